This design comes from an exercise in tuning for small area on the open sky130 flow, not from production work.
Only simulation tests tie the RTL to the original design; equivalence was not proved.
Order is by start time. A run may have started before the one above it ended, and the first run may already hold edits.
Some runs may be left out. An edit can pass the tests and still lose a function that they never use.
Power figures rest on the tool's default switching activity, not on a simulated workload.

**flow/config.mk**
```make
export PLATFORM = sky130hd
export DESIGN_NAME = compass_calibrate_and_heading
export DESIGN_NICKNAME = compass_calibrate_and_heading
export VERILOG_FILES = /design/flow/design.v
export SDC_FILE = /design/flow/constraint.sdc
export NUM_CORES = 4
export LEC_CHECK = 0
export CAP_MARGIN = 20
export CORE_MARGIN = 2
export CORE_UTILIZATION = 40
export SLEW_MARGIN = 20
```
**flow/constraint.sdc**
```tcl
create_clock -name core_clock -period 12.0 [get_ports {i_clk}]
set_input_delay 2.4000 -clock core_clock [delete_from_list [all_inputs] [get_ports {i_clk}]]
set_output_delay 2.4000 -clock core_clock [all_outputs]
set_load 0.01 [all_outputs]
```
**flow/design.v**
```verilog
package cah_pkg;
    localparam int DEF_SAMPLE_BITS  = 16;
    localparam int DEF_CORDIC_STEPS = 16;
    localparam int CFG_W     = 15;
    localparam int HEAD_W    = 17;
    localparam int HEAD_PAD  = 24;
    localparam int GAIN_W    = 27;
    localparam int ANG_FRAC  = 12;
    localparam int ANG_W     = 29;
    localparam int ANGLE_W   = 15;
    localparam int DIV_STEPS = 27;
    localparam int CNT_W     = 5;
    localparam logic [GAIN_W-1:0] GAIN_MAX   = {GAIN_W{1'b1}};
    localparam logic [GAIN_W-1:0] GAIN_RESET = 27'd65536;
    localparam logic [GAIN_W-1:0] GAIN_NUM   = 27'd67108864;
    localparam logic signed [ANG_W-1:0] FULL_TURN_Z = 29'sd94371840;
    localparam logic signed [ANG_W-1:0] HALF_TURN_Z = 29'sd47185920;
    localparam logic signed [ANG_W-1:0] ROUND_HALF  = 29'sd2048;
    localparam logic [ANGLE_W+1:0]      FULL_TURN   = 17'd23040;
    localparam logic signed [CFG_W-1:0] DECL_RESET = 15'sd704;
    localparam logic signed [CFG_W-1:0] OFF_RESET  = 15'sd2240;
    localparam logic [1:0] KIND_SAMPLE = 2'd0;
    localparam logic [1:0] KIND_START  = 2'd1;
    localparam logic [1:0] KIND_FINISH = 2'd2;
    localparam logic CFG_DECLINATION = 1'b0;
    localparam logic CFG_OFFSET      = 1'b1;
    typedef enum logic [2:0] {
        S_IDLE, S_DECODE, S_DIV, S_COMMIT, S_INIT, S_ROT, S_FIN, S_OUT
    } t_state;
    typedef struct packed {
        logic             load_in;
        logic             seed;
        logic             widen;
        logic             div_start;
        logic             div_step;
        logic             div_commit;
        logic             mul;
        logic             cordic_init;
        logic             cordic_step;
        logic             finish;
        logic             load_out;
        logic [CNT_W-1:0] step;
    } t_cmd;
    typedef struct packed {
        logic [1:0] kind;
        logic       calibrating;
        logic       out_busy;
    } t_sts;
    function automatic logic [ANG_W-1:0] atan_at(input logic [CNT_W-1:0] i);
        logic [ANG_W-1:0] v;
        case (i)
            5'd0:    v = 29'd11796480;
            5'd1:    v = 29'd6963869;
            5'd2:    v = 29'd3679517;
            5'd3:    v = 29'd1867780;
            5'd4:    v = 29'd937515;
            5'd5:    v = 29'd469214;
            5'd6:    v = 29'd234664;
            5'd7:    v = 29'd117339;
            5'd8:    v = 29'd58671;
            5'd9:    v = 29'd29335;
            5'd10:   v = 29'd14668;
            5'd11:   v = 29'd7334;
            5'd12:   v = 29'd3667;
            5'd13:   v = 29'd1833;
            5'd14:   v = 29'd917;
            5'd15:   v = 29'd458;
            5'd16:   v = 29'd229;
            5'd17:   v = 29'd115;
            5'd18:   v = 29'd57;
            5'd19:   v = 29'd29;
            5'd20:   v = 29'd14;
            5'd21:   v = 29'd7;
            5'd22:   v = 29'd4;
            5'd23:   v = 29'd2;
            default: v = 29'd0;
        endcase
        atan_at = v;
    endfunction
endpackage
module cah_ctrl
#(
    parameter int CORDIC_STEPS = cah_pkg::DEF_CORDIC_STEPS
) (
    input  logic i_clk,
    input  logic i_rst_n,
    input  logic i_in_valid,
    output logic o_in_ready,
    input  cah_pkg::t_sts i_sts,
    output cah_pkg::t_cmd o_cmd
);
    localparam logic [cah_pkg::CNT_W-1:0] LAST_ROT = cah_pkg::CNT_W'(CORDIC_STEPS - 1);
    localparam logic [cah_pkg::CNT_W-1:0] LAST_DIV = cah_pkg::CNT_W'(cah_pkg::DIV_STEPS - 1);
    cah_pkg::t_state           r_state, n_state;
    logic [cah_pkg::CNT_W-1:0] r_cnt, n_cnt;
    always_ff @(posedge i_clk) begin
        if (!i_rst_n) begin
            r_state <= cah_pkg::S_IDLE;
            r_cnt   <= '0;
        end else begin
            r_state <= n_state;
            r_cnt   <= n_cnt;
        end
    end
    always_comb begin
        n_state    = r_state;
        n_cnt      = r_cnt;
        o_cmd      = '0;
        o_cmd.step = r_cnt;
        o_in_ready = 1'b0;
        unique case (r_state)
            cah_pkg::S_IDLE: begin
                o_in_ready = 1'b1;
                if (i_in_valid) begin
                    o_cmd.load_in = 1'b1;
                    n_state       = cah_pkg::S_DECODE;
                end
            end
            cah_pkg::S_DECODE: begin
                n_state = cah_pkg::S_IDLE;
                n_cnt   = '0;
                case (i_sts.kind)
                    cah_pkg::KIND_START:  o_cmd.seed = 1'b1;
                    cah_pkg::KIND_FINISH: begin
                        o_cmd.div_start = 1'b1;
                        n_state         = cah_pkg::S_DIV;
                    end
                    cah_pkg::KIND_SAMPLE: begin
                        if (i_sts.calibrating) begin
                            o_cmd.widen = 1'b1;
                        end else begin
                            o_cmd.mul = 1'b1;
                            n_state   = cah_pkg::S_INIT;
                        end
                    end
                    default: n_state = cah_pkg::S_IDLE;
                endcase
            end
            cah_pkg::S_DIV: begin
                o_cmd.div_step = 1'b1;
                n_cnt          = r_cnt + 1'b1;
                if (r_cnt == LAST_DIV) begin
                    n_state = cah_pkg::S_COMMIT;
                end
            end
            cah_pkg::S_COMMIT: begin
                o_cmd.div_commit = 1'b1;
                n_state          = cah_pkg::S_IDLE;
            end
            cah_pkg::S_INIT: begin
                o_cmd.cordic_init = 1'b1;
                n_cnt             = '0;
                n_state           = cah_pkg::S_ROT;
            end
            cah_pkg::S_ROT: begin
                o_cmd.cordic_step = 1'b1;
                n_cnt             = r_cnt + 1'b1;
                if (r_cnt == LAST_ROT) begin
                    n_state = cah_pkg::S_FIN;
                end
            end
            cah_pkg::S_FIN: begin
                o_cmd.finish = 1'b1;
                n_state      = cah_pkg::S_OUT;
            end
            cah_pkg::S_OUT: begin
                if (!i_sts.out_busy) begin
                    o_cmd.load_out = 1'b1;
                    n_state        = cah_pkg::S_IDLE;
                end
            end
            default: n_state = cah_pkg::S_IDLE;
        endcase
    end
endmodule
module cah_dp
#(
    parameter int SAMPLE_BITS = cah_pkg::DEF_SAMPLE_BITS
) (
    input  logic                     i_clk,
    input  logic                     i_rst_n,
    input  logic                     i_cfg_wen,
    input  logic                     i_cfg_idx,
    input  logic [cah_pkg::CFG_W-1:0]         i_cfg_wdata,
    input  logic [1:0]               i_kind,
    input  logic [SAMPLE_BITS-1:0]   i_sample_x,
    input  logic [SAMPLE_BITS-1:0]   i_sample_y,
    input  cah_pkg::t_cmd                     i_cmd,
    output cah_pkg::t_sts                     o_sts,
    input  logic                     i_out_ready,
    output logic                     o_out_valid,
    output logic [cah_pkg::HEAD_W-1:0]        o_heading
);
    localparam int S      = SAMPLE_BITS;
    localparam int D_W    = S + 1;
    localparam int SPAN_W = S + 1;
    localparam int REM_W  = S + 2;
    localparam int P_W    = S + 29;
    localparam int C_W    = P_W + 2;
    logic [1:0]                r_kind;
    logic signed [S-1:0]       r_s [2];
    logic                      r_calib;
    logic signed [S-1:0]       r_min [2];
    logic signed [S-1:0]       r_max [2];
    logic signed [S-1:0]       r_center [2];
    logic [cah_pkg::GAIN_W-1:0]         r_gain [2];
    logic signed [cah_pkg::CFG_W-1:0]   r_decl, r_off;
    logic [cah_pkg::GAIN_W-1:0]         r_num [2];
    logic [REM_W-1:0]          r_rem [2];
    logic [cah_pkg::GAIN_W-1:0]         r_quo [2];
    logic [SPAN_W-1:0]         r_span [2];
    logic                      r_sat [2];
    logic signed [P_W-1:0]     r_p [2];
    logic signed [C_W-1:0]     r_cx, r_cy;
    logic signed [cah_pkg::ANG_W-1:0]   r_cz;
    logic                      r_zero;
    logic signed [cah_pkg::HEAD_W-1:0]  r_head;
    logic                      r_out_valid;
    logic [cah_pkg::HEAD_W-1:0]         r_out_data;
    always_ff @(posedge i_clk) begin
        if (!i_rst_n) begin
            r_decl <= cah_pkg::DECL_RESET;
            r_off  <= cah_pkg::OFF_RESET;
        end else if (i_cfg_wen) begin
            unique case (i_cfg_idx)
                cah_pkg::CFG_DECLINATION: r_decl <= i_cfg_wdata;
                cah_pkg::CFG_OFFSET:      r_off  <= i_cfg_wdata;
                default:         r_off  <= r_off;
            endcase
        end
    end
    always_ff @(posedge i_clk) begin
        if (i_cmd.load_in) begin
            r_kind <= i_kind;
            r_s[0] <= i_sample_x;
            r_s[1] <= i_sample_y;
        end
    end
    always_ff @(posedge i_clk) begin
        logic signed [SPAN_W-1:0] span;
        logic signed [SPAN_W-1:0] sum;
        logic [REM_W-1:0]         rsh;
        logic [REM_W-1:0]         den;
        if (!i_rst_n) begin
            r_calib <= 1'b0;
            for (int a = 0; a < 2; a++) begin
                r_min[a]    <= '0;
                r_max[a]    <= '0;
                r_center[a] <= '0;
                r_gain[a]   <= cah_pkg::GAIN_RESET;
            end
        end else begin
            if (i_cmd.seed) begin
                r_calib <= 1'b1;
            end
            if (i_cmd.div_commit) begin
                r_calib <= 1'b0;
            end
            for (int a = 0; a < 2; a++) begin
                span = SPAN_W'(r_max[a]) - SPAN_W'(r_min[a]);
                sum  = SPAN_W'(r_max[a]) + SPAN_W'(r_min[a]);
                rsh  = {r_rem[a][REM_W-2:0], r_num[a][cah_pkg::GAIN_W-1]};
                den  = REM_W'(r_span[a]);
                if (i_cmd.seed) begin
                    r_min[a] <= r_s[a];
                    r_max[a] <= r_s[a];
                end
                if (i_cmd.widen) begin
                    if (r_s[a] < r_min[a]) r_min[a] <= r_s[a];
                    if (r_s[a] > r_max[a]) r_max[a] <= r_s[a];
                end
                if (i_cmd.div_start) begin
                    r_center[a] <= S'(sum >>> 1);
                    r_span[a]   <= span;
                    r_sat[a]    <= (span <= 0);
                    r_num[a]    <= cah_pkg::GAIN_NUM + cah_pkg::GAIN_W'(span[SPAN_W-1:1]);
                    r_rem[a]    <= '0;
                    r_quo[a]    <= '0;
                end
                if (i_cmd.div_step) begin
                    r_num[a] <= {r_num[a][cah_pkg::GAIN_W-2:0], 1'b0};
                    if (rsh >= den) begin
                        r_rem[a] <= rsh - den;
                        r_quo[a] <= {r_quo[a][cah_pkg::GAIN_W-2:0], 1'b1};
                    end else begin
                        r_rem[a] <= rsh;
                        r_quo[a] <= {r_quo[a][cah_pkg::GAIN_W-2:0], 1'b0};
                    end
                end
                if (i_cmd.div_commit) begin
                    r_gain[a] <= r_sat[a] ? cah_pkg::GAIN_MAX : r_quo[a];
                end
            end
        end
    end
    always_ff @(posedge i_clk) begin
        logic signed [D_W-1:0] diff;
        if (i_cmd.mul) begin
            for (int a = 0; a < 2; a++) begin
                diff   = D_W'(r_s[a]) - D_W'(r_center[a]);
                r_p[a] <= P_W'(diff * $signed({1'b0, r_gain[a]}));
            end
        end
    end
    always_ff @(posedge i_clk) begin
        logic signed [C_W-1:0] x0, y0, xs, ys;
        x0 = C_W'(r_p[0]);
        y0 = C_W'(r_p[1]);
        xs = r_cx >>> i_cmd.step;
        ys = r_cy >>> i_cmd.step;
        if (i_cmd.cordic_init) begin
            r_zero <= (r_p[0] == '0) && (r_p[1] == '0);
            if (x0 < 0) begin
                r_cx <= -x0;
                r_cy <= -y0;
                r_cz <= cah_pkg::HALF_TURN_Z;
            end else begin
                r_cx <= x0;
                r_cy <= y0;
                r_cz <= '0;
            end
        end
        if (i_cmd.cordic_step) begin
            if (r_cy >= 0) begin
                r_cx <= r_cx + ys;
                r_cy <= r_cy - xs;
                r_cz <= r_cz + $signed(cah_pkg::atan_at(i_cmd.step));
            end else begin
                r_cx <= r_cx - ys;
                r_cy <= r_cy + xs;
                r_cz <= r_cz - $signed(cah_pkg::atan_at(i_cmd.step));
            end
        end
    end
    always_ff @(posedge i_clk) begin
        logic signed [cah_pkg::ANG_W-1:0] zw, zr;
        logic [cah_pkg::ANGLE_W+1:0]      ang;
        zw  = (r_cz < 0) ? r_cz + cah_pkg::FULL_TURN_Z : r_cz;
        zr  = (zw + cah_pkg::ROUND_HALF) >>> cah_pkg::ANG_FRAC;
        ang = zr[cah_pkg::ANGLE_W+1:0];
        if (ang >= cah_pkg::FULL_TURN) ang = ang - cah_pkg::FULL_TURN;
        if (r_zero) ang = '0;
        if (i_cmd.finish) begin
            r_head <= $signed(ang) + cah_pkg::HEAD_W'(r_decl) + cah_pkg::HEAD_W'(r_off);
        end
    end
    always_ff @(posedge i_clk) begin
        if (!i_rst_n) begin
            r_out_valid <= 1'b0;
        end else if (i_cmd.load_out) begin
            r_out_valid <= 1'b1;
        end else if (i_out_ready) begin
            r_out_valid <= 1'b0;
        end
    end
    always_ff @(posedge i_clk) begin
        if (i_cmd.load_out) begin
            r_out_data <= r_head;
        end
    end
    assign o_out_valid      = r_out_valid;
    assign o_heading        = r_out_data;
    assign o_sts.kind        = r_kind;
    assign o_sts.calibrating = r_calib;
    assign o_sts.out_busy    = r_out_valid && !i_out_ready;
endmodule
module compass_calibrate_and_heading
#(
    parameter int SAMPLE_BITS  = cah_pkg::DEF_SAMPLE_BITS,
    parameter int CORDIC_STEPS = cah_pkg::DEF_CORDIC_STEPS
) (
    input  logic                                i_clk,
    input  logic                                i_rst_n,
    input  logic                                i_cfg_wen,
    input  logic                                i_cfg_idx,
    input  logic [cah_pkg::CFG_W-1:0]                    i_cfg_wdata,
    input  logic                                s_axis_tvalid,
    output logic                                s_axis_tready,
    input  logic [((2*SAMPLE_BITS+7)/8)*8-1:0]  s_axis_tdata,
    input  logic [1:0]                          s_axis_tuser,
    output logic                                m_axis_tvalid,
    input  logic                                m_axis_tready,
    output logic [cah_pkg::HEAD_PAD-1:0]                 m_axis_tdata
);
    cah_pkg::t_cmd              w_cmd;
    cah_pkg::t_sts              w_sts;
    logic [cah_pkg::HEAD_W-1:0] w_heading;
    cah_ctrl #(
        .CORDIC_STEPS (CORDIC_STEPS)
    ) u_ctrl (
        .i_clk      (i_clk),
        .i_rst_n    (i_rst_n),
        .i_in_valid (s_axis_tvalid),
        .o_in_ready (s_axis_tready),
        .i_sts      (w_sts),
        .o_cmd      (w_cmd)
    );
    cah_dp #(
        .SAMPLE_BITS (SAMPLE_BITS)
    ) u_dp (
        .i_clk       (i_clk),
        .i_rst_n     (i_rst_n),
        .i_cfg_wen   (i_cfg_wen),
        .i_cfg_idx   (i_cfg_idx),
        .i_cfg_wdata (i_cfg_wdata),
        .i_kind      (s_axis_tuser),
        .i_sample_x  (s_axis_tdata[SAMPLE_BITS-1:0]),
        .i_sample_y  (s_axis_tdata[2*SAMPLE_BITS-1:SAMPLE_BITS]),
        .i_cmd       (w_cmd),
        .o_sts       (w_sts),
        .i_out_ready (m_axis_tready),
        .o_out_valid (m_axis_tvalid),
        .o_heading   (w_heading)
    );
    assign m_axis_tdata = {{(cah_pkg::HEAD_PAD-cah_pkg::HEAD_W){1'b0}}, w_heading};
endmodule
```
**flow/run.sh**
```bash
#!/bin/bash
# synth_recipe.tcl (not shown) runs the flow's synth.tcl, then flattens the netlist and writes it again
# the make line also repeats each setting of config.mk as NAME=value (left out here)
make -C /OpenROAD-flow-scripts/flow DESIGN_CONFIG=/design/flow/config.mk WORK_HOME=/design/flow/orfs CLKGATE_MAP_FILE= SYNTH_SCRIPT=/design/flow/synth_recipe.tcl finish
```
==> run notes, run 1 <==
initial antenna violation count -> 4
count of pins over their slew limit -> 0
TritonCTS clock tree -> built
crit start category -> flip-flop
critical path's top delay family -> compound AO/OA/AOI/OAI gates
Buf/Inv on CP -> 4
H-tree Lvls -> 3
Syn Area/Cell -> 9.01 um2
Cell Area, Synth -> 79600 um2
Max Freq -> 93.2 MHz
drt wl/cell -> 19.3 um
worst-case vdd ir drop -> 85.7 uV
fill count -> 19200
unrepaired setup endpoints after global routing -> no
Clock Path Buffers -> 3
Layout area overhead -> 7.50%
leakage -> 37.8 nW
fin cells -> 11400
DRC violations left -> 0
die area -> 203000 um2
CTS Sinks -> 674
vias in the first global route -> 63600
largest net degree at the start of global routing -> 155
DIE WIDTH -> 450 um
1st-pass router iterations -> 8
most frequent cells in the layout -> 1219 x inv_1, 1005 x nand2_1, 776 x fa_1, 641 x ha_1, 620 x nor2_1
Rows -> 163
Total Power -> 0.00835 W
CP Class -> flip-flop to flip-flop
Netlist cell types -> 88
placed cell count -> 11200
worst-skew pair later-pin latency -> 0.73 ns
Final Cell Area -> 85600 um2
share of layout cells above drive strength 1 -> 0.0600
max-cap check violation count -> 0
hold crit path type -> flip-flop to flip-flop
GP Congestion -> 0.920
Total Routing Usage GR -> 0.215
io pins -> 81
Most common cell on crit path -> o21ai_0
Yosys warning count -> 13
Setup Slack @ Placement -> 1.31 ns
IO Port Bufs -> 73
post-synthesis sequential area ratio -> 0.227
CP arrival -> 11.20 ns
post-DR vias/cell -> 5.46
Crit. End Element -> flip-flop
CTS buffer count -> 81
dpl hpwl -> 169000 um
# diodes -> 0
die height -> 450 um
CORE AREA -> 198000 um2
sequential cell area -> 18100 um2
Synth async-reset ratio -> 0
Fin Setup TNS -> 0 ns
Vias -> 62100
CP max stage cell -> xor2_2
nets -> 10100
Worst Path Max Fanout -> 15
worst setup margin -> 1.27 ns
status -> finished clean
area of the multi-input gates -> 55500 um2
Synth Register Bits -> 674
post-route ant nets -> 0
PD cells -> 97.5 nW/um2
commonest non-fill, non-tap cell in the layout -> inv_1
final worst path period need -> 10.73 ns
Worst Path Required -> 12.46 ns
Hold Fails Final Rpt -> 0
Slew @ Worst Pin -> 1.11 ns
Resized cells post-CTS -> 0
setup violators final -> 0
Cells after Synth -> 8835
clock-pin slew on the worst setup and hold paths -> 0.06 ns
EDFF count, synth -> 460
CTS root buf -> clkbuf_16
Total Wirelength -> 219000 um
grt total ovfl -> 0
Max Clock Skew -> 0.0396 ns
Main synth FF type -> edfxtp_1
placed inst area -> 82900 um2
relative slew slack -> 0.260
Initial Util -> 0.403
1st-iter DRT viols -> 4463
fin crit share -> 0.895
Post-CTS Setup Bufs -> 0
Post-CTS Hold Fix Bufs -> 0
Critical Path Max Stage Delay -> 0.67 ns
first-pass GRT wire length -> 353000 um
-- power by group --
part           internal, W  leakage (nW)  switching [W]
Clock              0.00140          1.28        0.00110
Sequential         0.00265          5.97       0.000106
Combinational      0.00118          30.6        0.00191
Total              0.00523          37.8        0.00312
-- per-stage QoR --
step	hold slack, ns	util
finish	0.418	0.433
global route	0.428	0.433
CTS	0.412	0.433
detailed placement	0.405	0.420
global placement	0.401	0.420
floorplan	0.400	-
-- final timing paths --
check | startpoint | endpoint | slack, ns | cells after the start
max reg2reg | u_dp.r_s[0][2] | u_dp.r_p[0][44] | 1.27 | 34
max | u_dp.r_s[0][2] | u_dp.r_p[0][44] | 1.27 | 34
min reg2reg | u_dp.r_head[16] | u_dp.r_out_data[16] | 0.42 | 0
min | u_dp.r_head[16] | u_dp.r_out_data[16] | 0.42 | 0
-- registers in the layout (all words and copies together) (netlist names), 2 cells and up, named ones only --
signal           cells
u_dp.r_cz           29
u_dp.r_off          15
u_dp.r_s            32
u_dp.r_sat           2
u_dp.r_center       32
u_dp.r_num          54
u_dp.r_head         17
u_dp.r_kind          2
u_dp.r_max          32
u_ctrl.r_cnt         5
u_dp.r_span         34
u_dp.r_p            90
u_dp.r_quo          54
u_dp.r_min          32
u_dp.r_rem          34
u_dp.r_decl         15
u_ctrl.r_state       3
u_dp.r_cx           47
u_dp.r_out_data     17
u_dp.r_gain         54
u_dp.r_cy           47
-- kinds of logic (layout without fill, tap and decap cells) --
kind of cell    count (synthesis)  after routing  synth area share
simple gates                 2872           2872             0.170
xor+xnor                      466            466            0.0512
fa+ha+maj                    1417           1417             0.296
mux                           364            364            0.0658
compound gates               1394           1394             0.110
buf+inv                      1647           1536            0.0797
other cells                     1              7         0.0000471
flops                         674            674             0.227
-- cell usage after synthesis (21+ instances only) --
library cell,number,share of area
and3_1,151,0.012
nand2b_1,74,0.0058
mux2_2,65,0.0092
nand4_1,40,0.0031
or2_2,45,0.0035
inv_1,1221,0.058
o22ai_1,21,0.0016
nand2_1,1007,0.047
nor3_1,226,0.014
o41ai_1,26,0.0029
fa_1,776,0.20
dfxtp_1,214,0.054
and2_1,240,0.019
buf_2,26,0.0016
ha_1,641,0.10
nor4_1,40,0.0031
nor2b_1,174,0.014
o31ai_1,71,0.0067
a211oi_1,90,0.0085
xor2_1,152,0.017
mux2i_1,178,0.022
o21ai_0,390,0.025
o211ai_1,26,0.0025
mux4_2,121,0.034
o21bai_1,26,0.0025
nor2_1,636,0.030
a31oi_1,39,0.0031
o21a_1,41,0.0039
edfxtp_1,460,0.17
clkbuf_1,320,0.015
a21o_1,137,0.013
a21oi_1,347,0.022
a21boi_0,42,0.0040
or3_1,51,0.0040
xnor2_1,314,0.035
nand3_1,118,0.0074
buf_1,48,0.0023
-- layer usage --
layer / global-route usage / routed length (um) / up-vias
met5: 0 / 0 / -
met4: 0.0658 / 6760 / 0
met3: 0.0230 / 11400 / 380
met2: 0.357 / 102000 / 1734
met1: 0.295 / 98800 / 30800
li1: - / - / 29200
-- cell type report --
type | instances | area share
Multi-Input combinational cell | 6520 | 0.648
Clock inverter | 45 | 0.00531
Sequential cell | 674 | 0.212
Clock buffer | 102 | 0.0257
Tap cell | 2640 | 0.0386
Inverter | 1226 | 0.0538
Timing Repair Buffer | 163 | 0.0169
==> inputs of run 2 (changes only) <==
==> flow/design.v (replaced) <==
package cah_pkg;
    localparam int CFG_W    = 15;
    localparam int HEAD_W   = 17;
    localparam int HEAD_PAD = 24;
endpackage
module cah_rca #(
    parameter int W = 8
) (
    input  logic [W-1:0] i_a,
    input  logic [W-1:0] i_b,
    input  logic         i_c,
    output logic [W-1:0] o_s,
    output logic         o_c
);
    logic [W:0] c;
    assign c[0] = i_c;
    for (genvar k = 0; k < W; k++) begin : g_bit
        assign o_s[k]   = i_a[k] ^ i_b[k] ^ c[k];
        assign c[k + 1] = (i_a[k] & i_b[k]) | (c[k] & (i_a[k] ^ i_b[k]));
    end
    assign o_c = c[W];
endmodule
module compass_calibrate_and_heading (
    input  logic        i_clk,
    input  logic        i_rst_n,
    input  logic        i_cfg_wen,
    input  logic        i_cfg_idx,
    input  logic [14:0] i_cfg_wdata,
    input  logic        s_axis_tvalid,
    output logic        s_axis_tready,
    input  logic [31:0] s_axis_tdata,
    input  logic [1:0]  s_axis_tuser,
    output logic        m_axis_tvalid,
    input  logic        m_axis_tready,
    output logic [23:0] m_axis_tdata
);
    localparam logic [2:0] S_IDLE = 3'd1;
    localparam logic [2:0] S_WID  = 3'd2;
    localparam logic [2:0] S_HX   = 3'd3;
    localparam logic [2:0] S_XF   = 3'd4;
    localparam logic [2:0] S_HY   = 3'd5;
    localparam logic [2:0] S_COR  = 3'd6;
    localparam logic [2:0] S_POST = 3'd7;
    localparam logic [27:0] ZI_POS  = 28'd2048;
    localparam logic [27:0] ZI_NEG  = 28'd47187968;
    localparam logic [27:0] ZI_ZERO = 28'd242254243;
    localparam logic [27:0] FULL    = 28'd94371840;
    localparam logic [511:0] ATAN_BITS = 512'h000001ca000003950000072900000e5300001ca60000394c000072970000e52f0001ca5b000394a8000728de000e4e2b001c80040038251d006a429d00b40000;
    logic [2:0]         r_st;
    logic [5:0]         r_j;
    logic [3:0]         r_i;
    logic               r_calib, r_dflt, r_mval;
    logic signed [15:0] r_minx, r_maxx, r_miny, r_maxy;
    logic [14:0]        r_decl, r_off;
    logic [44:0]        r_x, r_y;
    logic [27:0]        r_z;
    logic [15:0]        r_rem;
    logic               r_sf;     
    logic               r_sx;     
    logic               r_zx;     
    logic               r_seen, r_c0, r_c1, r_c2;
    logic               r_q, r_nb;
    logic signed [15:0] s_x, s_y;
    assign s_x = s_axis_tdata[15:0];
    assign s_y = s_axis_tdata[31:16];
    wire st_idle = (r_st == S_IDLE);
    wire st_wid  = (r_st == S_WID);
    wire st_hx   = (r_st == S_HX);
    wire st_xf   = (r_st == S_XF);
    wire st_hy   = (r_st == S_HY);
    wire st_cor  = (r_st == S_COR);
    wire st_post = (r_st == S_POST);
    wire j_last45 = (r_j == 6'd44);
    logic [5:0] j_inc;
    logic [3:0] i_inc;
    logic       j_co, i_co;
    cah_rca #(.W(6)) u_jinc (
        .i_a(r_j), .i_b(6'd0), .i_c(1'b1), .o_s(j_inc), .o_c(j_co));
    cah_rca #(.W(4)) u_iinc (
        .i_a(r_i), .i_b(4'd0), .i_c(1'b1), .o_s(i_inc), .o_c(i_co));
    wire j_last29 = (r_j == 6'd28);
    wire axis = st_wid | st_hy;
    logic signed [15:0] s_a, min_a, max_a;
    assign s_a   = axis ? s_y    : s_x;
    assign min_a = axis ? r_miny : r_minx;
    assign max_a = axis ? r_maxy : r_maxx;
    logic [16:0] e, dif, gtd;
    logic [15:0] span;
    logic        gt_co, unused_co0, unused_co1, unused_co2;
    cah_rca #(.W(17)) u_e (
        .i_a({s_a[15], s_a}), .i_b(~{min_a[15], min_a}), .i_c(1'b1),
        .o_s(e), .o_c(unused_co0));
    cah_rca #(.W(16)) u_span (
        .i_a(max_a), .i_b(~min_a), .i_c(1'b1), .o_s(span), .o_c(unused_co1));
    cah_rca #(.W(17)) u_dif (
        .i_a(e), .i_b(~{2'b0, span[15:1]}), .i_c(1'b1), .o_s(dif), .o_c(unused_co2));
    cah_rca #(.W(17)) u_gt (
        .i_a({max_a[15], max_a}), .i_b(~{s_a[15], s_a}), .i_c(1'b1), .o_s(gtd), .o_c(gt_co));
    wire dneg = r_z[16];
    wire dz   = (r_z[16:0] == 17'd0);
    wire in_v     = s_axis_tvalid & st_idle;
    wire k_sample = (s_axis_tuser == 2'd0);
    wire k_start  = (s_axis_tuser == 2'd1);
    wire k_finish = (s_axis_tuser == 2'd2);
    wire do_start = in_v & k_start;
    wire do_fin   = in_v & k_finish;
    wire widen    = (in_v & k_sample & r_calib) | st_wid;
    wire go_head  = in_v & k_sample & !r_calib & !r_mval;
    wire done     = st_post & j_last29;
    assign s_axis_tready = (st_idle & !k_sample) | st_wid | done;
    wire fin_dflt = do_fin & r_dflt;
    wire wlt = widen & e[16];
    wire wgt = widen & gtd[16];
    always_ff @(posedge i_clk) begin
        if (!i_rst_n) begin
            r_calib <= 1'b0;
            r_dflt  <= 1'b1;
            r_minx  <= -16'sd512;
            r_maxx  <= 16'sd512;
            r_miny  <= -16'sd512;
            r_maxy  <= 16'sd512;
        end else begin
            if (do_start) r_calib <= 1'b1;
            if (do_fin)   r_calib <= 1'b0;
            if (do_start | do_fin) r_dflt <= 1'b0;
            if (fin_dflt) begin
                r_minx <= '0; r_maxx <= '0; r_miny <= '0; r_maxy <= '0;
            end
            if (do_start | (wlt & !axis)) r_minx <= s_x;
            if (do_start | (wgt & !axis)) r_maxx <= s_x;
            if (do_start | (wlt & axis))  r_miny <= s_y;
            if (do_start | (wgt & axis))  r_maxy <= s_y;
        end
    end
    always_ff @(posedge i_clk) begin
        if (!i_rst_n) begin
            r_decl <= 15'sd704;
            r_off  <= 15'sd2240;
        end else if (i_cfg_wen) begin
            if (i_cfg_idx) r_off  <= i_cfg_wdata;
            else           r_decl <= i_cfg_wdata;
        end
    end
    always_ff @(posedge i_clk) begin
        if (!i_rst_n) begin
            r_st   <= S_IDLE;
            r_j    <= '0;
            r_i    <= '0;
            r_mval <= 1'b0;
        end else begin
            r_j <= j_inc;
            if (done) r_mval <= 1'b1;
            else if (m_axis_tready) r_mval <= 1'b0;
            case (r_st)
                S_IDLE: begin
                    r_j <= '0;
                    if (in_v & k_sample & r_calib) r_st <= S_WID;
                    if (go_head) r_st <= S_HX;
                end
                S_WID: r_st <= S_IDLE;
                S_HX:  if (j_last45) begin r_st <= S_XF; r_j <= '0; end
                S_XF:  if (j_last45) begin r_st <= S_HY; r_j <= '0; end
                S_HY:  if (j_last45) begin r_st <= S_COR; r_j <= '0; r_i <= '0; end
                S_COR: if (j_last45) begin
                    r_j <= '0;
                    r_i <= i_inc;
                    if (r_i == 4'd15) r_st <= S_POST;
                end
                default: if (j_last29) r_st <= S_IDLE;
            endcase
        end
    end
    wire dstart = (r_j == 6'd17);
    logic nb_next;
    always_comb begin
        nb_next = (r_j == 6'd16);
        if (r_j >= 6'd28 && r_j <= 6'd42) nb_next = span[6'd43 - r_j];
    end
    wire [16:0] rsh  = {dstart ? 16'd0 : r_rem, r_nb};
    logic [16:0] rdif;
    logic        rco;
    cah_rca #(.W(17)) u_div (
        .i_a(rsh), .i_b(~{1'b0, span}), .i_c(1'b1), .o_s(rdif), .o_c(rco));
    wire        q    = (r_j >= 6'd17) & (r_j <= 6'd43) & rco;
    wire [15:0] addend = r_q ? (r_z[15:0] ^ {16{dneg}}) : 16'd0;
    logic [44:0] horner;
    logic [16:0] hc;
    assign hc[0] = 1'b0;
    for (genvar k = 0; k < 16; k++) begin : g_horner
        wire a_k = (k == 0) ? (r_q & dneg) : r_y[(k == 0) ? 0 : k - 1];
        assign horner[k] = a_k ^ addend[k] ^ hc[k];
        assign hc[k + 1] = (a_k & addend[k]) | (hc[k] & (a_k ^ addend[k]));
    end
    logic [29:0] ic;     
    logic [8:0]  bc;     
    assign bc[0] = hc[16];
    for (genvar b = 0; b < 8; b++) begin : g_blk
        localparam int LO = 16 + 4 * b;
        localparam int HI = (LO + 3 > 44) ? 44 : LO + 3;
        assign ic[LO - 16] = bc[b];
        for (genvar k = LO; k <= HI; k++) begin : g_inc
            assign horner[k] = r_y[k - 1] ^ ic[k - 16];
            if (k < HI) begin : g_c
                assign ic[k - 15] = ic[k - 16] & r_y[k - 1];
            end
        end
        assign bc[b + 1] = bc[b] & (&r_y[HI - 1:LO - 1]);
    end
    always_ff @(posedge i_clk) begin
        r_rem <= q ? rdif[15:0] : rsh[15:0];
    end
    wire pass0 = (r_i == 4'd0);
    wire d     = !r_sf;                        
    logic [5:0] ji;
    logic       ji_co;
    cah_rca #(.W(6)) u_ji (
        .i_a(r_j), .i_b({2'b0, r_i}), .i_c(1'b0), .o_s(ji), .o_c(ji_co));
    wire inr   = !(ji_co | (ji[5] & (ji[4] | (ji[3] & ji[2] & (ji[1] | ji[0])))));
    wire first = (r_j == 6'd0);
    wire ytrue = r_y[0] ^ (pass0 & r_sf & r_seen & !first);
    wire xs    = inr & r_x[r_i];
    wire ys    = pass0 ? ytrue : (inr ? r_y[r_i] : r_sf);
    wire cxi   = first ? !d : r_c0;
    wire cyi   = first ? d  : r_c1;
    wire czi   = first ? !d : r_c2;
    wire xo    = r_x[0];
    wire ya    = d ? ys : !ys;
    wire xa    = d ? !xs : xs;
    wire xn    = xo ^ ya ^ cxi;
    wire yn    = ytrue ^ xa ^ cyi;
    wire [27:0] zi = r_zx ? ZI_ZERO : (r_sx ? ZI_NEG : ZI_POS);
    wire zop   = pass0 ? zi[r_j[4:0]] : r_z[0];
    wire tb    = d ^ !ATAN_BITS[{r_i, r_j[4:0]}];
    wire zn    = zop ^ tb ^ czi;
    wire pfirst = (r_j == 6'd0);
    wire padd   = (r_j >= 6'd12);
    wire pstart = (r_j == 6'd12);
    wire fb     = r_sx & FULL[r_j[4:0]];
    wire wci    = pfirst ? 1'b0 : r_c0;
    wire wb     = r_z[0] ^ fb ^ wci;
    wire wco    = (r_z[0] & fb) | (r_z[0] & wci) | (fb & wci);
    wire ab     = padd & (r_j <= 6'd26) & wb;
    logic [3:0] kidx;
    always_comb begin
        kidx = 4'd14;
        if (r_j <= 6'd26) kidx = 4'(r_j - 6'd12);
    end
    wire db  = padd & r_decl[kidx];
    wire ob  = padd & r_off[kidx];
    wire c1i = pstart ? 1'b0 : r_c1;
    wire c2i = pstart ? 1'b0 : r_c2;
    wire s1  = ab ^ db ^ c1i;
    wire hb  = s1 ^ ob ^ c2i;
    always_ff @(posedge i_clk) begin
        if (st_hx | st_hy) begin
            r_y <= horner;
        end else begin
            r_y <= {yn, r_y[44:1]};
        end
        r_x <= {st_xf ? r_y[0] : (st_hy ? r_x[0] : xn), r_x[44:1]};
        if (st_cor & (r_j < 6'd28)) begin
            r_z <= {zn, r_z[27:1]};
        end else if ((st_hx | st_hy) & first) begin
            r_z[16:0] <= dif;
        end else if (st_post) begin
            r_z <= {hb, r_z[27:1]};
        end
        if (st_post) begin
            r_c0 <= wco;
            r_c1 <= (ab & db) | (ab & c1i) | (db & c1i);
            r_c2 <= (s1 & ob) | (s1 & c2i) | (ob & c2i);
        end else begin
            r_c0 <= (xo & ya) | (xo & cxi) | (ya & cxi);
            r_c1 <= (ytrue & xa) | (ytrue & cyi) | (xa & cyi);
            r_c2 <= (zop & tb) | (zop & czi) | (tb & czi);
        end
        r_seen <= (r_seen & !first) | r_y[0];
        r_q    <= (st_hx | st_hy) & q;
        r_nb   <= nb_next;
        if (st_hx & !first) begin
            r_sx <= dneg;
            r_zx <= dz;
        end
        if (st_hy & j_last45) begin
            r_sf <= (r_sx ^ dneg) & !dz;
            r_zx <= r_zx & dz;
        end
        if (st_cor & j_last45) r_sf <= yn;
        if (st_cor & (r_i == 4'd15) & (r_j == 6'd27)) r_sx <= zn;
    end
    assign m_axis_tvalid = r_mval;
    assign m_axis_tdata  = {7'd0, r_z[27:11]};
endmodule
==> run notes, run 2 <==
Most common cell on crit path -> fa_1 (was o21ai_0)
GP Congestion -> 0.852 (was 0.920)
# diodes -> 0 (unchanged)
Main synth FF type -> dfxtp_1 (was edfxtp_1)
largest area contributor in the netlist -> dfxtp_1 (was fa_1)
post-synth top area share -> 0.309 (was 0.195)
initial antenna violation count -> 0 (was 4)
Crit. End Element -> flip-flop (unchanged)
IO Port Bufs -> 73 (unchanged)
TritonCTS clock tree -> built (unchanged)
Max Freq -> 95.6 MHz (was 93.2 MHz)
Syn Area/Cell -> 9.66 um2 (was 9.01 um2)
post-DR vias/cell -> 5.19 (was 5.46)
DIE WIDTH -> 194 um (was 450 um)
CP max stage cell -> clkdlybuf4s50_1 (was xor2_2)
commonest non-fill, non-tap cell in the layout -> nand2_1 (was inv_1)
HP Start -> r_x[28] (was u_dp.r_head[16])
largest net degree at the start of global routing -> 69 (was 155)
Netlist cell types -> 76 (was 88)
Synth async-reset ratio -> 0 (unchanged)
vias in the first global route -> 10200 (was 63600)
worst setup margin -> 1.54 ns (was 1.27 ns)
worst-case vdd ir drop -> 122 uV (was 85.7 uV)
CP Launch Point -> s_axis_tdata[0] (was u_dp.r_s[0][2])
H-tree Lvls -> 1 (was 3)
clock-pin slew on the worst setup and hold paths -> 0.06 ns (about the same)
CP Class -> input pin to flip-flop (was flip-flop to flip-flop)
Post-CTS Hold Fix Bufs -> 0 (unchanged)
drt wl/cell -> 16.7 um (was 19.3 um)
Worst Path Required -> 12.45 ns (was 12.46 ns)
Compound-Gate Fraction of Synth Area -> 0.106 (was 0.110)
hold crit path type -> flip-flop to flip-flop (unchanged)
setup violators final -> 0 (unchanged)
Total Routing Usage GR -> 0.178 (was 0.215)
relative slew slack -> 0.301 (was 0.260)
Initial Util -> 0.405 (was 0.403)
post-synthesis sequential area ratio -> 0.374 (was 0.227)
Resized cells post-CTS -> 0 (unchanged)
Fin Setup TNS -> 0 ns (unchanged)
max-cap check violation count -> 0 (unchanged)
Adder-Cell Fraction of Synth Area -> 0.166 (was 0.296)
final worst path period need -> 10.46 ns (was 10.73 ns)
CORE AREA -> 35500 um2 (was 198000 um2)
Setup Slack @ Placement -> 0.920 ns (was 1.31 ns)
CTS Sinks -> 253 (was 674)
PD cells -> 188 nW/um2 (was 97.5 nW/um2)
most frequent cells in the layout -> 229 x nand2_1, 222 x dfxtp_1, 116 x inv_1, 87 x a21oi_1, 82 x fa_1 (was 1219 x inv_1, 1005 x nand2_1, 776 x fa_1, 641 x ha_1, 620 x nor2_1)
CTS root buf -> clkbuf_16 (unchanged)
die height -> 194 um (was 450 um)
Max Clock Skew -> 0.0294 ns (was 0.0396 ns)
status -> finished clean (unchanged)
nets -> 1709 (was 10100)
share of layout cells above drive strength 1 -> 0.107 (was 0.0600)
R2R Path Start -> r_st[0] (was u_dp.r_s[0][2])
grt total ovfl -> 0 (unchanged)
Cell Area, Synth -> 14400 um2 (was 79600 um2)
dpl hpwl -> 24400 um (was 169000 um)
DRC violations left -> 0 (unchanged)
crit start category -> input pin (was flip-flop)
biggest regs -> r_x: 45 flops, r_y: 45 flops, r_z: 28 flops
first-pass GRT wire length -> 54900 um (was 353000 um)
simple-gate portion of the synthesized area -> 0.142 (was 0.170)
Layout area overhead -> 13.1% (was 7.50%)
Synth Register Bits -> 253 (was 674)
Hold Fails Final Rpt -> 0 (unchanged)
count of pins over their slew limit -> 0 (unchanged)
Worst Path Max Fanout -> 17 (was 15)
EDFF count, synth -> 31 (was 460)
mux share of post-synthesis cell area -> 0.121 (was 0.0658)
fill count -> 3399 (was 19200)
Vias -> 10300 (was 62100)
most frequent cell after synthesis -> nand2_1 (was inv_1)
CP arrival -> 10.91 ns (was 11.20 ns)
leakage -> 6.38 nW (was 37.8 nW)
io pins -> 81 (unchanged)
Rows -> 69 (was 163)
Clock Path Buffers -> 3 (unchanged)
1st-pass router iterations -> 5 (was 8)
worst-skew pair later-pin latency -> 0.57 ns (was 0.73 ns)
XOR/XNOR share of the synthesized area -> 0.0225 (was 0.0512)
Yosys warning count -> 1 (was 13)
synth top area cells -> dfxtp_1 31%, fa_1 11%, edfxtp_1 6.5%, nand2_1 6.0%, ha_1 5.2% (was fa_1 20%, edfxtp_1 17%, ha_1 10%, inv_1 5.8%, dfxtp_1 5.4%)
1st-iter DRT viols -> 539 (was 4463)
die area -> 37500 um2 (was 203000 um2)
Slew @ Worst Pin -> 1.05 ns (was 1.11 ns)
Cells after Synth -> 1489 (was 8835)
top cells by count, synth -> 231 x nand2_1, 222 x dfxtp_1, 117 x inv_1, 87 x a21oi_1, 82 x fa_1 (was 1221 x inv_1, 1007 x nand2_1, 776 x fa_1, 641 x ha_1, 636 x nor2_1)
CTS buffer count -> 29 (was 81)
Critical Path Max Stage Delay -> 0.49 ns (was 0.67 ns)
fin crit share -> 0.871 (was 0.895)
largest family of logic cells by synthesized area -> adder cells (unchanged)
post-route ant nets -> 0 (unchanged)
Total Wirelength -> 33300 um (was 219000 um)
Post-CTS Setup Bufs -> 0 (unchanged)
unrepaired setup endpoints after global routing -> no (unchanged)
==> run 2: path summary, 6_finish.rpt <==
check | depth (start not counted) | slack (ns) | endpoint
setup reg to reg | 24 | 1.58 | r_rem[8]
setup / recovery | 26 | 1.54 | r_minx[10]
hold reg to reg | 0 | 0.33 | r_x[27]
hold / removal | 0 | 0.33 | r_x[27]
==> run 2: worst max-delay path: cells and delay by family <==
kind                     cells  cell delay, ns
AO/OA/AOI/OAI                3            0.45
adder cells (fa/ha/maj)     16            6.61
buffers and inverters        5            1.12
multiplexers                 1            0.21
AND/OR/NAND/NOR              1            0.12
==> run 2: layer usage <==
layer  wire length [um]  global-route usage  up-vias  part of all wire
met3               1420              0.0252       34             0.043
met1              16200               0.260     5017              0.49
met4                437              0.0291        0             0.013
met5                  0                   0        -                 0
met2              15200               0.284      215              0.46
li1                   -                   -     5082                 -
==> run 2: logic make-up after synthesis <==
group                      count (synthesis)
adders and majority gates                142
xor gates and xnor gates                  37
other                                      1
buffers and inverters                    226
and+or+nand+nor                          450
muxes                                    144
DFF                                      253
AOI/OAI and AO/OA                        236
==> run 2: layout make-up <==
type / count / area [um2] / share of cell area
inverters: 119 / 447 / 0.0275
clock inverters: 13 / 109 / 0.00669
repair buffers: 93 / 876 / 0.0538
well taps: 461 / 577 / 0.0355
clock buffers: 38 / 822 / 0.0505
flip-flops and latches: 253 / 5380 / 0.330
multi-input cells: 1016 / 8070 / 0.496
==> run 2: where the power goes <==
| group | switching, W | internal, W | total, W |
|---|---|---|---|
| combinational | 0.000537 | 0.000447 | 0.000984 |
| clock | 0.000357 | 0.000504 | 0.000860 |
| sequential | 0.000137 | 0.00107 | 0.00121 |
==> run 2: metrics by stage <==
step                      hold slack, ns  utilization  std cells  cell area, um2  power (W)
final                              0.325        0.459       1993           16300    0.00305
after global routing               0.333        0.459       1993           16300    0.00327
after CTS                          0.327        0.459       1993           16300    0.00308
after detailed placement           0.312        0.432       1942           15300    0.00222
after global placement             0.311        0.432       1942           15300    0.00219
after floorplan                    0.310            -       1495           14400    0.00192
==> inputs of run 3 (changes only) <==
--- a/flow/design.v
+++ b/flow/design.v
@@ -47,7 +47,7 @@
     localparam logic [27:0] FULL    = 28'd94371840;
     localparam logic [511:0] ATAN_BITS = 512'h000001ca000003950000072900000e5300001ca60000394c000072970000e52f0001ca5b000394a8000728de000e4e2b001c80040038251d006a429d00b40000;
     logic [2:0]         r_st;
-    logic [5:0]         r_j;
+    logic [6:0]         r_j;
     logic [3:0]         r_i;
     logic               r_calib, r_dflt, r_mval;
     logic signed [15:0] r_minx, r_maxx, r_miny, r_maxy;
@@ -59,7 +59,7 @@
     logic               r_sx;     
     logic               r_zx;     
     logic               r_seen, r_c0, r_c1, r_c2;
-    logic               r_q, r_nb;
+    logic               r_nb;     
     logic signed [15:0] s_x, s_y;
     assign s_x = s_axis_tdata[15:0];
     assign s_y = s_axis_tdata[31:16];
@@ -70,15 +70,20 @@
     wire st_hy   = (r_st == S_HY);
     wire st_cor  = (r_st == S_COR);
     wire st_post = (r_st == S_POST);
-    wire j_last45 = (r_j == 6'd44);
-    logic [5:0] j_inc;
+    wire st_h    = st_hx | st_hy;
+    wire first    = (r_j == 7'd0);
+    wire j_last45 = (r_j == 7'd44);
+    wire j_last54 = (r_j == 7'd53);
+    wire j_last81 = (r_j == 7'd80);
+    wire j_last29 = (r_j == 7'd28);
+    wire h_div    = (r_j <= 7'd26);
+    logic [6:0] j_inc;
     logic [3:0] i_inc;
     logic       j_co, i_co;
-    cah_rca #(.W(6)) u_jinc (
-        .i_a(r_j), .i_b(6'd0), .i_c(1'b1), .o_s(j_inc), .o_c(j_co));
+    cah_rca #(.W(7)) u_jinc (
+        .i_a(r_j), .i_b(7'd0), .i_c(1'b1), .o_s(j_inc), .o_c(j_co));
     cah_rca #(.W(4)) u_iinc (
         .i_a(r_i), .i_b(4'd0), .i_c(1'b1), .o_s(i_inc), .o_c(i_co));
-    wire j_last29 = (r_j == 6'd28);
     wire axis = st_wid | st_hy;
     logic signed [15:0] s_a, min_a, max_a;
     assign s_a   = axis ? s_y    : s_x;
@@ -158,9 +163,9 @@
                     if (go_head) r_st <= S_HX;
                 end
                 S_WID: r_st <= S_IDLE;
-                S_HX:  if (j_last45) begin r_st <= S_XF; r_j <= '0; end
-                S_XF:  if (j_last45) begin r_st <= S_HY; r_j <= '0; end
-                S_HY:  if (j_last45) begin r_st <= S_COR; r_j <= '0; r_i <= '0; end
+                S_HX:  if (j_last54) begin r_st <= S_XF; r_j <= '0; end
+                S_XF:  if (j_last81) begin r_st <= S_HY; r_j <= '0; end
+                S_HY:  if (j_last54) begin r_st <= S_COR; r_j <= '0; r_i <= '0; end
                 S_COR: if (j_last45) begin
                     r_j <= '0;
                     r_i <= i_inc;
@@ -170,53 +175,33 @@
             endcase
         end
     end
-    wire dstart = (r_j == 6'd17);
     logic nb_next;
     always_comb begin
-        nb_next = (r_j == 6'd16);
-        if (r_j >= 6'd28 && r_j <= 6'd42) nb_next = span[6'd43 - r_j];
-    end
-    wire [16:0] rsh  = {dstart ? 16'd0 : r_rem, r_nb};
+        nb_next = !st_h;
+        if (st_h && r_j >= 7'd11 && r_j <= 7'd25) nb_next = span[5'(7'd26 - r_j)];
+    end
+    wire [16:0] rsh = {first ? 16'd0 : r_rem, r_nb};
     logic [16:0] rdif;
-    logic        rco;
+    logic        q;
     cah_rca #(.W(17)) u_div (
-        .i_a(rsh), .i_b(~{1'b0, span}), .i_c(1'b1), .o_s(rdif), .o_c(rco));
-    wire        q    = (r_j >= 6'd17) & (r_j <= 6'd43) & rco;
-    wire [15:0] addend = r_q ? (r_z[15:0] ^ {16{dneg}}) : 16'd0;
-    logic [44:0] horner;
-    logic [16:0] hc;
-    assign hc[0] = 1'b0;
-    for (genvar k = 0; k < 16; k++) begin : g_horner
-        wire a_k = (k == 0) ? (r_q & dneg) : r_y[(k == 0) ? 0 : k - 1];
-        assign horner[k] = a_k ^ addend[k] ^ hc[k];
-        assign hc[k + 1] = (a_k & addend[k]) | (hc[k] & (a_k ^ addend[k]));
-    end
-    logic [29:0] ic;     
-    logic [8:0]  bc;     
-    assign bc[0] = hc[16];
-    for (genvar b = 0; b < 8; b++) begin : g_blk
-        localparam int LO = 16 + 4 * b;
-        localparam int HI = (LO + 3 > 44) ? 44 : LO + 3;
-        assign ic[LO - 16] = bc[b];
-        for (genvar k = LO; k <= HI; k++) begin : g_inc
-            assign horner[k] = r_y[k - 1] ^ ic[k - 16];
-            if (k < HI) begin : g_c
-                assign ic[k - 15] = ic[k - 16] & r_y[k - 1];
-            end
-        end
-        assign bc[b + 1] = bc[b] & (&r_y[HI - 1:LO - 1]);
-    end
+        .i_a(rsh), .i_b(~{1'b0, span}), .i_c(1'b1), .o_s(rdif), .o_c(q));
     always_ff @(posedge i_clk) begin
         r_rem <= q ? rdif[15:0] : rsh[15:0];
-    end
+        r_nb  <= nb_next;
+    end
+    wire        g      = r_y[0];
+    wire [15:0] addend = g ? (r_z[15:0] ^ {16{dneg}}) : 16'd0;
+    logic [17:0] msum;
+    logic        m_co;
+    cah_rca #(.W(18)) u_mul (
+        .i_a(r_y[44:27]), .i_b({2'b0, addend}), .i_c(g & dneg), .o_s(msum), .o_c(m_co));
     wire pass0 = (r_i == 4'd0);
     wire d     = !r_sf;                        
     logic [5:0] ji;
     logic       ji_co;
     cah_rca #(.W(6)) u_ji (
-        .i_a(r_j), .i_b({2'b0, r_i}), .i_c(1'b0), .o_s(ji), .o_c(ji_co));
+        .i_a(r_j[5:0]), .i_b({2'b0, r_i}), .i_c(1'b0), .o_s(ji), .o_c(ji_co));
     wire inr   = !(ji_co | (ji[5] & (ji[4] | (ji[3] & ji[2] & (ji[1] | ji[0])))));
-    wire first = (r_j == 6'd0);
     wire ytrue = r_y[0] ^ (pass0 & r_sf & r_seen & !first);
     wire xs    = inr & r_x[r_i];
     wire ys    = pass0 ? ytrue : (inr ? r_y[r_i] : r_sf);
@@ -232,18 +217,17 @@
     wire zop   = pass0 ? zi[r_j[4:0]] : r_z[0];
     wire tb    = d ^ !ATAN_BITS[{r_i, r_j[4:0]}];
     wire zn    = zop ^ tb ^ czi;
-    wire pfirst = (r_j == 6'd0);
-    wire padd   = (r_j >= 6'd12);
-    wire pstart = (r_j == 6'd12);
+    wire padd   = (r_j >= 7'd12);
+    wire pstart = (r_j == 7'd12);
     wire fb     = r_sx & FULL[r_j[4:0]];
-    wire wci    = pfirst ? 1'b0 : r_c0;
+    wire wci    = first ? 1'b0 : r_c0;
     wire wb     = r_z[0] ^ fb ^ wci;
     wire wco    = (r_z[0] & fb) | (r_z[0] & wci) | (fb & wci);
-    wire ab     = padd & (r_j <= 6'd26) & wb;
+    wire ab     = padd & (r_j <= 7'd26) & wb;
     logic [3:0] kidx;
     always_comb begin
         kidx = 4'd14;
-        if (r_j <= 6'd26) kidx = 4'(r_j - 6'd12);
+        if (r_j <= 7'd26) kidx = 4'(r_j - 7'd12);
     end
     wire db  = padd & r_decl[kidx];
     wire ob  = padd & r_off[kidx];
@@ -252,15 +236,17 @@
     wire s1  = ab ^ db ^ c1i;
     wire hb  = s1 ^ ob ^ c2i;
     always_ff @(posedge i_clk) begin
-        if (st_hx | st_hy) begin
-            r_y <= horner;
-        end else begin
-            r_y <= {yn, r_y[44:1]};
+        if (st_h & h_div) begin
+            r_y <= {18'd0, r_y[25:0], q};
+        end else if (st_h) begin
+            r_y <= {1'b0, msum, r_y[26:1]};
+        end else begin
+            r_y <= {st_xf ? r_y[0] : yn, r_y[44:1]};
         end
         r_x <= {st_xf ? r_y[0] : (st_hy ? r_x[0] : xn), r_x[44:1]};
-        if (st_cor & (r_j < 6'd28)) begin
+        if (st_cor & (r_j < 7'd28)) begin
             r_z <= {zn, r_z[27:1]};
-        end else if ((st_hx | st_hy) & first) begin
+        end else if (st_h & first) begin
             r_z[16:0] <= dif;
         end else if (st_post) begin
             r_z <= {hb, r_z[27:1]};
@@ -275,18 +261,16 @@
             r_c2 <= (zop & tb) | (zop & czi) | (tb & czi);
         end
         r_seen <= (r_seen & !first) | r_y[0];
-        r_q    <= (st_hx | st_hy) & q;
-        r_nb   <= nb_next;
         if (st_hx & !first) begin
             r_sx <= dneg;
             r_zx <= dz;
         end
-        if (st_hy & j_last45) begin
+        if (st_hy & j_last54) begin
             r_sf <= (r_sx ^ dneg) & !dz;
             r_zx <= r_zx & dz;
         end
         if (st_cor & j_last45) r_sf <= yn;
-        if (st_cor & (r_i == 4'd15) & (r_j == 6'd27)) r_sx <= zn;
+        if (st_cor & (r_i == 4'd15) & (r_j == 7'd27)) r_sx <= zn;
     end
     assign m_axis_tvalid = r_mval;
     assign m_axis_tdata  = {7'd0, r_z[27:11]};
--- a/flow/config.mk
+++ b/flow/config.mk
@@ -7,5 +7,7 @@
 export LEC_CHECK = 0
 export CAP_MARGIN = 20
 export CORE_MARGIN = 2
-export CORE_UTILIZATION = 40
+export CORE_UTILIZATION = 70
+export CTS_CLUSTER_DIAMETER = 100
+export CTS_CLUSTER_SIZE = 20
 export SLEW_MARGIN = 20
==> run notes, run 3 <==
IO Port Bufs -> 73 (unchanged)
commonest non-fill, non-tap cell in the layout -> nand2_1 (unchanged)
hold crit path type -> flip-flop to flip-flop (unchanged)
Synth Register Bits -> 253 (unchanged)
Main synth FF type -> dfxtp_1 (unchanged)
worst-skew pair later-pin latency -> 0.51 ns (was 0.57 ns)
die area -> 21300 um2 (was 37500 um2)
CORE AREA -> 19600 um2 (was 35500 um2)
CP Class -> flip-flop to flip-flop (was input pin to flip-flop)
largest net degree at the start of global routing -> 78 (was 69)
DIE WIDTH -> 146 um (was 194 um)
count of pins over their slew limit -> 0 (unchanged)
post-DR vias/cell -> 6.02 (was 5.19)
Resized cells post-CTS -> 0 (unchanged)
TritonCTS clock tree -> built (unchanged)
Layout area overhead -> 8.15% (was 13.1%)
first-pass GRT wire length -> 51900 um (was 54900 um)
nets -> 1627 (was 1709)
Cell Area, Synth -> 14100 um2 (was 14400 um2)
r2r setup slk -> 1.37 ns (was 1.58 ns)
Cells after Synth -> 1440 (was 1489)
relative slew slack -> 0.309 (was 0.301)
top cells by count, synth -> 249 x nand2_1, 222 x dfxtp_1, 109 x inv_1, 83 x fa_1, 72 x mux2i_1 (was 231 x nand2_1, 222 x dfxtp_1, 117 x inv_1, 87 x a21oi_1, 82 x fa_1)
clock-pin slew on the worst setup and hold paths -> 0.09 ns (was 0.06 ns)
Total Power -> 0.00304 W (was 0.00305 W)
GP Congestion -> 0.913 (was 0.852)
dpl hpwl -> 22500 um (was 24400 um)
largest area contributor in the netlist -> dfxtp_1 (unchanged)
worst setup margin -> 1.37 ns (was 1.54 ns)
initial antenna violation count -> 0 (unchanged)
share of layout cells above drive strength 1 -> 0.0894 (was 0.107)
synth top area cells -> dfxtp_1 32%, fa_1 12%, nand2_1 6.6%, edfxtp_1 6.6%, mux2i_1 5.1% (was dfxtp_1 31%, fa_1 11%, edfxtp_1 6.5%, nand2_1 6.0%, ha_1 5.2%)
Synth async-reset ratio -> 0 (unchanged)
unrepaired setup endpoints after global routing -> no (unchanged)
Vias -> 10300 (about the same)
final worst path period need -> 10.63 ns (was 10.46 ns)
CTS buffer count -> 16 (was 29)
Hold Fails Final Rpt -> 0 (unchanged)
Clock Path Buffers -> 3 (unchanged)
PD cells -> 199 nW/um2 (was 188 nW/um2)
Max Freq -> 94.1 MHz (was 95.6 MHz)
Reg2Reg Depth -> 25 (was 24)
1st-iter DRT viols -> 811 (was 539)
most frequent cell after synthesis -> nand2_1 (unchanged)
Total Wirelength -> 31800 um (was 33300 um)
status -> finished clean (unchanged)
Syn Area/Cell -> 9.79 um2 (was 9.66 um2)
CTS Sinks -> 253 (unchanged)
Slew @ Worst Pin -> 1.03 ns (was 1.05 ns)
H-tree Lvls -> 1 (unchanged)
Crit. End Element -> flip-flop (unchanged)
post-synth top area share -> 0.315 (was 0.309)
crit start category -> flip-flop (was input pin)
utilization after layout -> 0.779 (was 0.459)
io pins -> 81 (unchanged)
Fin Setup TNS -> 0 ns (unchanged)
Worst Path Max Fanout -> 20 (was 17)
vias in the first global route -> 10000 (was 10200)
Initial Util -> 0.720 (was 0.405)
drt wl/cell -> 18.5 um (was 16.7 um)
Yosys warning count -> 1 (unchanged)
final hold slack -> 0.330 ns (was 0.325 ns)
EDFF count, synth -> 31 (unchanged)
Max Clock Skew -> 0.0325 ns (was 0.0294 ns)
1st-pass router iterations -> 5 (unchanged)
CP arrival -> 11.01 ns (was 10.91 ns)
Setup Slack @ Placement -> 0.966 ns (was 0.920 ns)
die height -> 146 um (was 194 um)
post-route ant nets -> 0 (unchanged)
Post-CTS Setup Bufs -> 0 (unchanged)
worst-case vdd ir drop -> 116 uV (was 122 uV)
# diodes -> 0 (unchanged)
hold path depth -> 0 (unchanged)
leakage -> 6.02 nW (was 6.38 nW)
biggest regs -> r_x: 45 flops, r_y: 45 flops, r_z: 28 flops (unchanged)
CTS root buf -> clkbuf_16 (unchanged)
Netlist cell types -> 70 (was 76)
Post-CTS Hold Fix Bufs -> 0 (unchanged)
fin crit share -> 0.886 (was 0.871)
max-cap check violation count -> 0 (unchanged)
Worst Path Required -> 12.38 ns (was 12.45 ns)
Rows -> 51 (was 69)
DRC violations left -> 0 (unchanged)
most frequent cells in the layout -> 248 x nand2_1, 222 x dfxtp_1, 109 x inv_1, 83 x fa_1 (was 229 x nand2_1, 222 x dfxtp_1, 116 x inv_1, 87 x a21oi_1, 82 x fa_1)
post-synthesis sequential area ratio -> 0.381 (was 0.374)
setup violators final -> 0 (unchanged)
Total Routing Usage GR -> 0.299 (was 0.178)
grt total ovfl -> 0 (unchanged)
run 3: cell types whose count changed after synthesis, moves of 12 or more:
cell	previous run	this run
a21oi_1	87	34
a21boi_0	0	37
nor2_1	64	31
ha_1	60	42
nand2_1	231	249
clkbuf_1	42	57
nor2b_1	14	29
nand2b_1	17	5
run 3: area by class of cell:
class | instances | area (um2)
repair buffers | 89 | 846
multi-input cells | 976 | 7820
well taps | 265 | 332
clock inverters | 1 | 8.76
inverters | 111 | 417
clock buffers | 24 | 452
fillers | 1375 | 4340
flip-flops and latches | 253 | 5380
run 3: cells by family after synthesis:
family,after synthesis,synth area share
other cells,1,0.000266
simple gates,435,0.140
flops,253,0.381
fa+ha+maj,125,0.155
buf+inv,217,0.0666
mux,154,0.132
compound gates,221,0.104
xor+xnor,34,0.0211
run 3: layer usage:
metal | wire (um) | track usage
met1 | 14300 | 0.437
met2 | 14500 | 0.462
met3 | 2150 | 0.0520
met4 | 862 | 0.0838
met5 | 0 | 0
run 3: per-stage QoR:
| stage | std cells | instance area [um2] |
|---|---|---|
| 2_1_floorplan | 1446 | 14100 |
| 3_3_place_gp | 1694 | 14800 |
| 3_5_place_dp | 1694 | 14800 |
| 4_1_cts | 1719 | 15200 |
| 5_1_grt | 1719 | 15300 |
| 6_report | 1719 | 15300 |
run 3: final timing paths:
check               start         to
setup / recovery  r_st[1]  r_rem[14]
hold / removal    r_x[35]    r_x[34]
setup reg to reg  r_st[1]  r_rem[14]
hold reg to reg   r_x[35]    r_x[34]
run 3: power breakdown:
part | switching (W) | internal (W)
Sequential | 0.000137 | 0.00110
Combinational | 0.000708 | 0.000546
Clock | 0.000284 | 0.000263
Total | 0.00113 | 0.00191
run 3: worst max-delay path: stages (launching register included):
cell,delay (ns)
dfxtp_1,0.74
nor3b_1,0.47
a21o_2,0.42
mux2i_1,0.19
inv_1,0.10
ha_1,0.15
inv_1,0.06
fa_1,0.61
inv_1,0.08
fa_1,0.42
fa_1,0.46
fa_1,0.47
fa_1,0.47
fa_1,0.46
fa_1,0.46
fa_1,0.46
fa_1,0.46
fa_1,0.46
fa_1,0.47
fa_1,0.46
fa_1,0.46
fa_1,0.46
fa_1,0.47
fa_1,0.43
a21o_1,0.42
mux2_2,0.38
==> inputs of run 4 (changes only) <==
--- a/flow/design.v
+++ b/flow/design.v
@@ -54,7 +54,6 @@
     logic [14:0]        r_decl, r_off;
     logic [44:0]        r_x, r_y;
     logic [27:0]        r_z;
-    logic [15:0]        r_rem;
     logic               r_sf;     
     logic               r_sx;     
     logic               r_zx;     
@@ -113,7 +112,6 @@
     wire go_head  = in_v & k_sample & !r_calib & !r_mval;
     wire done     = st_post & j_last29;
     assign s_axis_tready = (st_idle & !k_sample) | st_wid | done;
-    wire fin_dflt = do_fin & r_dflt;
     wire wlt = widen & e[16];
     wire wgt = widen & gtd[16];
     always_ff @(posedge i_clk) begin
@@ -128,7 +126,7 @@
             if (do_start) r_calib <= 1'b1;
             if (do_fin)   r_calib <= 1'b0;
             if (do_start | do_fin) r_dflt <= 1'b0;
-            if (fin_dflt) begin
+            if (do_fin & r_dflt) begin
                 r_minx <= '0; r_maxx <= '0; r_miny <= '0; r_maxy <= '0;
             end
             if (do_start | (wlt & !axis)) r_minx <= s_x;
@@ -180,13 +178,14 @@
         nb_next = !st_h;
         if (st_h && r_j >= 7'd11 && r_j <= 7'd25) nb_next = span[5'(7'd26 - r_j)];
     end
-    wire [16:0] rsh = {first ? 16'd0 : r_rem, r_nb};
+    wire [16:0] rsh = {first ? 16'd0 : r_y[44:29], r_nb};
     logic [16:0] rdif;
-    logic        q;
+    logic        rco;
     cah_rca #(.W(17)) u_div (
-        .i_a(rsh), .i_b(~{1'b0, span}), .i_c(1'b1), .o_s(rdif), .o_c(q));
-    always_ff @(posedge i_clk) begin
-        r_rem <= q ? rdif[15:0] : rsh[15:0];
+        .i_a(rsh), .i_b(~{1'b0, span}), .i_c(1'b1), .o_s(rdif), .o_c(rco));
+    wire        q     = rco;
+    wire [15:0] rem_n = (r_j == 7'd26) ? 16'd0 : (rco ? rdif[15:0] : rsh[15:0]);
+    always_ff @(posedge i_clk) begin
         r_nb  <= nb_next;
     end
     wire        g      = r_y[0];
@@ -237,7 +236,7 @@
     wire hb  = s1 ^ ob ^ c2i;
     always_ff @(posedge i_clk) begin
         if (st_h & h_div) begin
-            r_y <= {18'd0, r_y[25:0], q};
+            r_y <= {rem_n, 2'd0, r_y[25:0], q};
         end else if (st_h) begin
             r_y <= {1'b0, msum, r_y[26:1]};
         end else begin
==> flow/flow/run.sh (new file) <==
#!/bin/bash
# The standard layout (standard.sh) with two changes, both passed as ORFS variables:
#  - port buffers use the smallest buffer, sky130_fd_sc_hd__buf_1, instead of
#    ORFS's default pick; every input and output port still gets one
#  - clock tree synthesis clusters up to 20 sinks within 100 um per leaf
#    buffer and inserts no dummy loads
# make's full output goes to standard_flow.log here; each tool also keeps its
# own logs under orfs/logs.
set -euo pipefail
export BUFFER_PORTS_ARGS="-buffer_cell sky130_fd_sc_hd__buf_1"
export CTS_ARGS="-sink_clustering_enable -repair_clock_nets -sink_clustering_size 20 -sink_clustering_max_diameter 100 -dont_use_dummy_load"
bash standard.sh > standard_flow.log 2>&1
==> flow/standard.sh (new file) <==
#!/bin/bash
# synth_recipe.tcl (not shown) runs the flow's synth.tcl, then flattens the netlist and writes it again
# the make line also repeats each setting of config.mk as NAME=value (left out here)
make -C /OpenROAD-flow-scripts/flow DESIGN_CONFIG=/design/flow/config.mk WORK_HOME=/design/flow/orfs CLKGATE_MAP_FILE= SYNTH_SCRIPT=/design/flow/synth_recipe.tcl "${@:-finish}"
--- a/flow/config.mk
+++ b/flow/config.mk
@@ -8,6 +8,4 @@
 export CAP_MARGIN = 20
 export CORE_MARGIN = 2
 export CORE_UTILIZATION = 70
-export CTS_CLUSTER_DIAMETER = 100
-export CTS_CLUSTER_SIZE = 20
 export SLEW_MARGIN = 20
removed: flow/run.sh
==> run notes, run 4 <==
status -> finished clean (unchanged)
Main synth FF type -> dfxtp_1 (unchanged)
max-cap check violation count -> 0 (unchanged)
DIE WIDTH -> 145 um (was 146 um)
Initial Util -> 0.714 (was 0.720)
Stages on worst setup path -> 28 (was 25)
grt met3 use -> 0.0322 (was 0.0520)
fin crit share -> 0.901 (was 0.886)
R2R Path Start -> r_st[1] (unchanged)
Post-CTS Hold Fix Bufs -> 0 (unchanged)
Syn Area/Cell -> 9.63 um2 (was 9.79 um2)
final worst path period need -> 10.82 ns (was 10.63 ns)
hold crit path type -> flip-flop to flip-flop (unchanged)
Clock Path Buffers -> 3 (unchanged)
DRC violations left -> 0 (unchanged)
share of layout cells above drive strength 1 -> 0.0787 (was 0.0894)
# diodes -> 0 (unchanged)
GR Util met1 -> 0.435 (was 0.437)
CTS root buf -> clkbuf_16 (unchanged)
Slew @ Worst Pin -> 1.06 ns (was 1.03 ns)
Vias -> 10400 (was 10300)
setup violators final -> 0 (unchanged)
Hold Fails Final Rpt -> 0 (unchanged)
Crit. End Element -> flip-flop (unchanged)
CP arrival -> 11.20 ns (was 11.01 ns)
worst-case vdd ir drop -> 159 uV (was 116 uV)
Worst Path Max Fanout -> 19 (was 20)
CP Launch Point -> r_st[1] (unchanged)
clock-pin slew on the worst setup and hold paths -> 0.09 ns (about the same)
hold path depth -> 0 (unchanged)
die area -> 21000 um2 (was 21300 um2)
initial antenna violation count -> 0 (unchanged)
1st-pass router iterations -> 5 (unchanged)
Fin Setup TNS -> 0 ns (unchanged)
Worst Path Required -> 12.38 ns (about the same)
grt total ovfl -> 0 (unchanged)
dpl hpwl -> 23100 um (was 22500 um)
Most common cell on crit path -> fa_1 (unchanged)
leakage -> 5.70 nW (was 6.02 nW)
Yosys warning count -> 1 (unchanged)
EDFF count, synth -> 31 (unchanged)
most frequent cells in the layout -> 250 x nand2_1, 206 x dfxtp_1, 88 x inv_1, 78 x mux2i_1, 72 x buf_1 (was 248 x nand2_1, 222 x dfxtp_1, 109 x inv_1, 83 x fa_1)
nets -> 1616 (was 1627)
Total Wirelength -> 32200 um (was 31800 um)
Total Routing Usage GR -> 0.315 (was 0.299)
Critical Path Max Stage Delay -> 0.81 ns (was 0.74 ns)
HP Start -> r_x[17] (was r_x[35])
Max Freq -> 92.5 MHz (was 94.1 MHz)
Setup Slack @ Placement -> 1.21 ns (was 0.966 ns)
post-synthesis sequential area ratio -> 0.364 (was 0.381)
H-tree Lvls -> 1 (unchanged)
final hold slack -> 0.319 ns (was 0.330 ns)
Resized cells post-CTS -> 0 (unchanged)
post-route ant nets -> 0 (unchanged)
Synth async-reset ratio -> 0 (unchanged)
placed cell count -> 1686 (was 1694)
CORE AREA -> 19500 um2 (was 19600 um2)
GRT busiest layer -> met2 (unchanged)
worst setup margin -> 1.18 ns (was 1.37 ns)
Layout area overhead -> 3.95% (was 8.15%)
Cells after Synth -> 1443 (was 1440)
crit start category -> flip-flop (unchanged)
relative slew slack -> 0.275 (was 0.309)
largest area contributor in the netlist -> dfxtp_1 (unchanged)
Max Clock Skew -> 0.0445 ns (was 0.0325 ns)
Synth Register Bits -> 237 (was 253)
CP max stage cell -> o21a_1 (was dfxtp_1)
first-pass GRT wire length -> 52200 um (was 51900 um)
Reg2Reg Depth -> 28 (was 25)
PD cells -> 206 nW/um2 (was 199 nW/um2)
Buf/Inv on CP -> 2 (was 3)
post-DR vias/cell -> 6.12 (was 6.02)
largest net degree at the start of global routing -> 59 (was 78)
met2 usage -> 0.535 (was 0.462)
1st-iter DRT viols -> 625 (was 811)
TritonCTS clock tree -> built (unchanged)
critical path's top delay family -> adder cells (unchanged)
IO Port Bufs -> 73 (unchanged)
Netlist cell types -> 72 (was 70)
synth top area cells -> dfxtp_1 30%, fa_1 9.8%, nand2_1 6.8%, edfxtp_1 6.7%, mux2i_1 5.6% (was dfxtp_1 32%, fa_1 12%, nand2_1 6.6%, edfxtp_1 6.6%, mux2i_1 5.1%)
fin cells -> 1701 (was 1719)
Rows -> 51 (unchanged)
CP Class -> flip-flop to flip-flop (unchanged)
top cells by count, synth -> 251 x nand2_1, 206 x dfxtp_1, 88 x inv_1, 78 x mux2i_1, 68 x fa_1 (was 249 x nand2_1, 222 x dfxtp_1, 109 x inv_1, 83 x fa_1, 72 x mux2i_1)
commonest non-fill, non-tap cell in the layout -> nand2_1 (unchanged)
drt wl/cell -> 18.9 um (was 18.5 um)
GP Congestion -> 0.874 (was 0.913)
count of pins over their slew limit -> 0 (unchanged)
Post-CTS Setup Bufs -> 0 (unchanged)
worst-skew pair later-pin latency -> 0.50 ns (was 0.51 ns)
io pins -> 81 (unchanged)
die height -> 145 um (was 146 um)
CTS buffer count -> 15 (was 16)
vias in the first global route -> 10200 (was 10000)
biggest regs -> r_x: 45 flops, r_y: 45 flops, r_z: 28 flops (unchanged)
most frequent cell after synthesis -> nand2_1 (unchanged)
post-synth top area share -> 0.297 (was 0.315)
Cell Area, Synth -> 13900 um2 (was 14100 um2)
CTS Sinks -> 237 (was 253)
unrepaired setup endpoints after global routing -> no (unchanged)
-- run 4: area by class of cell --
type	instances	area [um2]
multi-input combinational	1011	7980
sequential	237	5050
fill	1448	5020
clock buffer	15	375
timing repair buffer	85	365
tap	265	332
inverter	88	330
-- run 4: layer usage --
layer / up-vias / share of wire
met5: - / 0
met4: 0 / 0.023
met3: 60 / 0.055
met2: 383 / 0.48
met1: 5051 / 0.44
li1: 4912 / -
-- run 4: worst paths after layout --
path	end	slack, ns
max	r_y[29]	1.18
min	r_x[16]	0.32
max reg2reg	r_y[29]	1.18
min reg2reg	r_x[16]	0.32
-- run 4: power by group --
group / leakage (nW) / internal [W] / switching, W / total [W]
clock: 0.185 / 0.000224 / 0.000260 / 0.000484
sequential: 1.98 / 0.00103 / 0.000138 / 0.00116
combinational: 3.54 / 0.000568 / 0.000758 / 0.00133
total: 5.70 / 0.00182 / 0.00116 / 0.00297
-- run 4: cells by family (layout without fill, tap and decap cells) --
| kind of cell | after synthesis | count (layout) | share of synthesized area |
|---|---|---|---|
| muxes | 146 | 146 | 0.125 |
| other | 1 | 7 | 0.000270 |
| DFF | 237 | 237 | 0.364 |
| AOI/OAI and AO/OA | 246 | 246 | 0.124 |
| adders and majority gates | 123 | 123 | 0.148 |
| and+or+nand+nor | 436 | 436 | 0.141 |
| buffers and inverters | 201 | 188 | 0.0640 |
| xor gates and xnor gates | 53 | 53 | 0.0340 |
-- run 4: through the flow --
stage	cell area, um2	power (W)	utilization
floorplan	13900	0.00216	-
global placement	14100	0.00243	0.722
detailed placement	14100	0.00249	0.722
CTS	14400	0.00298	0.742
global route	14400	0.00318	0.742
finish	14400	0.00297	0.742
==> inputs of run 5 (changes only) <==
--- a/flow/design.v
+++ b/flow/design.v
@@ -88,9 +88,9 @@
     assign s_a   = axis ? s_y    : s_x;
     assign min_a = axis ? r_miny : r_minx;
     assign max_a = axis ? r_maxy : r_maxx;
-    logic [16:0] e, dif, gtd;
+    logic [16:0] e, dif;
     logic [15:0] span;
-    logic        gt_co, unused_co0, unused_co1, unused_co2;
+    logic        unused_co0, unused_co1, unused_co2;
     cah_rca #(.W(17)) u_e (
         .i_a({s_a[15], s_a}), .i_b(~{min_a[15], min_a}), .i_c(1'b1),
         .o_s(e), .o_c(unused_co0));
@@ -98,8 +98,14 @@
         .i_a(max_a), .i_b(~min_a), .i_c(1'b1), .o_s(span), .o_c(unused_co1));
     cah_rca #(.W(17)) u_dif (
         .i_a(e), .i_b(~{2'b0, span[15:1]}), .i_c(1'b1), .o_s(dif), .o_c(unused_co2));
-    cah_rca #(.W(17)) u_gt (
-        .i_a({max_a[15], max_a}), .i_b(~{s_a[15], s_a}), .i_c(1'b1), .o_s(gtd), .o_c(gt_co));
+    logic [16:0] gtc;
+    assign gtc[0] = 1'b1;
+    for (genvar k = 0; k < 16; k++) begin : g_gt
+        wire a_k = max_a[k];
+        wire b_k = !s_a[k];
+        assign gtc[k + 1] = (a_k & b_k) | (a_k & gtc[k]) | (b_k & gtc[k]);
+    end
+    wire s_gt_max = max_a[15] ^ !s_a[15] ^ gtc[16];
     wire dneg = r_z[16];
     wire dz   = (r_z[16:0] == 17'd0);
     wire in_v     = s_axis_tvalid & st_idle;
@@ -113,7 +119,7 @@
     wire done     = st_post & j_last29;
     assign s_axis_tready = (st_idle & !k_sample) | st_wid | done;
     wire wlt = widen & e[16];
-    wire wgt = widen & gtd[16];
+    wire wgt = widen & s_gt_max;
     always_ff @(posedge i_clk) begin
         if (!i_rst_n) begin
             r_calib <= 1'b0;
@@ -223,13 +229,10 @@
     wire wb     = r_z[0] ^ fb ^ wci;
     wire wco    = (r_z[0] & fb) | (r_z[0] & wci) | (fb & wci);
     wire ab     = padd & (r_j <= 7'd26) & wb;
-    logic [3:0] kidx;
-    always_comb begin
-        kidx = 4'd14;
-        if (r_j <= 7'd26) kidx = 4'(r_j - 7'd12);
-    end
-    wire db  = padd & r_decl[kidx];
-    wire ob  = padd & r_off[kidx];
+    wire [31:0] decl_sh = {{5{r_decl[14]}}, r_decl, 12'd0};
+    wire [31:0] off_sh  = {{5{r_off[14]}}, r_off, 12'd0};
+    wire db  = decl_sh[r_j[4:0]];
+    wire ob  = off_sh[r_j[4:0]];
     wire c1i = pstart ? 1'b0 : r_c1;
     wire c2i = pstart ? 1'b0 : r_c2;
     wire s1  = ab ^ db ^ c1i;
==> flow/flow/run.sh (replaced) <==
#!/bin/bash
# The standard layout (standard.sh) with two changes, both passed as ORFS variables:
#  - port buffers use the smallest buffer, sky130_fd_sc_hd__buf_1, instead of
#    ORFS's default pick; every input and output port still gets one
#  - clock tree synthesis uses sky130_fd_sc_hd__clkbuf_8, clusters up to 14
#    sinks within 80 um per leaf buffer and inserts no dummy loads
# make's full output goes to standard_flow.log here; each tool also keeps its
# own logs under orfs/logs.
set -euo pipefail
export BUFFER_PORTS_ARGS="-buffer_cell sky130_fd_sc_hd__buf_1"
export CTS_ARGS="-sink_clustering_enable -repair_clock_nets -sink_clustering_size 14 -sink_clustering_max_diameter 80 -buf_list sky130_fd_sc_hd__clkbuf_8 -dont_use_dummy_load"
bash standard.sh > standard_flow.log 2>&1
--- a/flow/config.mk
+++ b/flow/config.mk
@@ -5,6 +5,7 @@
 export SDC_FILE = /design/flow/constraint.sdc
 export NUM_CORES = 4
 export LEC_CHECK = 0
+export ABC_AREA = 1
 export CAP_MARGIN = 20
 export CORE_MARGIN = 2
 export CORE_UTILIZATION = 70
==> run notes, run 5 <==
relative slew slack -> 0.341 (was 0.275)
worst-skew pair later-pin latency -> 0.54 ns (was 0.50 ns)
biggest regs -> r_x: 45 flops, r_y: 45 flops, r_z: 28 flops (unchanged)
unrepaired setup endpoints after global routing -> no (unchanged)
vias in the first global route -> 10400 (was 10200)
hold path depth -> 0 (unchanged)
IO Port Bufs -> 73 (unchanged)
Post-CTS Hold Fix Bufs -> 0 (unchanged)
die area -> 20100 um2 (was 21000 um2)
first-pass GRT wire length -> 51800 um (was 52200 um)
Critical Path Max Stage Delay -> 0.69 ns (was 0.81 ns)
Post-CTS Setup Bufs -> 0 (unchanged)
dpl hpwl -> 23500 um (was 23100 um)
largest area contributor in the netlist -> dfxtp_1 (unchanged)
GP Congestion -> 0.905 (was 0.874)
nets -> 1821 (was 1616)
Initial Util -> 0.713 (was 0.714)
Max Freq -> 95.8 MHz (was 92.5 MHz)
Fin Setup TNS -> 0 ns (unchanged)
Clock Path Buffers -> 3 (unchanged)
Most common cell on crit path -> fa_1 (unchanged)
r2r setup slk -> 1.56 ns (was 1.18 ns)
Total Wirelength -> 32100 um (was 32200 um)
r2r endpoint -> r_y[43] (was r_y[29])
share of layout cells above drive strength 1 -> 0.0441 (was 0.0787)
Worst Path Required -> 12.41 ns (was 12.38 ns)
Slew @ Worst Pin -> 0.985 ns (was 1.06 ns)
CTS Sinks -> 237 (unchanged)
grt total ovfl -> 0 (unchanged)
Netlist cell types -> 52 (was 72)
post-DR vias/cell -> 6.03 (was 6.12)
Layout area overhead -> 3.61% (was 3.95%)
status -> finished clean (unchanged)
1st-pass router iterations -> 5 (unchanged)
most frequent cell after synthesis -> nand2_1 (unchanged)
CORE AREA -> 18600 um2 (was 19500 um2)
DRC violations left -> 0 (unchanged)
Cell Area, Synth -> 13300 um2 (was 13900 um2)
synth top area cells -> dfxtp_1 31%, fa_1 13%, nand2_1 9.9%, edfxtp_1 7.0%, o21ai_0 6.7% (was dfxtp_1 30%, fa_1 9.8%, nand2_1 6.8%, edfxtp_1 6.7%, mux2i_1 5.6%)
Resized cells post-CTS -> 0 (unchanged)
CTS buffer count -> 21 (was 15)
Total Routing Usage GR -> 0.318 (was 0.315)
post-route ant nets -> 0 (unchanged)
Rows -> 50 (was 51)
Setup Slack @ Placement -> 1.19 ns (was 1.21 ns)
Yosys warning count -> 1 (unchanged)
max-cap check violation count -> 0 (unchanged)
clock-pin slew on the worst setup and hold paths -> 0.10 ns (was 0.09 ns)
crit start category -> flip-flop (unchanged)
worst setup margin -> 1.56 ns (was 1.18 ns)
Hold Fails Final Rpt -> 0 (unchanged)
die height -> 142 um (was 145 um)
Reg2Reg Depth -> 33 (was 28)
drt wl/cell -> 17.0 um (was 18.9 um)
commonest non-fill, non-tap cell in the layout -> nand2_1 (unchanged)
Worst Path Max Fanout -> 37 (was 19)
leakage -> 5.65 nW (was 5.70 nW)
R2R Path Start -> r_st[1] (unchanged)
most frequent cells in the layout -> 352 x nand2_1, 206 x dfxtp_1, 177 x o21ai_0, 147 x inv_1, 137 x nor2_1 (was 250 x nand2_1, 206 x dfxtp_1, 88 x inv_1, 78 x mux2i_1, 72 x buf_1)
Synth Register Bits -> 237 (unchanged)
CTS root buf -> clkbuf_8 (was clkbuf_16)
post-synth top area share -> 0.310 (was 0.297)
fin crit share -> 0.870 (was 0.901)
setup violators final -> 0 (unchanged)
CP max stage cell -> inv_1 (was o21a_1)
io pins -> 81 (unchanged)
Vias -> 11400 (was 10400)
largest net degree at the start of global routing -> 68 (was 59)
post-synthesis sequential area ratio -> 0.380 (was 0.364)
WHS Endpoint -> r_x[32] (was r_x[16])
PD cells -> 257 nW/um2 (was 206 nW/um2)
Max Clock Skew -> 0.0386 ns (was 0.0445 ns)
Crit. End Element -> flip-flop (unchanged)
hold crit path type -> flip-flop to flip-flop (unchanged)
EDFF count, synth -> 31 (unchanged)
# diodes -> 0 (unchanged)
H-tree Lvls -> 1 (unchanged)
TritonCTS clock tree -> built (unchanged)
Syn Area/Cell -> 8.07 um2 (was 9.63 um2)
CP Class -> flip-flop to flip-flop (unchanged)
initial antenna violation count -> 0 (unchanged)
CP arrival -> 10.85 ns (was 11.20 ns)
final worst path period need -> 10.44 ns (was 10.82 ns)
Cells after Synth -> 1646 (was 1443)
DIE WIDTH -> 142 um (was 145 um)
HP Start -> r_x[33] (was r_x[17])
1st-iter DRT viols -> 911 (was 625)
worst-case vdd ir drop -> 118 uV (was 159 uV)
Synth async-reset ratio -> 0 (unchanged)
Main synth FF type -> dfxtp_1 (unchanged)
top cells by count, synth -> 352 x nand2_1, 206 x dfxtp_1, 177 x o21ai_0, 148 x inv_1, 138 x nor2_1 (was 251 x nand2_1, 206 x dfxtp_1, 88 x inv_1, 78 x mux2i_1, 68 x fa_1)
count of pins over their slew limit -> 0 (unchanged)
==> run 5: cell types whose count changed after synthesis, moves of 18 or more <==
cell and delta:
nand4_1 +31, nand3_1 -23, ha_1 -31, inv_1 +60
nand2_1 +101, xor2_1 -33, nor2b_1 -22, nor2_1 +103
a31oi_1 +18, mux2_2 -50, a21oi_1 +77, mux2i_1 -61
o21ai_0 +124, a21boi_0 -39
==> run 5: report_power, final <==
group,total (W),switching [W],internal [W]
registers,0.00122,0.000151,0.00107
clock network,0.000411,0.000254,0.000157
logic,0.00191,0.00122,0.000691
==> run 5: worst max-delay path by stage <==
stage                    start       to  slack [ns]  cells past startpoint
6_report               r_st[1]  r_y[43]        1.56                     33
2_1_floorplan  s_axis_tdata[0]  r_z[16]        1.70                     23
3_5_place_dp   s_axis_tdata[0]  r_z[16]        1.19                     24
4_1_cts                r_st[1]  r_y[43]        1.64                     34
3_3_place_gp   s_axis_tdata[0]  r_z[16]        1.36                     24
5_1_grt                r_st[1]  r_y[43]        1.07                     34
==> run 5: area by class of cell <==
cell class | count | area [um2]
Multi-Input combinational cell | 1142 | 7100
Sequential cell | 237 | 5050
Fill cell | 1490 | 4880
Inverter | 168 | 632
Timing Repair Buffer | 89 | 394
Tap cell | 234 | 293
Clock buffer | 21 | 289
==> run 5: layer usage <==
metal	up-vias	routed length (um)	global-route usage
li1	5446	-	-
met1	5394	14400	0.474
met2	500	14300	0.486
met3	64	2600	0.0439
met4	0	818	0.0963
met5	-	0	0
==> run 5: worst max-delay path: cells and delay by family, from the launching register on <==
kind            cells  cell delay [ns]
simple gates        4             1.14
flops               1             0.39
buf+inv             7             1.18
xor+xnor            2             0.70
fa+ha+maj          16             6.26
compound gates      4             0.63
==> run 5: kinds of logic after synthesis <==
| family | synth area share |
|---|---|
| flops | 0.380 |
| simple gates | 0.194 |
| mux | 0.0137 |
| buf+inv | 0.0872 |
| fa+ha+maj | 0.148 |
| compound gates | 0.169 |
| other cells | 0.000282 |
| xor+xnor | 0.00725 |
==> run 5: metrics by stage <==
stage | util | cell area (um2) | power, W | cells | hold slack (ns)
after floorplan | - | 13300 | 0.00265 | 1652 | 0.310
final | 0.738 | 13800 | 0.00354 | 1891 | 0.331
after CTS | 0.738 | 13800 | 0.00354 | 1891 | 0.332
after global routing | 0.738 | 13800 | 0.00387 | 1891 | 0.333
after global placement | 0.723 | 13500 | 0.00304 | 1870 | 0.311
after detailed placement | 0.723 | 13500 | 0.00313 | 1870 | 0.312
==> inputs of run 6 (changes only) <==
==> flow/flow/run.sh (replaced) <==
#!/bin/bash
# The standard layout (standard.sh) with three changes:
#  - synthesis is the standard flow's own synthesis script, unchanged, except that Yosys's
#    abc step maps the logic with flow/abc_amap.script (ABC's area mapper
#    amap) instead of ORFS's abc_area.script; registers are mapped before abc,
#    so they are the standard synthesis's registers
#  - port buffers use the smallest buffer, sky130_fd_sc_hd__buf_1, instead of
#    ORFS's default pick; every input and output port still gets one
#  - clock tree synthesis uses sky130_fd_sc_hd__clkbuf_8, clusters up to 14
#    sinks within 80 um per leaf buffer and inserts no dummy loads
# make's full output goes to standard_flow.log here; each tool also keeps its
# own logs under orfs/logs.
set -euo pipefail
here=$(pwd)
export BUFFER_PORTS_ARGS="-buffer_cell sky130_fd_sc_hd__buf_1"
export CTS_ARGS="-sink_clustering_enable -repair_clock_nets -sink_clustering_size 14 -sink_clustering_max_diameter 80 -buf_list sky130_fd_sc_hd__clkbuf_8 -dont_use_dummy_load"
export MY_ABC_SCRIPT="$here/flow/abc_amap.script"
orig=$(grep -o 'SYNTH_SCRIPT=[^ ]*' standard.sh | head -1 | cut -d= -f2-)
cat > my_synth.tcl <<EOT
proc abc {args} {
  set i [lsearch -exact \$args -script]
  if {\$i >= 0} { set args [lreplace \$args [expr {\$i + 1}] [expr {\$i + 1}] \$::env(MY_ABC_SCRIPT)] }
  yosys abc {*}\$args
}
source $orig
EOT
sed "s|SYNTH_SCRIPT=[^ ]*|SYNTH_SCRIPT=$here/my_synth.tcl|" standard.sh > my_standard.sh
bash my_standard.sh > standard_flow.log 2>&1
==> flow/flow/abc_amap.script (new file) <==
strash
dch -f
amap
topo
stime -c
buffer -c
upsize -c
dnsize -c
==> run notes, run 6 <==
DIE WIDTH -> 138 um (was 142 um)
Cells after Synth -> 1327 (was 1646)
Max Freq -> 96.5 MHz (was 95.8 MHz)
dpl hpwl -> 22300 um (was 23500 um)
1st-iter DRT viols -> 1078 (was 911)
clock-pin slew on the worst setup and hold paths -> 0.10 ns (about the same)
most frequent cells in the layout -> 206 x dfxtp_1, 173 x nor2_1, 115 x inv_1, 96 x o22ai_1, 83 x fa_1 (was 352 x nand2_1, 206 x dfxtp_1, 177 x o21ai_0, 147 x inv_1, 137 x nor2_1)
Most common cell on crit path -> fa_1 (unchanged)
Worst Path Max Fanout -> 17 (was 37)
sequential cell area -> 5050 um2 (unchanged)
fill count -> 1303 (was 1490)
Initial Util -> 0.721 (was 0.713)
GR Util met1 -> 0.489 (was 0.474)
io pins -> 81 (unchanged)
Critical Path Max Stage Delay -> 0.61 ns (was 0.69 ns)
Post-CTS Setup Bufs -> 0 (unchanged)
EDFF count, synth -> 31 (unchanged)
hold crit path type -> flip-flop to flip-flop (unchanged)
fin crit share -> 0.863 (was 0.870)
drt wl/cell -> 19.8 um (was 17.0 um)
Synth Register Bits -> 237 (unchanged)
Vias -> 10400 (was 11400)
area of the multi-input gates -> 6540 um2 (was 7100 um2)
largest area contributor in the netlist -> dfxtp_1 (unchanged)
final worst path period need -> 10.36 ns (was 10.44 ns)
Syn Area/Cell -> 9.46 um2 (was 8.07 um2)
# diodes -> 0 (unchanged)
die area -> 19000 um2 (was 20100 um2)
CP Class -> flip-flop to flip-flop (unchanged)
met2 usage -> 0.482 (was 0.486)
setup violators final -> 0 (unchanged)
GRT busiest layer -> met1 (was met2)
worst-case vdd ir drop -> 224 uV (was 118 uV)
Yosys warning count -> 1 (unchanged)
Cell Area, Synth -> 12600 um2 (was 13300 um2)
Main synth FF type -> dfxtp_1 (unchanged)
GP Congestion -> 0.972 (was 0.905)
Buf/Inv on CP -> 9 (was 7)
initial antenna violation count -> 0 (unchanged)
Rows -> 48 (was 50)
vias in the first global route -> 9601 (was 10400)
most frequent cell after synthesis -> dfxtp_1 (was nand2_1)
post-synthesis sequential area ratio -> 0.403 (was 0.380)
largest net degree at the start of global routing -> 92 (was 68)
unrepaired setup endpoints after global routing -> no (unchanged)
Fin Setup TNS -> 0 ns (unchanged)
biggest regs -> r_x: 45 flops, r_y: 45 flops, r_z: 28 flops (unchanged)
Hold Fails Final Rpt -> 0 (unchanged)
CP max stage cell -> fa_1 (was inv_1)
Layout area overhead -> 4.00% (was 3.61%)
max-cap check violation count -> 0 (unchanged)
Clock Path Buffers -> 3 (unchanged)
die height -> 138 um (was 142 um)
final hold slack -> 0.329 ns (was 0.331 ns)
H-tree Lvls -> 1 (unchanged)
CP arrival -> 10.83 ns (was 10.85 ns)
share of layout cells above drive strength 1 -> 0.0611 (was 0.0441)
Crit. End Element -> flip-flop (unchanged)
PD cells -> 310 nW/um2 (was 257 nW/um2)
top cells by count, synth -> 206 x dfxtp_1, 174 x nor2_1, 115 x inv_1, 96 x o22ai_1, 83 x fa_1 (was 352 x nand2_1, 206 x dfxtp_1, 177 x o21ai_0, 148 x inv_1, 138 x nor2_1)
DRC violations left -> 0 (unchanged)
first-pass GRT wire length -> 48800 um (was 51800 um)
count of pins over their slew limit -> 0 (unchanged)
Total Wirelength -> 31000 um (was 32100 um)
Resized cells post-CTS -> 0 (unchanged)
Synth async-reset ratio -> 0 (unchanged)
status -> finished clean (unchanged)
Total Routing Usage GR -> 0.325 (was 0.318)
Worst Path Required -> 12.47 ns (was 12.41 ns)
relative slew slack -> 0.300 (was 0.341)
post-route ant nets -> 0 (unchanged)
Max Clock Skew -> 0.0351 ns (was 0.0386 ns)
CTS root buf -> clkbuf_8 (unchanged)
nets -> 1506 (was 1821)
grt total ovfl -> 0 (unchanged)
Netlist cell types -> 62 (was 52)
Slew @ Worst Pin -> 1.05 ns (was 0.985 ns)
crit start category -> flip-flop (unchanged)
critical path's top delay family -> adder cells (unchanged)
CTS buffer count -> 20 (was 21)
synth top area cells -> dfxtp_1 33%, fa_1 13%, edfxtp_1 7.4%, nor2_1 5.2%, a22oi_1 4.9% (was dfxtp_1 31%, fa_1 13%, nand2_1 9.9%, edfxtp_1 7.0%, o21ai_0 6.7%)
CORE AREA -> 17400 um2 (was 18600 um2)
TritonCTS clock tree -> built (unchanged)
grt met3 use -> 0.0577 (was 0.0439)
CTS Sinks -> 237 (unchanged)
post-DR vias/cell -> 6.62 (was 6.03)
1st-pass router iterations -> 6 (was 5)
post-synth top area share -> 0.328 (was 0.310)
leakage -> 5.09 nW (was 5.65 nW)
IO Port Bufs -> 73 (unchanged)
commonest non-fill, non-tap cell in the layout -> dfxtp_1 (was nand2_1)
worst-skew pair later-pin latency -> 0.54 ns (about the same)
Post-CTS Hold Fix Bufs -> 0 (unchanged)
run 6: cell types whose count changed in the layout (fill, tap and decap cells not counted), moves of 17 or more:
cell      change
a22oi_1      +72
a21oi_1      -64
nand3_1      -23
a221oi_1     +22
o22a_1       +47
nor2_1       +36
o22ai_1      +83
nand2_1     -276
o221ai_1     +21
inv_1        -32
nand4_1      -34
mux2i_1      -17
o21ai_0     -142
run 6: layer usage:
layer / wire [um] / up-vias
met5: 0 / -
met4: 810 / 0
met3: 2960 / 63
met2: 13600 / 555
met1: 13700 / 4965
li1: - / 4795
run 6: path summary, 6_finish.rpt:
check        startpoint       to  slack, ns  cells past startpoint
max             r_st[0]  r_y[42]       1.64                     34
min             r_x[41]  r_x[40]       0.33                      0
max reg2reg     r_st[0]  r_y[42]       1.64                     34
min reg2reg     r_x[41]  r_x[40]       0.33                      0
run 6: stage by stage:
| step | util | instances | worst slack [ns] | area [um2] | total power (W) |
|---|---|---|---|---|---|
| floorplan | - | 1333 | 1.58 | 12600 | 0.00304 |
| global placement | 0.733 | 1546 | 1.33 | 12800 | 0.00353 |
| detailed placement | 0.733 | 1546 | 1.15 | 12800 | 0.00363 |
| CTS | 0.749 | 1566 | 1.62 | 13100 | 0.00403 |
| global route | 0.750 | 1567 | 1.08 | 13100 | 0.00441 |
| finish | 0.750 | 1567 | 1.64 | 13100 | 0.00405 |
run 6: cells by family (layout without fill, tap and decap cells):
kind of cell,after synthesis,in the layout,synth area share
AOI/OAI and AO/OA,429,429,0.253
xor gates and xnor gates,1,1,0.000698
adders and majority gates,107,107,0.156
buffers and inverters,232,241,0.0794
DFF,237,237,0.403
other,1,7,0.000299
and+or+nand+nor,320,320,0.108
run 6: area by class of cell:
class | instances | area share
inverter | 127 | 0.0365
multi-input combinational | 864 | 0.501
sequential | 237 | 0.387
clock buffer | 20 | 0.0211
timing repair buffer | 94 | 0.0331
tap | 225 | 0.0216
run 6: power breakdown:
group,internal (W),switching (W),leakage (nW)
Sequential,0.00107,0.000138,1.99
Clock,0.000150,0.000248,0.144
Combinational,0.00103,0.00141,2.96
Total,0.00225,0.00180,5.09
==> inputs of run 7 (changes only) <==
--- a/flow/design.v
+++ b/flow/design.v
@@ -88,16 +88,14 @@
     assign s_a   = axis ? s_y    : s_x;
     assign min_a = axis ? r_miny : r_minx;
     assign max_a = axis ? r_maxy : r_maxx;
-    logic [16:0] e, dif;
+    logic [16:0] e;
     logic [15:0] span;
-    logic        unused_co0, unused_co1, unused_co2;
+    logic        unused_co0, unused_co1;
     cah_rca #(.W(17)) u_e (
         .i_a({s_a[15], s_a}), .i_b(~{min_a[15], min_a}), .i_c(1'b1),
         .o_s(e), .o_c(unused_co0));
     cah_rca #(.W(16)) u_span (
         .i_a(max_a), .i_b(~min_a), .i_c(1'b1), .o_s(span), .o_c(unused_co1));
-    cah_rca #(.W(17)) u_dif (
-        .i_a(e), .i_b(~{2'b0, span[15:1]}), .i_c(1'b1), .o_s(dif), .o_c(unused_co2));
     logic [16:0] gtc;
     assign gtc[0] = 1'b1;
     for (genvar k = 0; k < 16; k++) begin : g_gt
@@ -106,8 +104,15 @@
         assign gtc[k + 1] = (a_k & b_k) | (a_k & gtc[k]) | (b_k & gtc[k]);
     end
     wire s_gt_max = max_a[15] ^ !s_a[15] ^ gtc[16];
-    wire dneg = r_z[16];
-    wire dz   = (r_z[16:0] == 17'd0);
+    wire dneg = r_z[17];
+    wire dz   = (r_z[17:1] == 17'd0);
+    wire [31:0] e_x = {{15{e[16]}}, e};
+    wire [31:0] h_x = {17'd0, span[15:1]};
+    wire de  = e_x[r_j[4:0]];
+    wire dh  = !h_x[r_j[4:0]];
+    wire dci = first ? 1'b1 : r_c2;
+    wire db_ = de ^ dh ^ dci;
+    wire dco = (de & dh) | (de & dci) | (dh & dci);
     wire in_v     = s_axis_tvalid & st_idle;
     wire k_sample = (s_axis_tuser == 2'd0);
     wire k_start  = (s_axis_tuser == 2'd1);
@@ -184,22 +189,21 @@
         nb_next = !st_h;
         if (st_h && r_j >= 7'd11 && r_j <= 7'd25) nb_next = span[5'(7'd26 - r_j)];
     end
-    wire [16:0] rsh = {first ? 16'd0 : r_y[44:29], r_nb};
-    logic [16:0] rdif;
-    logic        rco;
-    cah_rca #(.W(17)) u_div (
-        .i_a(rsh), .i_b(~{1'b0, span}), .i_c(1'b1), .o_s(rdif), .o_c(rco));
-    wire        q     = rco;
-    wire [15:0] rem_n = (r_j == 7'd26) ? 16'd0 : (rco ? rdif[15:0] : rsh[15:0]);
-    always_ff @(posedge i_clk) begin
-        r_nb  <= nb_next;
-    end
+    wire        fz     = h_div & first;
+    wire [16:0] rsh    = {fz ? 16'd0 : r_y[43:28], r_nb};
     wire        g      = r_y[0];
-    wire [15:0] addend = g ? (r_z[15:0] ^ {16{dneg}}) : 16'd0;
+    wire [16:0] addend = g ? r_z[17:1] : 17'd0;
+    wire [17:0] add_a  = h_div ? {1'b0, rsh} : r_y[44:27];
+    wire [17:0] add_b  = h_div ? ~{2'b0, span} : {addend[16], addend};
     logic [17:0] msum;
     logic        m_co;
-    cah_rca #(.W(18)) u_mul (
-        .i_a(r_y[44:27]), .i_b({2'b0, addend}), .i_c(g & dneg), .o_s(msum), .o_c(m_co));
+    cah_rca #(.W(18)) u_add (
+        .i_a(add_a), .i_b(add_b), .i_c(h_div), .o_s(msum), .o_c(m_co));
+    wire        q     = !msum[17];
+    wire [15:0] rem_n = (r_j == 7'd26) ? 16'd0 : (q ? msum[15:0] : rsh[15:0]);
+    always_ff @(posedge i_clk) begin
+        r_nb  <= nb_next;
+    end
     wire pass0 = (r_i == 4'd0);
     wire d     = !r_sf;                        
     logic [5:0] ji;
@@ -207,7 +211,8 @@
     cah_rca #(.W(6)) u_ji (
         .i_a(r_j[5:0]), .i_b({2'b0, r_i}), .i_c(1'b0), .o_s(ji), .o_c(ji_co));
     wire inr   = !(ji_co | (ji[5] & (ji[4] | (ji[3] & ji[2] & (ji[1] | ji[0])))));
-    wire ytrue = r_y[0] ^ (pass0 & r_sf & r_seen & !first);
+    wire ytrue = r_y[0] ^ (pass0 & r_sx & r_seen & !first);
+    wire xload = r_y[0] ^ (r_sx & r_seen & !first);
     wire xs    = inr & r_x[r_i];
     wire ys    = pass0 ? ytrue : (inr ? r_y[r_i] : r_sf);
     wire cxi   = first ? !d : r_c0;
@@ -239,17 +244,17 @@
     wire hb  = s1 ^ ob ^ c2i;
     always_ff @(posedge i_clk) begin
         if (st_h & h_div) begin
-            r_y <= {rem_n, 2'd0, r_y[25:0], q};
+            r_y <= {1'b0, rem_n, 1'b0, r_y[25:0], q};
         end else if (st_h) begin
-            r_y <= {1'b0, msum, r_y[26:1]};
+            r_y <= {msum[17], msum, r_y[26:1]};
         end else begin
             r_y <= {st_xf ? r_y[0] : yn, r_y[44:1]};
         end
-        r_x <= {st_xf ? r_y[0] : (st_hy ? r_x[0] : xn), r_x[44:1]};
+        r_x <= {(st_xf & (r_j <= 7'd44)) ? xload : ((st_xf | st_hy) ? r_x[0] : xn), r_x[44:1]};
         if (st_cor & (r_j < 7'd28)) begin
             r_z <= {zn, r_z[27:1]};
-        end else if (st_h & first) begin
-            r_z[16:0] <= dif;
+        end else if (st_h & h_div) begin
+            r_z <= {db_, r_z[27:1]};
         end else if (st_post) begin
             r_z <= {hb, r_z[27:1]};
         end
@@ -260,10 +265,10 @@
         end else begin
             r_c0 <= (xo & ya) | (xo & cxi) | (ya & cxi);
             r_c1 <= (ytrue & xa) | (ytrue & cyi) | (xa & cyi);
-            r_c2 <= (zop & tb) | (zop & czi) | (tb & czi);
+            r_c2 <= st_h ? dco : ((zop & tb) | (zop & czi) | (tb & czi));
         end
         r_seen <= (r_seen & !first) | r_y[0];
-        if (st_hx & !first) begin
+        if (st_hx & j_last54) begin
             r_sx <= dneg;
             r_zx <= dz;
         end
==> run notes, run 7 <==
Metal-1 WL -> 13100 um (was 13700 um)
first-pass GRT wire length -> 50400 um (was 48800 um)
sequential cell area -> 5050 um2 (unchanged)
post-DR vias/cell -> 6.76 (was 6.62)
Fin Setup TNS -> 0 ns (unchanged)
CTS root buf -> clkbuf_8 (unchanged)
EDFF count, synth -> 31 (unchanged)
Synth Register Bits -> 237 (unchanged)
worst-skew pair later-pin latency -> 0.54 ns (about the same)
Worst Path Max Fanout -> 3 (was 17)
IO Port Bufs -> 73 (unchanged)
fill count -> 1258 (was 1303)
largest area contributor in the netlist -> dfxtp_1 (unchanged)
Netlist cell types -> 62 (unchanged)
clock-pin slew on the worst setup and hold paths -> 0.10 ns (about the same)
Most common cell on crit path -> fa_1 (unchanged)
unrepaired setup endpoints after global routing -> no (unchanged)
drt wl/cell -> 20.3 um (was 19.8 um)
setup violators final -> 0 (unchanged)
Slew @ Worst Pin -> 1.14 ns (was 1.05 ns)
Main synth FF type -> dfxtp_1 (unchanged)
post-synth top area share -> 0.346 (was 0.328)
synth top area cells -> dfxtp_1 35%, fa_1 9.4%, edfxtp_1 7.8%, nor2_1 6.0%, a22oi_1 5.4% (was dfxtp_1 33%, fa_1 13%, edfxtp_1 7.4%, nor2_1 5.2%, a22oi_1 4.9%)
commonest non-fill, non-tap cell in the layout -> dfxtp_1 (unchanged)
Rows -> 47 (was 48)
1st-pass router iterations -> 6 (unchanged)
# diodes -> 0 (unchanged)
met2 WL -> 14000 um (was 13600 um)
count of pins over their slew limit -> 0 (unchanged)
CP max stage cell -> fa_1 (unchanged)
Total Routing Usage GR -> 0.344 (was 0.325)
Vias -> 10300 (was 10400)
final hold slack -> 0.330 ns (was 0.329 ns)
biggest regs -> r_x: 45 flops, r_y: 45 flops, r_z: 28 flops (unchanged)
R2R Path Start -> r_st[1] (was r_st[0])
Cell Area, Synth -> 11900 um2 (was 12600 um2)
top cells by count, synth -> 206 x dfxtp_1, 189 x nor2_1, 97 x o22ai_1, 86 x a22oi_1, 82 x inv_1 (was 206 x dfxtp_1, 174 x nor2_1, 115 x inv_1, 96 x o22ai_1, 83 x fa_1)
1st-iter DRT viols -> 1343 (was 1078)
Max Clock Skew -> 0.0272 ns (was 0.0351 ns)
TritonCTS clock tree -> built (unchanged)
most frequent cells in the layout -> 206 x dfxtp_1, 188 x nor2_1, 97 x o22ai_1, 86 x a22oi_1, 81 x inv_1 (was 206 x dfxtp_1, 173 x nor2_1, 115 x inv_1, 96 x o22ai_1, 83 x fa_1)
PD cells -> 289 nW/um2 (was 310 nW/um2)
largest net degree at the start of global routing -> 67 (was 92)
grt total ovfl -> 0 (unchanged)
die area -> 18100 um2 (was 19000 um2)
post-synthesis sequential area ratio -> 0.424 (was 0.403)
CP arrival -> 11.50 ns (was 10.83 ns)
Reg2Reg Depth -> 33 (was 34)
Crit. End Element -> flip-flop (unchanged)
CTS Sinks -> 237 (unchanged)
Initial Util -> 0.718 (was 0.721)
status -> finished clean (unchanged)
most frequent cell after synthesis -> dfxtp_1 (unchanged)
worst-case vdd ir drop -> 204 uV (was 224 uV)
DRC violations left -> 0 (unchanged)
metal3 WL -> 2770 um (was 2960 um)
Yosys warning count -> 1 (unchanged)
Hold Fails Final Rpt -> 0 (unchanged)
crit start category -> input pin (was flip-flop)
initial antenna violation count -> 0 (unchanged)
Layout area overhead -> 4.39% (was 4.00%)
CORE AREA -> 16600 um2 (was 17400 um2)
Syn Area/Cell -> 9.28 um2 (was 9.46 um2)
DIE WIDTH -> 134 um (was 138 um)
top sig layer -> met4 (unchanged)
Critical Path Max Stage Delay -> 0.50 ns (was 0.61 ns)
Post-CTS Setup Bufs -> 0 (unchanged)
post-route ant nets -> 0 (unchanged)
Total Wirelength -> 30900 um (was 31000 um)
CTS buffer count -> 20 (unchanged)
r2r endpoint -> r_y[33] (was r_y[42])
CP Capture Point -> r_z[27] (was r_y[42])
Resized cells post-CTS -> 0 (unchanged)
Clock Path Buffers -> 3 (unchanged)
vias in the first global route -> 9591 (was 9601)
leakage -> 4.69 nW (was 5.09 nW)
fin crit share -> 0.933 (was 0.863)
Setup Slack @ Placement -> 0.227 ns (was 1.15 ns)
die height -> 134 um (was 138 um)
area of the multi-input gates -> 6030 um2 (was 6540 um2)
Worst Path Required -> 12.31 ns (was 12.47 ns)
GP Congestion -> 1.01 (was 0.972)
CP Launch Point -> s_axis_tdata[16] (was r_st[0])
final worst path period need -> 11.20 ns (was 10.36 ns)
share of layout cells above drive strength 1 -> 0.0553 (was 0.0611)
utilization after layout -> 0.750 (about the same)
Max Freq -> 89.3 MHz (was 96.5 MHz)
nets -> 1434 (was 1506)
Synth async-reset ratio -> 0 (unchanged)
max-cap check violation count -> 0 (unchanged)
Cells after Synth -> 1284 (was 1327)
relative slew slack -> 0.235 (was 0.300)
Post-CTS Hold Fix Bufs -> 0 (unchanged)
H-tree Lvls -> 1 (unchanged)
r2r setup slk -> 1.04 ns (was 1.64 ns)
CP Class -> input pin to flip-flop (was flip-flop to flip-flop)
io pins -> 81 (unchanged)
dpl hpwl -> 21600 um (was 22300 um)
hold crit path type -> flip-flop to flip-flop (unchanged)
worst setup margin -> 0.804 ns (was 1.64 ns)
[run 7: changes by cell type after synthesis, moves of 8 or more]
cell,change
inv_1,-33
fa_1,-27
a21oi_1,+23
nand2_1,-23
nor2b_1,+17
nor2_1,+15
o21ai_0,+8
[run 7: cell families (layout without fill, tap and decap cells)]
family | count (synthesis) | after routing | synth area share
adders and majority gates | 76 | 76 | 0.115
and+or+nand+nor | 312 | 312 | 0.111
DFF | 237 | 237 | 0.424
buffers and inverters | 200 | 211 | 0.0725
other | 1 | 7 | 0.000315
AOI/OAI and AO/OA | 457 | 457 | 0.276
xor gates and xnor gates | 1 | 1 | 0.000735
[run 7: final cells by class]
cell class              instances  share of cell area
well taps                     220              0.0221
repair buffers                 96              0.0359
flip-flops and latches        237               0.406
clock buffers                  20              0.0221
inverters                      95              0.0287
multi-input cells             853               0.485
[run 7: how the worst min path moves through the flow]
stage	start	endpoint	slack (ns)	cells after the start
final	r_x[26]	r_x[25]	0.33	0
after CTS	r_x[34]	r_x[33]	0.33	0
after floorplan	r_x[16]	r_x[15]	0.31	0
after detailed placement	r_x[34]	r_x[33]	0.31	0
after global placement	r_x[28]	r_x[27]	0.31	0
after global routing	r_x[33]	r_x[32]	0.34	0
[run 7: critical path: cells and delay by family]
family | cells | cell delay (ns)
adder cells (fa/ha/maj) | 17 | 7.65
AND/OR/NAND/NOR | 2 | 0.19
buffers and inverters | 2 | 0.20
AO/OA/AOI/OAI | 8 | 1.07
[run 7: metal layers]
metal / global-route usage / vias up
met5: 0 / -
li1: - / 4717
met2: 0.532 / 593
met3: 0.0526 / 78
met1: 0.502 / 4901
met4: 0.110 / 0
[run 7: stage by stage]
step	instances	total power [W]	instance area [um2]
after floorplan	1290	0.00263	11900
after global placement	1501	0.00308	12200
after detailed placement	1501	0.00314	12200
after CTS	1521	0.00355	12400
after global routing	1521	0.00386	12400
final	1521	0.00359	12400
[run 7: where the power goes]
| group | internal, W | switching [W] |
|---|---|---|
| logic | 0.000787 | 0.00120 |
| registers | 0.00107 | 0.000138 |
| clock network | 0.000150 | 0.000248 |
| total | 0.00200 | 0.00159 |
==> inputs of run 8 (changes only) <==
--- a/flow/design.v
+++ b/flow/design.v
@@ -41,11 +41,13 @@
     localparam logic [2:0] S_HY   = 3'd5;
     localparam logic [2:0] S_COR  = 3'd6;
     localparam logic [2:0] S_POST = 3'd7;
-    localparam logic [27:0] ZI_POS  = 28'd2048;
-    localparam logic [27:0] ZI_NEG  = 28'd47187968;
-    localparam logic [27:0] ZI_ZERO = 28'd242254243;
-    localparam logic [27:0] FULL    = 28'd94371840;
-    localparam logic [511:0] ATAN_BITS = 512'h000001ca000003950000072900000e5300001ca60000394c000072970000e52f0001ca5b000394a8000728de000e4e2b001c80040038251d006a429d00b40000;
+    localparam logic [31:0] ZI_POS  = 32'd2048;
+    localparam logic [31:0] ZI_NEG  = 32'd47187968;
+    localparam logic [31:0] ZI_ZERO = 32'd242254243;
+    localparam logic [31:0] FULL    = 32'd94371840;
+    localparam logic [255:0] ATAN_LO   = 256'h0001ca5b000394a8000728de000e4e2b001c80040038251d006a429d00b40000;
+    localparam logic [63:0]  ATAN_8    = 64'h0000000000e52f00;
+    localparam logic [7:0]   ATAN_CORR = 8'h5c;
     logic [2:0]         r_st;
     logic [6:0]         r_j;
     logic [3:0]         r_i;
@@ -217,15 +219,17 @@
     wire ys    = pass0 ? ytrue : (inr ? r_y[r_i] : r_sf);
     wire cxi   = first ? !d : r_c0;
     wire cyi   = first ? d  : r_c1;
-    wire czi   = first ? !d : r_c2;
+    wire tcor  = r_i[3] & ATAN_CORR[r_i[2:0]];
+    wire czi   = first ? !(d ^ tcor) : r_c2;
     wire xo    = r_x[0];
     wire ya    = d ? ys : !ys;
     wire xa    = d ? !xs : xs;
     wire xn    = xo ^ ya ^ cxi;
     wire yn    = ytrue ^ xa ^ cyi;
-    wire [27:0] zi = r_zx ? ZI_ZERO : (r_sx ? ZI_NEG : ZI_POS);
+    wire [31:0] zi = r_zx ? ZI_ZERO : (r_sx ? ZI_NEG : ZI_POS);
     wire zop   = pass0 ? zi[r_j[4:0]] : r_z[0];
-    wire tb    = d ^ !ATAN_BITS[{r_i, r_j[4:0]}];
+    wire tbit  = r_i[3] ? ATAN_8[ji] : ATAN_LO[{r_i[2:0], r_j[4:0]}];
+    wire tb    = d ^ !tbit;
     wire zn    = zop ^ tb ^ czi;
     wire padd   = (r_j >= 7'd12);
     wire pstart = (r_j == 7'd12);
==> run notes, run 8 <==
CTS Sinks -> 237 (unchanged)
CTS root buf -> clkbuf_8 (unchanged)
worst setup margin -> 0.755 ns (was 0.804 ns)
count of pins over their slew limit -> 0 (unchanged)
Initial Util -> 0.715 (was 0.718)
biggest regs -> r_x: 45 flops, r_y: 45 flops, r_z: 28 flops (unchanged)
CP arrival -> 11.53 ns (was 11.50 ns)
Setup Slack @ Placement -> 0.204 ns (was 0.227 ns)
Worst Path Required -> 12.29 ns (was 12.31 ns)
Critical Path Max Stage Delay -> 0.54 ns (was 0.50 ns)
1st-pass router iterations -> 6 (unchanged)
Clock Path Buffers -> 3 (unchanged)
unrepaired setup endpoints after global routing -> no (unchanged)
Max Clock Skew -> 0.0188 ns (was 0.0272 ns)
Yosys warning count -> 1 (unchanged)
# diodes -> 0 (unchanged)
Slew @ Worst Pin -> 1.10 ns (was 1.14 ns)
post-synth top area share -> 0.349 (was 0.346)
internal power -> 0.00202 W (was 0.00200 W)
Resized cells post-CTS -> 0 (unchanged)
hold crit path type -> flip-flop to flip-flop (unchanged)
first-pass GRT wire length -> 47300 um (was 50400 um)
synth top area cells -> dfxtp_1 35%, fa_1 9.5%, edfxtp_1 7.9%, a22oi_1 5.7%, nor2_1 5.6% (was dfxtp_1 35%, fa_1 9.4%, edfxtp_1 7.8%, nor2_1 6.0%, a22oi_1 5.4%)
crit start category -> input pin (unchanged)
IO Port Bufs -> 73 (unchanged)
Flop pwr share -> 0.338 (was 0.336)
top cells by count, synth -> 206 x dfxtp_1, 176 x nor2_1, 97 x o22ai_1, 90 x a22oi_1, 90 x inv_1 (was 206 x dfxtp_1, 189 x nor2_1, 97 x o22ai_1, 86 x a22oi_1, 82 x inv_1)
relative slew slack -> 0.260 (was 0.235)
Post-CTS Setup Bufs -> 0 (unchanged)
worst-skew pair later-pin latency -> 0.53 ns (was 0.54 ns)
setup violators final -> 0 (unchanged)
sw frac -> 0.434 (was 0.442)
Post-CTS Hold Fix Bufs -> 0 (unchanged)
final worst path period need -> 11.24 ns (was 11.20 ns)
commonest non-fill, non-tap cell in the layout -> dfxtp_1 (unchanged)
die area -> 17900 um2 (was 18100 um2)
CP max stage cell -> fa_1 (unchanged)
Cell Area, Synth -> 11800 um2 (was 11900 um2)
drt wl/cell -> 19.8 um (was 20.3 um)
leakage -> 4.62 nW (was 4.69 nW)
most frequent cell after synthesis -> dfxtp_1 (unchanged)
GP Congestion -> 0.915 (was 1.01)
largest area contributor in the netlist -> dfxtp_1 (unchanged)
CORE AREA -> 16500 um2 (was 16600 um2)
critical path's top delay family -> adder cells (unchanged)
EDFF count, synth -> 31 (unchanged)
status -> finished clean (unchanged)
dpl hpwl -> 20800 um (was 21600 um)
clock-pin slew on the worst setup and hold paths -> 0.09 ns (was 0.10 ns)
Vias -> 9888 (was 10300)
r2r setup slk -> 1.17 ns (was 1.04 ns)
post-synthesis sequential area ratio -> 0.428 (was 0.424)
Clock power frac -> 0.113 (was 0.111)
Worst Path Max Fanout -> 3 (unchanged)
die height -> 134 um (about the same)
Rows -> 47 (unchanged)
1st-iter DRT viols -> 1046 (was 1343)
DIE WIDTH -> 134 um (about the same)
Synth Register Bits -> 237 (unchanged)
Total Routing Usage GR -> 0.325 (was 0.344)
Total Power -> 0.00357 W (was 0.00359 W)
initial antenna violation count -> 0 (unchanged)
post-DR vias/cell -> 6.65 (was 6.76)
H-tree Lvls -> 1 (unchanged)
Most common cell on crit path -> fa_1 (unchanged)
Synth async-reset ratio -> 0 (unchanged)
grt total ovfl -> 0 (unchanged)
vias in the first global route -> 9122 (was 9591)
reported net switching power -> 0.00155 W (was 0.00159 W)
nets -> 1401 (was 1434)
Total Wirelength -> 29400 um (was 30900 um)
Buf/Inv on CP -> 2 (unchanged)
largest net degree at the start of global routing -> 83 (was 67)
Main synth FF type -> dfxtp_1 (unchanged)
CTS buffer count -> 20 (unchanged)
post-route ant nets -> 0 (unchanged)
Final Cell Area -> 12300 um2 (was 12400 um2)
Fin Setup TNS -> 0 ns (unchanged)
share of layout cells above drive strength 1 -> 0.0576 (was 0.0553)
max-cap check violation count -> 0 (unchanged)
Max Freq -> 88.9 MHz (was 89.3 MHz)
Netlist cell types -> 60 (was 62)
CP Class -> input pin to flip-flop (unchanged)
Crit. End Element -> flip-flop (unchanged)
Hold Fails Final Rpt -> 0 (unchanged)
fin crit share -> 0.937 (was 0.933)
most frequent cells in the layout -> 206 x dfxtp_1, 175 x nor2_1, 97 x o22ai_1, 90 x a22oi_1, 89 x inv_1 (was 206 x dfxtp_1, 188 x nor2_1, 97 x o22ai_1, 86 x a22oi_1, 81 x inv_1)
Syn Area/Cell -> 9.43 um2 (was 9.28 um2)
Layout area overhead -> 4.21% (was 4.39%)
Logic pwr share -> 0.549 (was 0.554)
worst-case vdd ir drop -> 185 uV (was 204 uV)
TritonCTS clock tree -> built (unchanged)
placed inst area -> 12000 um2 (was 12200 um2)
io pins -> 81 (unchanged)
fill count -> 1248 (was 1258)
DRC violations left -> 0 (unchanged)
Cells after Synth -> 1253 (was 1284)
PD cells -> 290 nW/um2 (was 289 nW/um2)
-- run 8: cell families (layout without fill, tap and decap cells) --
kind of cell             Yosys count  after routing  synth area share
AO/OA/AOI/OAI                    443            443             0.273
XOR/XNOR                           1              1          0.000742
adder cells (fa/ha/maj)           76             76             0.116
buffers and inverters            201            210            0.0735
flip-flops                       237            237             0.428
other                              1              7          0.000317
AND/OR/NAND/NOR                  294            294             0.108
-- run 8: final timing paths --
check	cells after the start	from	to
setup reg to reg	34	r_st[1]	r_z[27]
hold / removal	0	r_x[39]	r_x[38]
setup / recovery	29	s_axis_tdata[16]	r_z[27]
hold reg to reg	0	r_x[39]	r_x[38]
-- run 8: area by class of cell --
type / instances / area, um2 / share of cell area
clock buffers: 20 / 275 / 0.0224
multi-input cells: 821 / 5920 / 0.481
inverters: 98 / 368 / 0.0299
repair buffers: 92 / 417 / 0.0339
well taps: 220 / 275 / 0.0224
flip-flops and latches: 237 / 5050 / 0.411
-- run 8: routing by layer --
layer | share of wire | routed length [um] | up-vias | GRT usage
li1 | - | - | 4601 | -
met1 | 0.42 | 12500 | 4727 | 0.465
met2 | 0.46 | 13600 | 487 | 0.525
met3 | 0.081 | 2380 | 73 | 0.0370
met4 | 0.032 | 941 | 0 | 0.103
met5 | 0 | 0 | - | 0
-- run 8: worst reg2reg max path: cells and delay by family, from the launching register on --
family | cells | cell delay [ns]
flip-flops | 1 | 0.42
AO/OA/AOI/OAI | 8 | 1.28
buffers and inverters | 5 | 0.78
adder cells (fa/ha/maj) | 16 | 7.34
AND/OR/NAND/NOR | 5 | 0.78
-- run 8: through the flow --
stage               hold WS [ns]  utilization  std cells
floorplan                  0.310            -       1259
global placement           0.313        0.728       1468
detailed placement         0.312        0.728       1468
CTS                        0.329        0.745       1488
global route               0.330        0.745       1488
finish                     0.325        0.745       1488
-- run 8: power groups by stage --
stage | combinational [W] | clock, W | sequential, W
CTS | 0.00193 | 0.000405 | 0.00121
global placement | 0.00187 | 0 | 0.00121
floorplan | 0.00146 | 0 | 0.00117
finish | 0.00196 | 0.000402 | 0.00121
global route | 0.00215 | 0.000433 | 0.00123
detailed placement | 0.00192 | 0 | 0.00122
==> inputs of run 9 (changes only) <==
--- a/flow/design.v
+++ b/flow/design.v
@@ -34,6 +34,7 @@
     input  logic        m_axis_tready,
     output logic [23:0] m_axis_tdata
 );
+    localparam logic [2:0] S_INIT = 3'd0;
     localparam logic [2:0] S_IDLE = 3'd1;
     localparam logic [2:0] S_WID  = 3'd2;
     localparam logic [2:0] S_HX   = 3'd3;
@@ -77,6 +78,7 @@
     wire j_last54 = (r_j == 7'd53);
     wire j_last81 = (r_j == 7'd80);
     wire j_last29 = (r_j == 7'd28);
+    wire j_last17 = (r_j == 7'd16);
     wire h_div    = (r_j <= 7'd26);
     logic [6:0] j_inc;
     logic [3:0] i_inc;
@@ -159,7 +161,7 @@
     end
     always_ff @(posedge i_clk) begin
         if (!i_rst_n) begin
-            r_st   <= S_IDLE;
+            r_st   <= S_INIT;
             r_j    <= '0;
             r_i    <= '0;
             r_mval <= 1'b0;
@@ -168,6 +170,7 @@
             if (done) r_mval <= 1'b1;
             else if (m_axis_tready) r_mval <= 1'b0;
             case (r_st)
+                S_INIT: if (j_last17) r_st <= S_IDLE;
                 S_IDLE: begin
                     r_j <= '0;
                     if (in_v & k_sample & r_calib) r_st <= S_WID;
@@ -191,8 +194,7 @@
         nb_next = !st_h;
         if (st_h && r_j >= 7'd11 && r_j <= 7'd25) nb_next = span[5'(7'd26 - r_j)];
     end
-    wire        fz     = h_div & first;
-    wire [16:0] rsh    = {fz ? 16'd0 : r_y[43:28], r_nb};
+    wire [16:0] rsh    = {r_y[43:28], r_nb};
     wire        g      = r_y[0];
     wire [16:0] addend = g ? r_z[17:1] : 17'd0;
     wire [17:0] add_a  = h_div ? {1'b0, rsh} : r_y[44:27];
@@ -252,7 +254,7 @@
         end else if (st_h) begin
             r_y <= {msum[17], msum, r_y[26:1]};
         end else begin
-            r_y <= {st_xf ? r_y[0] : yn, r_y[44:1]};
+            r_y <= {(st_cor & (r_i != 4'd15)) ? yn : 1'b0, r_y[44:1]};
         end
         r_x <= {(st_xf & (r_j <= 7'd44)) ? xload : ((st_xf | st_hy) ? r_x[0] : xn), r_x[44:1]};
         if (st_cor & (r_j < 7'd28)) begin
==> run notes, run 9 <==
status -> finished clean (unchanged)
fin crit share -> 0.932 (was 0.937)
CTS root buf -> clkbuf_8 (unchanged)
Cell Area, Synth -> 11700 um2 (was 11800 um2)
max-cap check violation count -> 0 (unchanged)
Total Wirelength -> 29500 um (was 29400 um)
biggest regs -> r_x: 45 flops, r_y: 45 flops, r_z: 28 flops (unchanged)
count of pins over their slew limit -> 0 (unchanged)
1st-pass router iterations -> 6 (unchanged)
fin cells -> 1474 (was 1488)
CORE AREA -> 16500 um2 (about the same)
largest net degree at the start of global routing -> 94 (was 83)
Main synth FF type -> dfxtp_1 (unchanged)
Max Clock Skew -> 0.0313 ns (was 0.0188 ns)
commonest non-fill, non-tap cell in the layout -> dfxtp_1 (unchanged)
Clock Path Buffers -> 3 (unchanged)
die area -> 17800 um2 (was 17900 um2)
DIE WIDTH -> 133 um (was 134 um)
share of layout cells above drive strength 1 -> 0.0566 (was 0.0576)
CTS Sinks -> 237 (unchanged)
final worst path period need -> 11.19 ns (was 11.24 ns)
post-synthesis sequential area ratio -> 0.432 (was 0.428)
top cells by count, synth -> 206 x dfxtp_1, 174 x nor2_1, 99 x a22oi_1, 96 x inv_1, 77 x o22ai_1 (was 206 x dfxtp_1, 176 x nor2_1, 97 x o22ai_1, 90 x a22oi_1, 90 x inv_1)
1st-iter DRT viols -> 907 (was 1046)
hold crit path type -> flip-flop to flip-flop (unchanged)
dpl hpwl -> 20600 um (was 20800 um)
most frequent cell after synthesis -> dfxtp_1 (unchanged)
Post-CTS Setup Bufs -> 0 (unchanged)
utilization after layout -> 0.745 (about the same)
CP max stage cell -> fa_1 (unchanged)
vias in the first global route -> 9266 (was 9122)
R2R Path Start -> r_st[2] (was r_st[1])
setup violators final -> 0 (unchanged)
grt total ovfl -> 0 (unchanged)
Crit. End Element -> flip-flop (unchanged)
Adder-Cell Fraction of Synth Area -> 0.117 (was 0.116)
H-tree Lvls -> 1 (unchanged)
critical path's top delay family -> adder cells (unchanged)
Worst Path Max Fanout -> 3 (unchanged)
drt wl/cell -> 20.0 um (was 19.8 um)
post-route ant nets -> 0 (unchanged)
Post-CTS Hold Fix Bufs -> 0 (unchanged)
Synth Register Bits -> 237 (unchanged)
leakage -> 4.71 nW (was 4.62 nW)
XOR/XNOR share of the synthesized area -> 0.000748 (was 0.000742)
first-pass GRT wire length -> 47300 um (about the same)
simple-gate portion of the synthesized area -> 0.102 (was 0.108)
initial antenna violation count -> 0 (unchanged)
CP Class -> input pin to flip-flop (unchanged)
hold path depth -> 0 (unchanged)
most frequent cells in the layout -> 206 x dfxtp_1, 174 x nor2_1, 99 x a22oi_1, 96 x inv_1, 77 x o22ai_1 (was 206 x dfxtp_1, 175 x nor2_1, 97 x o22ai_1, 90 x a22oi_1, 89 x inv_1)
Reg2Reg Depth -> 30 (was 34)
Yosys warning count -> 1 (unchanged)
EDFF count, synth -> 31 (unchanged)
GP Congestion -> 0.990 (was 0.915)
mux share of post-synthesis cell area -> 0 (unchanged)
largest family of logic cells by synthesized area -> compound AO/OA/AOI/OAI gates (unchanged)
TritonCTS clock tree -> built (unchanged)
Max Freq -> 89.4 MHz (was 88.9 MHz)
placed cell count -> 1454 (was 1468)
IO Port Bufs -> 73 (unchanged)
Hold Fails Final Rpt -> 0 (unchanged)
post-synth top area share -> 0.352 (was 0.349)
unrepaired setup endpoints after global routing -> no (unchanged)
Total Routing Usage GR -> 0.327 (was 0.325)
worst-skew pair later-pin latency -> 0.54 ns (was 0.53 ns)
post-DR vias/cell -> 6.66 (was 6.65)
CTS buffer count -> 20 (unchanged)
Layout area overhead -> 4.70% (was 4.21%)
CP Launch Point -> s_axis_tdata[16] (unchanged)
largest area contributor in the netlist -> dfxtp_1 (unchanged)
r2r setup slk -> 1.34 ns (was 1.17 ns)
Fin Setup TNS -> 0 ns (unchanged)
Most common cell on crit path -> fa_1 (unchanged)
Final Cell Area -> 12300 um2 (about the same)
nets -> 1387 (was 1401)
Resized cells post-CTS -> 0 (unchanged)
PD cells -> 230 nW/um2 (was 290 nW/um2)
Cells after Synth -> 1228 (was 1253)
worst-case vdd ir drop -> 142 uV (was 185 uV)
Compound-Gate Fraction of Synth Area -> 0.274 (was 0.273)
Worst Path Required -> 12.29 ns (about the same)
Synth async-reset ratio -> 0 (unchanged)
placed inst area -> 12000 um2 (about the same)
DRC violations left -> 0 (unchanged)
Buf/Inv on CP -> 2 (unchanged)
die height -> 133 um (was 134 um)
Vias -> 9824 (was 9888)
Rows -> 47 (unchanged)
relative slew slack -> 0.285 (was 0.260)
Stages on worst setup path -> 27 (was 29)
HP Start -> r_x[20] (was r_x[39])
# diodes -> 0 (unchanged)
crit start category -> input pin (unchanged)
Critical Path Max Stage Delay -> 0.49 ns (was 0.54 ns)
Initial Util -> 0.711 (was 0.715)
Syn Area/Cell -> 9.54 um2 (was 9.43 um2)
io pins -> 81 (unchanged)
Slew @ Worst Pin -> 1.07 ns (was 1.10 ns)
CP arrival -> 11.48 ns (was 11.53 ns)
clock-pin slew on the worst setup and hold paths -> 0.10 ns (was 0.09 ns)
synth top area cells -> dfxtp_1 35%, fa_1 9.6%, edfxtp_1 7.9%, a22oi_1 6.3%, nor2_1 5.6% (was dfxtp_1 35%, fa_1 9.5%, edfxtp_1 7.9%, a22oi_1 5.7%, nor2_1 5.6%)
Netlist cell types -> 66 (was 60)
-- run 9: cell types whose count changed in the layout (fill, tap and decap cells not counted), sizes merged, moves of 5 or more --
| cell | previous run | this run |
|---|---|---|
| a21oi | 59 | 51 |
| a221oi | 21 | 8 |
| a222oi | 1 | 14 |
| a22o | 1 | 10 |
| a22oi | 90 | 99 |
| inv | 94 | 99 |
| nor2b | 21 | 7 |
| o221a | 12 | 6 |
| o22ai | 97 | 78 |
-- run 9: final cells by class --
cell class | instances | area [um2]
multi-input combinational | 796 | 5810
sequential | 237 | 5050
fill | 1251 | 4210
timing repair buffer | 96 | 447
inverter | 105 | 394
clock buffer | 20 | 275
tap | 220 | 275
-- run 9: routing by layer --
layer / track usage / vias up / part of all wire
met5: 0 / - / 0
met3: 0.0453 / 76 / 0.075
met4: 0.102 / 0 / 0.033
li1: - / 4534 / -
met1: 0.473 / 4757 / 0.44
met2: 0.516 / 457 / 0.45
-- run 9: per-stage QoR --
step	hold slack, ns	total power, W	worst slack [ns]
2_1_floorplan	0.310	0.00201	0.891
3_3_place_gp	0.312	0.00236	0.349
3_5_place_dp	0.314	0.00241	0.239
4_1_cts	0.333	0.00280	0.808
5_1_grt	0.342	0.00300	0.367
6_report	0.332	0.00282	0.814
-- run 9: where the power goes --
| part | switching [W] | internal (W) | leakage, nW |
|---|---|---|---|
| registers | 0.0000894 | 0.000949 | 1.97 |
| clock network | 0.000247 | 0.000150 | 0.144 |
| logic | 0.000824 | 0.000559 | 2.59 |
| total | 0.00116 | 0.00166 | 4.71 |
-- run 9: worst paths after layout --
check / end
worst max-delay path: r_z[27]
worst min-delay path: r_x[19]
worst max register to register: r_z[27]
worst min register to register: r_x[19]
-- run 9: worst reg2reg max path: cells and delay by family (launching register included) --
kind | cells | cell delay (ns)
adder cells (fa/ha/maj) | 17 | 7.57
buffers and inverters | 3 | 0.57
AO/OA/AOI/OAI | 7 | 1.37
AND/OR/NAND/NOR | 3 | 0.43
flip-flops | 1 | 0.48
-- run 9: cell families (layout without fill, tap and decap cells) --
group           count (synthesis)  after routing
simple gates                  281            281
flops                         237            237
compound gates                431            431
xor+xnor                        1              1
fa+ha+maj                      76             76
buf+inv                       201            221
other cells                     1              7

## afterwards: timing with drivers on the ports
Ports are ideal in the flow. The routed layouts listed here were re-timed in OpenROAD. Step 1: set_driving_cell puts a clkbuf_16 on i_clk and a buf_2 on each other input, an assumption about the parent block. Step 2 times the ports against the registers' clock, not the clock port: input delays grow and output delays shrink by t, the midpoint of the rising clock arrivals with the driver on. a / b / c = no drivers / after step 1 / after step 2; a / b = the first two.
run	t (ns)	setup slack, ns	worst setup path at the end	clock arrival spread, ns	pins driven straight from the clock port
run 1	0.779	1.266 / 1.266 / 1.266	register to register	0.047 / 0.048	1
run 2	0.604	1.544 / 1.576 / 0.972	input to register	0.030 / 0.030	1
run 3	0.543	1.371 / 1.371 / 0.992	input to register	0.034 / 0.034	1
run 4	0.526	1.185 / 1.185 / 1.185	register to register	0.046 / 0.047	1
run 5	0.559	1.558 / 1.558 / 1.242	input to register	0.039 / 0.039	1
run 6	0.566	1.642 / 1.642 / 1.151	input to register	0.035 / 0.035	1
run 7	0.570	0.804 / 0.823 / 0.253	input to register	0.028 / 0.028	1
run 8	0.565	0.755 / 0.772 / 0.207	input to register	0.019 / 0.020	1
run 9	0.569	0.814 / 0.833 / 0.264	input to register	0.032 / 0.032	1
After both steps setup and hold are still met in every run listed. For run 2, which loses most, drivers alone change the setup slack by +0.032 ns; drivers and shift together by -0.572 ns.
